Background: an optimization exercise with open tools, aiming at small area, a short achievable clock period and few clock cycles per item. Do not read the settings as production practice. In this exercise RTL edits were held to simulation tests only and were not proved equivalent to the original. Runs are listed by start time; runs that overlapped did not see each other's results, and the first one shown may already differ from the original design. Not every run is shown, and edits may drop behaviour that the tests do not exercise. Power is estimated from default activity; no workload was simulated.

==> design/flow/design.v <==
module decode_alu_core (
    input  logic        clk,
    input  logic        rst,
    input  logic [6:0]  opcode,
    input  logic [2:0]  funct3,
    input  logic [6:0]  funct7,
    input  logic        NOP,
    output logic [2:0]  ImmType,
    output logic        B_Zero,
    output logic [1:0]  isPC_select,
    output logic        RegWriteHZ,
    output logic        MemWriteHZ,
    output logic        MemReadHZ,
    output logic        ALUSrcHZ,
    output logic        BranchHZ,
    output logic        JumpHZ,
    output logic        JumpRegHZ,
    output logic [1:0]  ResultSrcHZ,
    output logic [2:0]  ImmTypeHZ,
    output logic [4:0]  ALUControlHZ,
    input  logic [31:0] rdA,
    input  logic [31:0] rdB,
    input  logic [4:0]  ALUControl,
    output logic [31:0] ALUresult,
    output logic        Carry,
    output logic        Zero,
    output logic        mul_done,
    output logic        div_done
);
    localparam logic [4:0] A_ADD = 5'd0, A_SUB = 5'd1, A_AND = 5'd2, A_OR = 5'd3, A_XOR = 5'd4;
    localparam logic [4:0] A_SLL = 5'd5, A_SRL = 5'd6, A_SRA = 5'd7, A_SLT = 5'd8, A_SLTU = 5'd9;
    typedef enum logic [1:0] {IDLE, BUSY, DONE} state_t;
    logic       rw, mw, mr, as, br, jp, jr, bz, kill;
    logic [1:0] rs_sel, pcs;
    logic [2:0] it;
    logic [4:0] ac, fop;
    always_comb begin
        rw = 1'b0; mw = 1'b0; mr = 1'b0; as = 1'b0; br = 1'b0; jp = 1'b0; jr = 1'b0; bz = 1'b0;
        rs_sel = 2'b00; pcs = 2'b00; it = 3'b000; ac = A_ADD; fop = A_ADD;
        case (funct3)
            3'd1: fop = A_SLL;
            3'd2: fop = A_SLT;
            3'd3: fop = A_SLTU;
            3'd4: fop = A_XOR;
            3'd5: fop = A_SRL;
            3'd6: fop = A_OR;
            3'd7: fop = A_AND;
            default: fop = A_ADD;
        endcase
        case (opcode)
            7'b0110011: begin
                rw = 1'b1;
                ac = (funct7 == 7'b0000001) ? {2'b10, funct3} :
                     (funct7[5] && funct3 == 3'd0) ? A_SUB :
                     (funct7[5] && funct3 == 3'd5) ? A_SRA : fop;
            end
            7'b0010011: begin
                rw = 1'b1; as = 1'b1;
                ac = (funct7[5] && funct3 == 3'd5) ? A_SRA : fop;
            end
            7'b0000011: begin rw = 1'b1; as = 1'b1; mr = 1'b1; rs_sel = 2'b01; end
            7'b0100011: begin as = 1'b1; mw = 1'b1; it = 3'b001; end
            7'b1100011: begin
                br = 1'b1; it = 3'b010;
                case (funct3)
                    3'b100: begin ac = A_SLT;  bz = 1'b1; end
                    3'b101: begin ac = A_SLT;  bz = 1'b0; end
                    3'b110: begin ac = A_SLTU; bz = 1'b1; end
                    3'b111: begin ac = A_SLTU; bz = 1'b0; end
                    default: begin ac = A_SUB; bz = funct3[0]; end
                endcase
            end
            7'b1101111: begin rw = 1'b1; jp = 1'b1; it = 3'b100; rs_sel = 2'b10; end
            7'b1100111: begin rw = 1'b1; jr = 1'b1; as = 1'b1; rs_sel = 2'b10; end
            7'b0110111: begin rw = 1'b1; as = 1'b1; it = 3'b011; pcs = 2'b10; end
            7'b0010111: begin rw = 1'b1; as = 1'b1; it = 3'b011; pcs = 2'b01; end
            default: ;
        endcase
    end
    assign kill = rst | NOP;
    assign {ImmType, B_Zero, isPC_select} = rst ? 6'd0 : {it, bz, pcs};
    assign {RegWriteHZ, MemWriteHZ, MemReadHZ, ALUSrcHZ, BranchHZ, JumpHZ,
            JumpRegHZ, ResultSrcHZ, ImmTypeHZ, ALUControlHZ} =
           kill ? 17'd0 : {rw, mw, mr, as, br, jp, jr, rs_sel, it, ac};
    logic [31:0] a, b, alu_res;
    logic        alu_c;
    assign a = rdA;
    assign b = rdB;
    always_comb begin
        alu_res = '0;
        alu_c = 1'b0;
        case (ALUControl)
            A_ADD:  {alu_c, alu_res} = {1'b0, a} + {1'b0, b};
            A_SUB:  begin alu_res = a - b; alu_c = a >= b; end
            A_AND:  alu_res = a & b;
            A_OR:   alu_res = a | b;
            A_XOR:  alu_res = a ^ b;
            A_SLL:  alu_res = a << b[4:0];
            A_SRL:  alu_res = a >> b[4:0];
            A_SRA:  alu_res = $signed(a) >>> b[4:0];
            A_SLT:  alu_res = {31'd0, $signed(a) < $signed(b)};
            A_SLTU: alu_res = {31'd0, a < b};
            default: ;
        endcase
    end
    state_t      state, state_n;
    logic [2:0]  op_q;
    logic [31:0] a_q, b_q, q_q, r_q, am_in, bm, rsub, qv, rv, m_res, res;
    logic [63:0] ma, mb, prod;
    logic [32:0] rs;
    logic [4:0]  cnt;
    logic        m_start, ge;
    assign m_start = ALUControl[4:3] == 2'b10;
    assign ma = {{32{ALUControl[1:0] != 2'b11 && a[31]}}, a};
    assign mb = {{32{ALUControl[1:0] == 2'b01 && b[31]}}, b};
    assign prod = ma * mb;
    assign am_in = (!ALUControl[0] && a[31]) ? -a : a;
    assign bm = (!op_q[0] && b_q[31]) ? -b_q : b_q;
    assign rs = {r_q, q_q[31]};
    assign ge = rs >= {1'b0, bm};
    assign rsub = rs[31:0] - bm;
    assign qv = (b_q == '0) ? '1 : (!op_q[0] && (a_q[31] ^ b_q[31])) ? -q_q : q_q;
    assign rv = (b_q == '0) ? a_q : (!op_q[0] && a_q[31]) ? -r_q : r_q;
    assign m_res = !op_q[2] ? q_q : op_q[1] ? rv : qv;
    always_ff @(posedge clk) begin
        if (rst) state <= IDLE;
        else state <= state_n;
    end
    always_comb begin
        state_n = IDLE;
        case (state)
            IDLE: state_n = m_start ? (ALUControl[2] ? BUSY : DONE) : IDLE;
            BUSY: state_n = !ALUControl[4] ? IDLE : (cnt == 5'd31) ? DONE : BUSY;
            default: state_n = IDLE;
        endcase
    end
    always_ff @(posedge clk) begin
        if (state == IDLE && m_start) begin
            op_q <= ALUControl[2:0];
            a_q <= a;
            b_q <= b;
            q_q <= ALUControl[2] ? am_in : (ALUControl[1:0] == 2'b00 ? prod[31:0] : prod[63:32]);
            r_q <= '0;
            cnt <= '0;
        end else if (state == BUSY) begin
            cnt <= cnt + 5'd1;
            r_q <= ge ? rsub : rs[31:0];
            q_q <= {q_q[30:0], ge};
        end
    end
    assign res = (rst || state == BUSY) ? '0 : (state == DONE) ? m_res : ALUControl[4] ? '0 : alu_res;
    assign ALUresult = res;
    assign Carry = !rst && state == IDLE && alu_c;
    assign Zero = !rst && res == '0;
    assign mul_done = !rst && state == DONE && !op_q[2];
    assign div_done = !rst && state == DONE && op_q[2];
endmodule
==> design/flow/run.sh <==
#!/bin/bash
# synth_recipe.tcl (not shown) runs the flow's synth.tcl, then flattens the netlist and writes it again
# the make line also repeats each setting of config.mk as NAME=value (left out here)
make -C /OpenROAD-flow-scripts/flow DESIGN_CONFIG=/design/flow/config.mk WORK_HOME=/design/flow/orfs CLKGATE_MAP_FILE= SYNTH_SCRIPT=/design/flow/synth_recipe.tcl finish
==> design/flow/config.mk <==
export PLATFORM = sky130hd
export DESIGN_NAME = decode_alu_core
export DESIGN_NICKNAME = decode_alu_core
export VERILOG_FILES = /design/flow/design.v
export SDC_FILE = /design/flow/constraint.sdc
export NUM_CORES = 4
export LEC_CHECK = 0
export CAP_MARGIN = 20
export CORE_MARGIN = 2
export CORE_UTILIZATION = 40
export SLEW_MARGIN = 20
==> design/flow/constraint.sdc <==
create_clock -name core_clock -period 12.5 [get_ports {clk}]
set_input_delay 2.5000 -clock core_clock [delete_from_list [all_inputs] [get_ports {clk}]]
set_output_delay 2.5000 -clock core_clock [all_outputs]
set_load 0.01 [all_outputs]
==> impl_metrics.yaml, run 1 <==
status:
  run_status: "no timing/DRC/antenna violations"
place:
  gp_congestion: 1.070
  port_buffers: 147
  dp_hpwl_um: 232200
worst_setup_path:
  critPathKind: "in2out"
  cpPeakStageDelay_ns: 0.97
  cpMaxStageDelayCell: "a211oi_1"
  critPathCaptureType: "output pin"
  cp.required_ns: 10.00
  path_max_fanout: 16
  worstPathCellList: "buf_2 -> inv_2 -> ha_1 -> nor2b_1 -> o211ai_1 -> a21oi_1 -> a211oi_1 -> buf_4 -> o22ai_1 -> a2111oi_1 -> buf_4 -> o211ai_1 -> or4b_1 -> nor4b_2 -> nand4b_1 -> nor3_2 -> clkdlybuf4s50_1"
  arrival_ns: 9.10
  cp.buffers_inverters: 5
  cp_top_family: "compound AO/OA/AOI/OAI gates"
  worstSetupStartpointType: "primary input"
  rrSetupSlack_ns: 6.51
clock_tree:
  cts_resized: 0
  root_buffer: "clkbuf_16"
  cts_setup_buffers: 0
  cts_max_path_buffers: 2
  path_clk_slew_ns: 0.07
  htreeDepth: 4
  cts_hold_buf: 0
  cts_sinks: 138
  cts_tree: "built"
  clock_latency_ns: 0.48
  numCtsBuffers: 17
synthesis:
  yosysWarnings: 1
  async_flop_share_pct: 0
  yosysSeqAreaShare_pct: 6.429
  yosys_register_bits: 138
  syn_avg_cell_area_um2: 8.287
  ys.flop_type: "edfxtp_1"
  synthesis.area_um2: 58390
  syn_nets: 8610
  synth.lib_cells_used.distinct: 106
  synth-edff-count: 99
  syn_inst: 7046
sta:
  tightest_slew_ns: 1.219
  fin_crit_sh_pct: 92.81
  drv_slew: 0
  setup_viol: 0
  relSlewSlack_pct: 18.76
  skew_ns: 0.02511
  setup_tns_ns: 0
  hold_viol_final: 0
  max_freq_mhz: 86.20
  rsz0062_at_grt: "false"
  min_period_ns: 11.60
global_route:
  grt_use_met2_pct: 56.70
  antenna_found_initial: 25
  grt_start_max_net_pins: 86
  grt_pass1_vias: 54470
  grt_most_used_layer: "met2"
  grt_pass1_wl_um: 409900
  use_met3_pct: 10.65
  track_usage_pct: 38.91
  overflow: 0
  grt_util_met1_pct: 52.03
routing:
  wl_per_cell_um: 32.09
  vias: 54780
  viasPerCell: 6.074
  first_pass_iters: 7
  drt-initial-drc-count: 6304
  ant_nets: 0
  wirelength_um: 289400
  drc: 0
worst_hold_path:
  min_path_type: "reg2reg"
floorplan:
  pin_count: 148
  core-area_um2: 145200
  rows: 140
  initial_core_util_pct: 40.21
  dieArea_um2: 149000
  die-height_um: 386.1
  die_w_um: 386.1
layout:
  final_nets: 8643
  final_layout_size_suffix_gt1_share_pct: 7.262
  final.fill_count: 14600
  area_growth_pct: 8.419
run:
  max_cap_violations: 0
synth_stat cells (33+ instances only):
cell	n	area, µm²
or3_1	35	219.0
clkbuf_1	286	1074
nand2_1	1048	3934
nor4_1	40	250.2
a211oi_1	48	360.4
mux4_2	56	1261
buf_1	76	285.3
inv_1	1335	5011
edfxtp_1	99	2973
mux2i_1	66	660.6
o31ai_1	33	247.7
nand2b_1	39	244.0
fa_1	1128	22580
nand4_1	36	225.2
ha_1	347	4342
buf_2	47	235.2
o22ai_1	34	212.7
a21oi_1	290	1451
a31oi_1	67	419.2
xnor2_1	141	1235
o211ai_1	73	548.0
o21ai_0	244	1221
a21o_1	67	503.0
o21a_1	34	255.2
nand3_1	81	405.4
nor3_1	117	585.6
nor2_1	587	2203
xor2_1	63	551.8
dfxtp_1	39	780.8
per-stage QoR:
stage / setup slack, ns / hold slack (ns) / std cells / utilization [%] / cell area, µm²
floorplan: 1.056 / 0.4383 / 7046 / - / 58390
global placement: 0.5842 / 0.4452 / 8977 / 43.14 / 62640
detailed placement: 0.6032 / 0.4583 / 8977 / 43.14 / 62640
CTS: 1.073 / 0.4689 / 9009 / 43.56 / 63260
global route: 0.6957 / 0.5104 / 9009 / 43.58 / 63280
finish: 0.8984 / 0.4687 / 9019 / 43.59 / 63300
layout make-up:
type,count,area (µm²),share of cell area [%]
multi-input cells,5128,47860,75.61
repair buffers,439,3558,5.621
clock buffers,20,456.7,0.7214
inverters,1355,5087,8.036
diodes,10,25.02,0.03953
well taps,1917,2399,3.789
flip-flops and latches,138,3754,5.929
clock inverters,12,162.7,0.2569
worst paths after layout:
kind / start / end / cells past startpoint
hold reg to reg: cnt[4] / cnt[4] / 2
setup reg to reg: b_q[2] / r_q[28] / 18
setup / recovery: rdA[8] / Zero / 17
hold / removal: cnt[4] / cnt[4] / 2
registers in the layout (all words and copies together) (netlist names):
signal,cells
a_q,32
b_q,32
cnt,5
op_q,3
q_q,32
r_q,32
state,2
routing by layer:
metal | wire length (µm) | share of wire (%) | vias to the layer above
li1 | - | - | 22600
met1 | 115500 | 40 | 28080
met2 | 121600 | 42 | 3350
met3 | 32320 | 11 | 738
met4 | 19940 | 6.9 | 22
met5 | 132 | 0.046 | -
cells in the final DEF (no fill, tap or decap), types with 16 or more instances in the layout:
master              n
a211oi_1           48
a21o_1             67
a21oi_1           290
a221oi_1           23
a22oi_1            20
a31oi_1            67
and2_1             20
and3_1             27
buf_2              47
buf_4             284
clkbuf_16          17
clkdlybuf4s50_1    97
dfxtp_1            39
edfxtp_1           99
fa_1             1128
ha_1              347
inv_1            1333
mux2i_1            66
mux4_2             56
nand2_1          1048
nand2b_1           38
nand3_1            81
nand4_1            36
nor2_1            583
nor2b_1            27
nor3_1            116
nor4_1             40
o2111ai_1          18
o211ai_1           73
o21a_1             34
o21ai_0           244
o21bai_1           20
o22ai_1            34
o31ai_1            33
or3_1              35
or4_1              16
xnor2_1           140
xor2_1             62
worst register-to-register path: stages (launching register included):
cell      delay, ns
edfxtp_1       0.50
or4_4          0.60
or3_1          0.37
nor4_1         0.61
a21o_1         0.48
o21ai_0        0.21
xnor2_1        0.25
ha_1           0.32
a21o_1         0.18
a21oi_1        0.25
nand2_1        0.12
nor2_1         0.10
o211ai_1       0.22
a311oi_1       0.53
a21oi_1        0.16
nand2b_4       0.46
o21ai_0        0.30
a21oi_1        0.06
a21o_1         0.17
kinds of logic (layout without fill, tap and decap cells):
logic type      count (synthesis)  in the layout  synth area share, %
buf+inv                      1780           1826                11.70
xor+xnor                      204            204                3.060
compound gates               1160           1160                13.02
other cells                     0             10                    0
fa+ha+maj                    1475           1475                46.11
flops                         138            138                6.429
simple gates                 2152           2152                16.11
mux                           137            137                3.581
Testbench counts, summed over its fixed seeds: cycles 90,423, instrs 24,000.
Power of run 1 is not shown: default switching activity piles up to over one toggle a cycle in this logic, so the estimate is an artifact.
==> run 2, diff against run 1 <==
--- a/design/flow/design.v
+++ b/design/flow/design.v
@@ -1,3 +1,5 @@
-module decode_alu_core (
+module decode_alu_core #(
+    parameter int K = 8    
+) (
     input  logic        clk,
     input  logic        rst,
@@ -30,5 +32,5 @@
     localparam logic [4:0] A_ADD = 5'd0, A_SUB = 5'd1, A_AND = 5'd2, A_OR = 5'd3, A_XOR = 5'd4;
     localparam logic [4:0] A_SLL = 5'd5, A_SRL = 5'd6, A_SRA = 5'd7, A_SLT = 5'd8, A_SLTU = 5'd9;
-    typedef enum logic [1:0] {IDLE, BUSY, DONE} state_t;
+    localparam int NCH = 32 / K;
     logic       rw, mw, mr, as, br, jp, jr, bz, kill;
     logic [1:0] rs_sel, pcs;
@@ -83,75 +85,147 @@
             JumpRegHZ, ResultSrcHZ, ImmTypeHZ, ALUControlHZ} =
            kill ? 17'd0 : {rw, mw, mr, as, br, jp, jr, rs_sel, it, ac};
-    logic [31:0] a, b, alu_res;
-    logic        alu_c;
+    logic [31:0] a, b;
     assign a = rdA;
     assign b = rdB;
+    logic        inv, cout, ltu, lts;
+    logic [31:0] bx, sum;
+    assign inv = ALUControl[3] | ALUControl[0];           
+    assign bx  = b ^ {32{inv}};
+    assign {cout, sum} = {1'b0, a} + {1'b0, bx} + {32'd0, inv};
+    assign ltu = !cout;
+    assign lts = (a[31] ^ b[31]) ? a[31] : sum[31];
+    logic [31:0] zc;
+    logic        z_as;
+    assign zc   = a ^ bx ^ {a[30:0] | bx[30:0], inv};
+    assign z_as = ~|zc;
+    logic [31:0] sh_in, sh_out, sh_rev, shl;
+    logic        left, fill;
+    assign left = !ALUControl[1];                          
+    assign fill = ALUControl[1] & ALUControl[0] & a[31];
+    always_comb for (int i = 0; i < 32; i++) sh_rev[i] = a[31 - i];
+    assign sh_in  = left ? sh_rev : a;
+    assign sh_out = $signed({fill, sh_in}) >>> b[4:0];
+    always_comb for (int i = 0; i < 32; i++) shl[i] = sh_out[31 - i];
+    logic [31:0] alu_res;
+    logic        alu_c, alu_z;
     always_comb begin
         alu_res = '0;
         alu_c = 1'b0;
+        alu_z = 1'b1;
         case (ALUControl)
-            A_ADD:  {alu_c, alu_res} = {1'b0, a} + {1'b0, b};
-            A_SUB:  begin alu_res = a - b; alu_c = a >= b; end
-            A_AND:  alu_res = a & b;
-            A_OR:   alu_res = a | b;
-            A_XOR:  alu_res = a ^ b;
-            A_SLL:  alu_res = a << b[4:0];
-            A_SRL:  alu_res = a >> b[4:0];
-            A_SRA:  alu_res = $signed(a) >>> b[4:0];
-            A_SLT:  alu_res = {31'd0, $signed(a) < $signed(b)};
-            A_SLTU: alu_res = {31'd0, a < b};
+            A_ADD:  begin alu_res = sum; alu_c = cout; alu_z = z_as; end
+            A_SUB:  begin alu_res = sum; alu_c = cout; alu_z = z_as; end
+            A_AND:  begin alu_res = a & b; alu_z = ~|(a & b); end
+            A_OR:   begin alu_res = a | b; alu_z = ~|(a | b); end
+            A_XOR:  begin alu_res = a ^ b; alu_z = (a == b); end
+            A_SLL:  begin alu_res = shl;    alu_z = ~|sh_out; end
+            A_SRL:  begin alu_res = sh_out; alu_z = ~|sh_out; end
+            A_SRA:  begin alu_res = sh_out; alu_z = ~|sh_out; end
+            A_SLT:  begin alu_res = {31'd0, lts}; alu_z = !lts; end
+            A_SLTU: begin alu_res = {31'd0, ltu}; alu_z = !ltu; end
             default: ;
         endcase
     end
-    state_t      state, state_n;
-    logic [2:0]  op_q;
-    logic [31:0] a_q, b_q, q_q, r_q, am_in, bm, rsub, qv, rv, m_res, res;
-    logic [63:0] ma, mb, prod;
-    logic [32:0] rs;
+    logic        busy, done;
     logic [4:0]  cnt;
-    logic        m_start, ge;
-    assign m_start = ALUControl[4:3] == 2'b10;
-    assign ma = {{32{ALUControl[1:0] != 2'b11 && a[31]}}, a};
-    assign mb = {{32{ALUControl[1:0] == 2'b01 && b[31]}}, b};
-    assign prod = ma * mb;
-    assign am_in = (!ALUControl[0] && a[31]) ? -a : a;
-    assign bm = (!op_q[0] && b_q[31]) ? -b_q : b_q;
-    assign rs = {r_q, q_q[31]};
-    assign ge = rs >= {1'b0, bm};
-    assign rsub = rs[31:0] - bm;
-    assign qv = (b_q == '0) ? '1 : (!op_q[0] && (a_q[31] ^ b_q[31])) ? -q_q : q_q;
-    assign rv = (b_q == '0) ? a_q : (!op_q[0] && a_q[31]) ? -r_q : r_q;
-    assign m_res = !op_q[2] ? q_q : op_q[1] ? rv : qv;
+    logic [32:0] hi;           
+    logic [31:0] lo;           
+    logic [31:0] dd;           
+    logic        neg_q, neg_r;
+    logic m_op, is_div, start;
+    assign m_op   = ALUControl[4:3] == 2'b10;
+    assign is_div = ALUControl[2];
+    assign start  = m_op && !busy && !done;
+    logic              a_sgn, b_sgn;
+    logic signed [32:0] a_ext;
+    logic [K-1:0]      chunk;
+    logic [4:0]        cidx;
+    logic signed [K:0] chunk_s;
+    logic signed [33+K:0] mt;
+    assign a_sgn = ALUControl[1:0] != 2'b11;                        
+    assign b_sgn = ALUControl[1:0] == 2'b01;                        
+    assign a_ext = {a_sgn & a[31], a};
+    assign cidx  = busy ? cnt : 5'd0;
+    assign chunk = b[cidx*K +: K];
+    assign chunk_s = {(b_sgn && cidx == NCH - 1) ? chunk[K-1] : 1'b0, chunk};
+    assign mt = $signed(busy ? hi : 33'd0) + a_ext * chunk_s;
+    logic        d_sgn, a_neg, b_neg, b_zero;
+    logic [31:0] am, bm;
+    logic [5:0]  lza, lzb, nsh;
+    assign d_sgn  = !ALUControl[0];                                 
+    assign a_neg  = d_sgn & a[31];
+    assign b_neg  = d_sgn & b[31];
+    assign am     = a_neg ? -a : a;
+    assign bm     = b_neg ? -b : b;
+    assign b_zero = b == 32'd0;
+    always_comb begin
+        lza = 6'd32;
+        for (int i = 0; i < 32; i++) if (am[i]) lza = 6'(31 - i);
+        lzb = 6'd32;
+        for (int i = 0; i < 32; i++) if (bm[i]) lzb = 6'(31 - i);
+    end
+    assign nsh = lzb - lza;                                         
+    logic [32:0] dsub;
+    logic        ge;
+    assign dsub = {1'b0, hi[31:0]} - {1'b0, dd};
+    assign ge   = !dsub[32];
     always_ff @(posedge clk) begin
-        if (rst) state <= IDLE;
-        else state <= state_n;
-    end
-    always_comb begin
-        state_n = IDLE;
-        case (state)
-            IDLE: state_n = m_start ? (ALUControl[2] ? BUSY : DONE) : IDLE;
-            BUSY: state_n = !ALUControl[4] ? IDLE : (cnt == 5'd31) ? DONE : BUSY;
-            default: state_n = IDLE;
-        endcase
-    end
-    always_ff @(posedge clk) begin
-        if (state == IDLE && m_start) begin
-            op_q <= ALUControl[2:0];
-            a_q <= a;
-            b_q <= b;
-            q_q <= ALUControl[2] ? am_in : (ALUControl[1:0] == 2'b00 ? prod[31:0] : prod[63:32]);
-            r_q <= '0;
-            cnt <= '0;
-        end else if (state == BUSY) begin
+        if (rst) begin
+            busy <= 1'b0;
+            done <= 1'b0;
+        end else if (done) begin
+            done <= 1'b0;
+        end else if (start && !is_div) begin
+            hi   <= mt[33+K:K];
+            lo   <= {mt[K-1:0], lo[31:K]};
+            cnt  <= 5'd1;
+            busy <= NCH > 1;
+            done <= NCH == 1;
+        end else if (start) begin
+            hi    <= {1'b0, am};
+            neg_q <= a_neg ^ b_neg;
+            neg_r <= a_neg;
+            dd    <= bm << nsh[4:0];
+            cnt   <= nsh[4:0];
+            if (b_zero) begin
+                lo   <= '1;
+                neg_q <= 1'b0;
+                done <= 1'b1;
+            end else if (nsh[5]) begin
+                lo   <= '0;
+                done <= 1'b1;
+            end else begin
+                lo   <= '0;
+                busy <= 1'b1;
+            end
+        end else if (busy && !is_div) begin
+            hi  <= mt[33+K:K];
+            lo  <= {mt[K-1:0], lo[31:K]};
             cnt <= cnt + 5'd1;
-            r_q <= ge ? rsub : rs[31:0];
-            q_q <= {q_q[30:0], ge};
+            if (cnt == 5'(NCH - 1)) begin
+                busy <= 1'b0;
+                done <= 1'b1;
+            end
+        end else if (busy) begin
+            if (ge) hi <= dsub;
+            lo  <= {lo[30:0], ge};
+            dd  <= dd >> 1;
+            cnt <= cnt - 5'd1;
+            if (cnt == 5'd0) begin
+                busy <= 1'b0;
+                done <= 1'b1;
+            end
         end
     end
-    assign res = (rst || state == BUSY) ? '0 : (state == DONE) ? m_res : ALUControl[4] ? '0 : alu_res;
-    assign ALUresult = res;
-    assign Carry = !rst && state == IDLE && alu_c;
-    assign Zero = !rst && res == '0;
-    assign mul_done = !rst && state == DONE && !op_q[2];
-    assign div_done = !rst && state == DONE && op_q[2];
+    logic        sel_lo, negr;
+    logic [31:0] msel, m_res;
+    assign sel_lo = is_div ? !ALUControl[1] : ALUControl[1:0] == 2'b00;
+    assign msel   = sel_lo ? lo : hi[31:0];
+    assign negr   = is_div & (ALUControl[1] ? neg_r : neg_q);
+    assign m_res  = negr ? -msel : msel;
+    assign ALUresult = rst ? '0 : done ? m_res : ALUControl[4] ? '0 : alu_res;
+    assign Carry     = !rst && !done && !ALUControl[4] && alu_c;
+    assign Zero      = !rst && (done ? ~|msel : ALUControl[4] ? 1'b1 : alu_z);
+    assign mul_done  = !rst && done && !is_div;
+    assign div_done  = !rst && done && is_div;
 endmodule
==> impl_metrics.yaml, run 2 <==
status:
  run_status: "no timing/DRC/antenna violations"
clock_tree:
  numCtsBuffers: 9
  cts_resized: 0
  htreeDepth: 3
  cts_setup_buffers: 0
  clock_latency_ns: 0.37
  cts_sinks: 106
  cts_hold_buf: 0
  cts_tree: "built"
  cts_max_path_buffers: 2
  path_clk_slew_ns: 0.09
  root_buffer: "clkbuf_16"
synthesis:
  yosysMostFrequentCell: "nand2_1"
  synth.lib_cells_used.distinct: 85
  synth-edff-count: 104
  yosysSeqAreaShare_pct: 9.950
  yosysWarnings: 1
  synth_area_leaders: "fa_1, ha_1, edfxtp_1, nand2_1, xnor2_1"
  yosys_register_bits: 106
  async_flop_share_pct: 0
  synthTopCellsByCount: "nand2_1, inv_1, fa_1"
  synth_top_area_cell: "fa_1"
  ys.flop_type: "edfxtp_1"
  syn_avg_cell_area_um2: 8.107
  synth_top_area_share_pct: 17.32
  synthesis.area_um2: 31790
  syn_inst: 3921
  syn_nets: 4548
global_route:
  overflow: 0
  grt_start_max_net_pins: 65
  antenna_found_initial: 4
  grt_pass1_wl_um: 215900
  grt_pass1_vias: 31010
  track_usage_pct: 35.91
sta:
  setup_tns_ns: 0
  min_period_ns: 10.93
  rsz0062_at_grt: "false"
  tightest_slew_ns: 1.187
  max_freq_mhz: 91.51
  hold_viol_final: 0
  setup_viol: 0
  drv_slew: 0
  relSlewSlack_pct: 20.62
  skew_ns: 0.01269
  fin_crit_sh_pct: 87.43
floorplan:
  core-area_um2: 78870
  dieArea_um2: 81740
  rows: 103
  initial_core_util_pct: 40.30
  die_w_um: 285.9
  pin_count: 148
  die-height_um: 285.9
worst_setup_path:
  path_max_fanout: 35
  cp.required_ns: 12.69
  critPathKind: "in2reg"
  critPathCaptureType: "flip-flop"
  worstSetupStartpointType: "primary input"
  arrival_ns: 11.12
layout:
  diodes: 0
  reg_top3: "hi (33), dd (32), lo (32)"
  final_cell_mix: "nand2_1, inv_1, fa_1"
  final_common_cell: "nand2_1"
  largest_reg_flops: 33
  final_layout_size_suffix_gt1_share_pct: 6.921
  fin_cells: 4951
  area_growth_pct: 9.285
  regMostFlops: "hi"
  final_core_util_pct: 44.05
  final_nets: 4523
place:
  port_buffers: 147
  dp.cells: 4934
  gp_congestion: 1.106
  dp_hpwl_um: 116000
routing:
  wirelength_um: 149100
  vias: 32380
  drt-initial-drc-count: 4912
  wl_per_cell_um: 30.12
  ant_nets: 0
  viasPerCell: 6.540
  drc: 0
  first_pass_iters: 7
worst_hold_path:
  min_path_type: "reg2reg"
run:
  max_cap_violations: 0
[run 2: cell count changes in the layout (fill, tap and decap cells not counted), sizes merged, moves of 61 or more]
cell / before / now
o21ai: 248 / 179
nand2: 1049 / 476
ha: 347 / 263
and2: 20 / 151
nor2: 588 / 218
fa: 1128 / 275
inv: 1343 / 404
buf: 342 / 95
xnor2: 141 / 202
a21oi: 290 / 189
[run 2: cell type report]
cell class                 count  area (µm²)
fill                        7965       44130
multi-input combinational   3138       26290
sequential                   106        3166
timing repair buffer         236        2136
inverter                     405        1520
tap                         1050        1314
clock buffer                   9       225.2
clock inverter                 7       86.33
[run 2: kinds of logic (layout without fill, tap and decap cells)]
family	after synthesis	after routing	share of synthesized area, %
xor gates and xnor gates	260	260	7.164
muxes	175	175	8.636
DFF	106	106	9.950
AOI/OAI and AO/OA	923	923	19.58
and+or+nand+nor	1242	1242	18.92
buffers and inverters	677	657	8.085
adders and majority gates	538	538	27.67
[run 2: routing by layer]
metal  wire length, µm  GRT usage, %  up-vias
met5                 0             0        -
met4             11630         23.08        0
met3             18170         7.695      516
met2             61730         52.40     2323
met1             57600         48.08    15750
li1                  -             -    13800
[run 2: metrics by stage]
step	worst slack (ns)	cell area, µm²	hold slack, ns
2_1_floorplan	2.079	31790	0.5219
3_3_place_gp	1.601	34370	0.5357
3_5_place_dp	1.393	34410	0.5560
4_1_cts	1.695	34720	0.5781
5_1_grt	1.280	34740	0.6086
6_report	1.572	34740	0.5685
[run 2: path summary, 6_finish.rpt]
kind | startpoint | endpoint | slack, ns | depth (start not counted)
worst max-delay path | rdB[23] | hi[30] | 1.57 | 25
worst min-delay path | dd[24] | dd[23] | 0.57 | 2
worst max register to register | cnt[0] | hi[30] | 3.48 | 24
worst min register to register | dd[24] | dd[23] | 0.57 | 2
[run 2: critical path: stages]
cell	delay [ns]
clkdlybuf4s50_1	0.67
clkinv_1	0.31
nor2_1	0.20
a211oi_1	0.09
a311oi_4	0.30
buf_4	0.45
and4b_1	0.66
nand2_1	0.15
fa_1	0.55
fa_1	0.45
fa_1	0.48
fa_1	0.51
inv_1	0.05
fa_1	0.45
ha_1	0.34
and3_1	0.21
a211oi_1	0.34
o21ai_0	0.21
o22ai_1	0.44
o32ai_1	0.28
or4b_2	0.71
nand3_1	0.10
nand4b_1	0.15
xnor2_1	0.17
a222oi_1	0.32
Testbench counts for the RTL of run 2, summed over its fixed seeds: cycles 44,497, instrs 24,000.
Power of run 2 is not shown: the default activity estimate is doubtful for this run.
==> run 3, diff against run 2 <==
--- a/design/flow/design.v
+++ b/design/flow/design.v
@@ -1,4 +1,5 @@
 module decode_alu_core #(
-    parameter int K = 8    
+    parameter int K = 8,   
+    parameter int DR = 2   
 ) (
     input  logic        clk,
@@ -131,5 +132,6 @@
     logic [32:0] hi;           
     logic [31:0] lo;           
-    logic [31:0] dd;           
+    logic [32:0] dd;           
+    logic        pb;           
     logic        neg_q, neg_r;
     logic m_op, is_div, start;
@@ -137,20 +139,67 @@
     assign is_div = ALUControl[2];
     assign start  = m_op && !busy && !done;
-    logic              a_sgn, b_sgn;
-    logic signed [32:0] a_ext;
-    logic [K-1:0]      chunk;
-    logic [4:0]        cidx;
-    logic signed [K:0] chunk_s;
-    logic signed [33+K:0] mt;
+    localparam int W = 35 + K;
+    logic              a_sgn, b_sgn, last, corr, prev;
+    logic [32:0]       A;
+    logic [K-1:0]      c;
+    logic [32:0]       H;
     assign a_sgn = ALUControl[1:0] != 2'b11;                        
     assign b_sgn = ALUControl[1:0] == 2'b01;                        
-    assign a_ext = {a_sgn & a[31], a};
-    assign cidx  = busy ? cnt : 5'd0;
-    assign chunk = b[cidx*K +: K];
-    assign chunk_s = {(b_sgn && cidx == NCH - 1) ? chunk[K-1] : 1'b0, chunk};
-    assign mt = $signed(busy ? hi : 33'd0) + a_ext * chunk_s;
+    assign A     = {a_sgn & a[31], a};
+    assign c     = start ? b[K-1:0] : lo[K-1:0];
+    assign prev  = start ? 1'b0 : pb;
+    assign H     = start ? 33'd0 : hi;
+    assign last  = start ? (NCH == 1) : (cnt == 5'(NCH - 1));
+    assign corr  = last & b[31] & !b_sgn;                           
+    logic [W-1:0] rows [K/2 + 3];
+    logic [W-1:0] mt;
+    always_comb begin
+        logic [W-1:0] cst;
+        cst = '0;
+        rows[0] = '0;
+        rows[0][31:0] = H[31:0];
+        rows[0][32] = ~H[32];
+        cst = cst - (W'(1) << 32);
+        rows[1] = '0;
+        rows[1][K +: 32] = corr ? A[31:0] : 32'd0;
+        rows[1][K + 32] = ~(corr & A[32]);
+        cst = cst - (W'(1) << (K + 32));
+        rows[2] = '0;
+        for (int i = 0; i < K / 2; i++) begin
+            logic b2, b1, b0, one, two, neg;
+            logic [33:0] p;
+            b2 = c[2*i+1];
+            b1 = c[2*i];
+            b0 = (i == 0) ? prev : c[2*i-1];
+            neg = b2;
+            one = b1 ^ b0;
+            two = (b2 & !b1 & !b0) | (!b2 & b1 & b0);
+            for (int j = 0; j < 34; j++)
+                p[j] = ((one & A[j > 32 ? 32 : j]) | (two & (j == 0 ? 1'b0 : A[j - 1 > 32 ? 32 : j - 1]))) ^ neg;
+            rows[3 + i] = '0;
+            rows[3 + i][2*i +: 33] = p[32:0];
+            rows[3 + i][2*i + 33] = ~p[33];
+            rows[2][2*i] = neg;
+            cst = cst - (W'(1) << (2*i + 33));
+        end
+        rows[2] = rows[2] | cst;    
+    end
+    function automatic logic [2*W-1:0] csa(input logic [W-1:0] x, input logic [W-1:0] y, input logic [W-1:0] z);
+        logic [W-1:0] s, cy;
+        s  = x ^ y ^ z;
+        cy = (x & y) | (x & z) | (y & z);
+        csa = {cy[W-2:0], 1'b0, s};
+    endfunction
+    logic [W-1:0] sA, cA, sB, cB, sC, cC, sD, cD, sE, cE;
+    assign {cA, sA} = csa(rows[3], rows[4], rows[5]);
+    assign {cB, sB} = csa(rows[6], rows[0], rows[1]);
+    assign {cC, sC} = csa(sA, cA, sB);
+    assign {cD, sD} = csa(sC, cC, cB);
+    assign {cE, sE} = csa(sD, cD, rows[2]);
+    assign mt = sE + cE;
     logic        d_sgn, a_neg, b_neg, b_zero;
     logic [31:0] am, bm;
     logic [5:0]  lza, lzb, nsh;
+    logic [4:0]  npad;
     assign d_sgn  = !ALUControl[0];                                 
     assign a_neg  = d_sgn & a[31];
@@ -165,9 +214,17 @@
         for (int i = 0; i < 32; i++) if (bm[i]) lzb = 6'(31 - i);
     end
-    assign nsh = lzb - lza;                                         
-    logic [32:0] dsub;
-    logic        ge;
-    assign dsub = {1'b0, hi[31:0]} - {1'b0, dd};
-    assign ge   = !dsub[32];
+    assign nsh  = lzb - lza;                                        
+    assign npad = nsh[4:0] | 5'(DR - 1);                            
+    logic [31:0] rst_r [DR + 1];
+    logic [DR-1:0] qb;
+    always_comb begin
+        rst_r[0] = hi[31:0];
+        for (int s = 0; s < DR; s++) begin
+            logic [33:0] df;
+            df = {2'b0, rst_r[s]} - {1'b0, dd >> s};
+            qb[DR - 1 - s] = !df[33];
+            rst_r[s + 1] = df[33] ? rst_r[s] : df[31:0];
+        end
+    end
     always_ff @(posedge clk) begin
         if (rst) begin
@@ -177,6 +234,7 @@
             done <= 1'b0;
         end else if (start && !is_div) begin
-            hi   <= mt[33+K:K];
-            lo   <= {mt[K-1:0], lo[31:K]};
+            hi   <= mt[32+K:K];
+            lo   <= {mt[K-1:0], b[31:K]};
+            pb   <= c[K-1];
             cnt  <= 5'd1;
             busy <= NCH > 1;
@@ -186,6 +244,6 @@
             neg_q <= a_neg ^ b_neg;
             neg_r <= a_neg;
-            dd    <= bm << nsh[4:0];
-            cnt   <= nsh[4:0];
+            dd    <= {1'b0, bm} << npad;
+            cnt   <= npad >> (DR / 2);
             if (b_zero) begin
                 lo   <= '1;
@@ -200,6 +258,7 @@
             end
         end else if (busy && !is_div) begin
-            hi  <= mt[33+K:K];
+            hi  <= mt[32+K:K];
             lo  <= {mt[K-1:0], lo[31:K]};
+            pb  <= c[K-1];
             cnt <= cnt + 5'd1;
             if (cnt == 5'(NCH - 1)) begin
@@ -208,7 +267,7 @@
             end
         end else if (busy) begin
-            if (ge) hi <= dsub;
-            lo  <= {lo[30:0], ge};
-            dd  <= dd >> 1;
+            hi  <= {1'b0, rst_r[DR]};
+            lo  <= {lo[31-DR:0], qb};
+            dd  <= dd >> DR;
             cnt <= cnt - 5'd1;
             if (cnt == 5'd0) begin
--- a/design/flow/config.mk
+++ b/design/flow/config.mk
@@ -6,6 +6,8 @@
 export NUM_CORES = 4
 export LEC_CHECK = 0
+export ABC_CLOCK_PERIOD_IN_PS = 8000
 export CAP_MARGIN = 20
 export CORE_MARGIN = 2
 export CORE_UTILIZATION = 40
+export SETUP_SLACK_MARGIN = 4.5
 export SLEW_MARGIN = 20
==> impl_metrics.yaml, run 3 <==
worst_hold_path:
  min_to: "dd[21]"
  whs_path_depth: 2
  min_path_type: "reg2reg"
  hp-start: "dd[23]"
routing:
  drt-initial-drc-count: 5396
  first_pass_iters: 9
  drc: 0
  wirelength_um: 172900
  ant_nets: 0
  viasPerCell: 6.795
  wl_per_cell_um: 31.50
  vias: 37300
worst_setup_path:
  reg2regPathDepth: 25
  cp.required_ns: 10.00
  critPathKind: "in2out"
  crit_start: "ALUControl[3]"
  reg2reg_to: "hi[9]"
  critPathCaptureType: "output pin"
  r2r-start: "hi[0]"
  worstSetupStartpointType: "primary input"
  arrival_ns: 6.58
  cpPeakStageDelay_ns: 0.46
  path_max_fanout: 7
  cp.depth: 20
  worstPathCellList: "buf_16 -> buf_4 -> nor2_4 -> buf_12 -> buf_12 -> xnor2_4 -> fa_2 -> a21o_1 -> a21oi_2 -> o21bai_2 -> a2111o_1 -> nand2_2 -> a21oi_4 -> a21oi_2 -> o211ai_1 -> a31oi_1 -> mux2i_1 -> a21oi_1 -> a211oi_2 -> buf_2"
  rrSetupSlack_ns: 4.74
  cpMaxStageDelayCell: "a211oi_2"
  cp_top_family: "compound AO/OA/AOI/OAI gates"
  cp.buffers_inverters: 5
synthesis:
  syn_inst: 4192
  synth_top_area_cell: "ha_1"
  yosys_register_bits: 108
  async_flop_share_pct: 0
  synth.lib_cells_used.distinct: 99
  synth_area_leaders: "ha_1, edfxtp_1, fa_1, xnor2_1, a21oi_1"
  synthTopCellsByCount: "nand2_1, a21oi_1, inv_1"
  yosysMostFrequentCell: "nand2_1"
  syn_nets: 4711
  synth-edff-count: 106
  synthesis.area_um2: 31560
  synth_top_area_share_pct: 11.93
  syn_avg_cell_area_um2: 7.529
  yosysSeqAreaShare_pct: 10.21
  ys.flop_type: "edfxtp_1"
  yosysWarnings: 3
sta:
  setup_tns_ns: 0
  fin_ws_ns: 3.425
  rsz0062_at_grt: "true"
  tightest_slew_ns: 1.166
  skew_ns: 0.01561
  relSlewSlack_pct: 21.79
  setup_viol: 0
  fin_crit_sh_pct: 72.60
  hold_viol_final: 0
  max_freq_mhz: 110.2
  min_period_ns: 9.075
  drv_slew: 0
global_route:
  track_usage_pct: 40.46
  antenna_found_initial: 7
  grt_pass1_vias: 34860
  grt_pass1_wl_um: 242500
  grt_start_max_net_pins: 71
  overflow: 0
clock_tree:
  cts_sinks: 108
  htreeDepth: 3
  numCtsBuffers: 9
  path_clk_slew_ns: 0.09
  clock_latency_ns: 0.39
  cts_hold_buf: 0
  root_buffer: "clkbuf_16"
  cts_max_path_buffers: 2
  cts_tree: "built"
place:
  postPlaceCellArea_um2: 34680
  dp_slack_ns: 1.639
  port_buffers: 147
  dp_hpwl_um: 121400
  gp_congestion: 1.085
layout:
  final_cell_mix: "nand2_1, inv_1, a21oi_1"
  reg_top3: "dd (33), hi (33), lo (32)"
  stdcell_area_um2: 41220
  final_common_cell: "nand2_1"
  final_layout_size_suffix_gt1_share_pct: 24.69
  final_nets: 4949
  area_growth_pct: 30.58
  final.fill_count: 7371
floorplan:
  core-area_um2: 78610
  initial_core_util_pct: 40.15
  dieArea_um2: 81170
  rows: 103
  die_w_um: 284.9
  pin_count: 148
  die-height_um: 284.9
status:
  run_status: "no timing/DRC/antenna violations"
run:
  max_cap_violations: 0
-- run 3: cell count changes after synthesis, sizes merged, moves of 33 or more --
cell	before	now
xnor2	202	235
nor2	218	259
fa	275	129
a22oi	47	107
o21ai	179	231
a221oi	30	81
a211oi	57	101
and2	151	33
mux2	14	60
inv	400	337
ha	263	301
mux4	78	33
a21oi	189	375
-- run 3: per-stage QoR --
stage | hold slack [ns] | instances | utilization [%]
after CTS | 0.5688 | 5412 | 50.20
after detailed placement | 0.5587 | 5197 | 44.12
after floorplan | 0.5297 | 4192 | -
after global placement | 0.5468 | 5197 | 44.12
final | 0.5776 | 5489 | 52.43
after global routing | 0.6455 | 5485 | 52.42
-- run 3: layer usage --
| layer | share of wire [%] | global-route usage (%) | routed length, µm | vias up |
|---|---|---|---|---|
| li1 | - | - | - | 15760 |
| met1 | 36 | 50.40 | 62230 | 17790 |
| met2 | 40 | 58.84 | 69760 | 2888 |
| met3 | 14 | 13.18 | 24720 | 854 |
| met4 | 9.3 | 28.51 | 16140 | 10 |
| met5 | 0.032 | 0 | 55 | - |
-- run 3: timing repair --
item / in CTS / in global routing
gates resized for setup: 715 / 252
setup endpoints to repair: 110 / 100
pin swaps: 204 / 161
cloned: 30 / 3
setup buffers: 169 / 70
-- run 3: cells by family after synthesis --
logic type	share of synthesized area, %
buffers and inverters	8.067
XOR/XNOR	8.959
AND/OR/NAND/NOR	17.19
AO/OA/AOI/OAI	27.25
flip-flops	10.21
adder cells (fa/ha/maj)	20.15
multiplexers	8.178
-- run 3: cell type report --
class	instances	area, µm²	area share, %
multi-input combinational	3435	29560	71.72
sequential	108	3224	7.823
antenna	4	10.01	0.02429
tap	1050	1314	3.188
timing repair buffer	517	5355	12.99
clock buffer	9	225.2	0.5464
clock inverter	7	85.08	0.2064
timing repair inverter	1	5.005	0.01214
inverter	358	1438	3.488
-- run 3: worst max path at each step --
stage,slack (ns),to
3_3_place_gp,1.75,hi[32]
3_5_place_dp,1.64,hi[32]
2_1_floorplan,3.58,hi[32]
4_1_cts,3.72,ALUresult[0]
5_1_grt,3.34,hi[31]
6_report,3.42,ALUresult[26]
-- run 3: tightest hold or removal path, stage by stage (launching register included) --
cell	delay, ns
edfxtp_1	0.35
nand2_1	0.05
o221ai_1	0.07
Testbench counts for the RTL of run 3, summed over its fixed seeds: cycles 41,189, instrs 24,000.
Power of run 3 is not shown: the default activity estimate is doubtful for this run.
==> run 4, diff against run 3 <==
--- a/design/flow/design.v
+++ b/design/flow/design.v
@@ -89,15 +89,13 @@
     assign a = rdA;
     assign b = rdB;
-    logic        inv, cout, ltu, lts;
-    logic [31:0] bx, sum;
-    assign inv = ALUControl[3] | ALUControl[0];           
-    assign bx  = b ^ {32{inv}};
-    assign {cout, sum} = {1'b0, a} + {1'b0, bx} + {32'd0, inv};
-    assign ltu = !cout;
-    assign lts = (a[31] ^ b[31]) ? a[31] : sum[31];
-    logic [31:0] zc;
-    logic        z_as;
-    assign zc   = a ^ bx ^ {a[30:0] | bx[30:0], inv};
-    assign z_as = ~|zc;
+    logic        cout, geu, ltu, lts;
+    logic [31:0] sum, dif;
+    assign {cout, sum} = {1'b0, a} + {1'b0, b};
+    assign {geu, dif}  = {1'b0, a} + {1'b0, ~b} + 33'd1;      
+    assign ltu = !geu;
+    assign lts = (a[31] ^ b[31]) ? a[31] : dif[31];
+    logic z_add, z_sub;
+    assign z_add = ~|(a ^ b ^ {a[30:0] | b[30:0], 1'b0});
+    assign z_sub = a == b;
     logic [31:0] sh_in, sh_out, sh_rev, shl;
     logic        left, fill;
@@ -115,6 +113,6 @@
         alu_z = 1'b1;
         case (ALUControl)
-            A_ADD:  begin alu_res = sum; alu_c = cout; alu_z = z_as; end
-            A_SUB:  begin alu_res = sum; alu_c = cout; alu_z = z_as; end
+            A_ADD:  begin alu_res = sum; alu_c = cout; alu_z = z_add; end
+            A_SUB:  begin alu_res = dif; alu_c = geu;  alu_z = z_sub; end
             A_AND:  begin alu_res = a & b; alu_z = ~|(a & b); end
             A_OR:   begin alu_res = a | b; alu_z = ~|(a | b); end
==> impl_metrics.yaml, run 4 <==
status:
  run_status: "no timing/DRC/antenna violations"
sta:
  drv_slew: 0
  rsz0062_at_grt: "true"
  min_period_ns: 8.907
  skew_ns: 0.008907
  tightest_slew_ns: 1.140
  max_freq_mhz: 112.3
  relSlewSlack_pct: 23.91
  hold_viol_final: 0
  setup_viol: 0
  fin_crit_sh_pct: 71.26
  setup_tns_ns: 0
synthesis:
  synth.lib_cells_used.distinct: 95
  async_flop_share_pct: 0
  synth-edff-count: 106
  synth_area_leaders: "ha_1, edfxtp_1, fa_1, xnor2_1, a21oi_1"
  synth_top_area_share_pct: 10.49
  synthTopCellsByCount: "nand2_1, nor2_1, a21oi_1"
  ys.flop_type: "edfxtp_1"
  yosysWarnings: 3
  syn_inst: 4437
  syn_avg_cell_area_um2: 7.287
  yosysSeqAreaShare_pct: 9.969
  synth_top_area_cell: "ha_1"
  yosysMostFrequentCell: "nand2_1"
  synthesis.area_um2: 32330
  yosys_register_bits: 108
  syn_nets: 4928
clock_tree:
  cts_tree: "built"
  cts_sinks: 108
  cts_max_path_buffers: 2
  clock_latency_ns: 0.37
  numCtsBuffers: 9
  root_buffer: "clkbuf_16"
  htreeDepth: 3
  cts_hold_buf: 0
  path_clk_slew_ns: 0.08
routing:
  first_pass_iters: 9
  vias: 40000
  drt-initial-drc-count: 6091
  drc: 0
  wl_per_cell_um: 32.54
  ant_nets: 0
  viasPerCell: 6.912
  wirelength_um: 188300
place:
  gp_congestion: 1.089
  dp.cells: 5413
  dp_hpwl_um: 131100
  port_buffers: 147
global_route:
  grt_pass1_wl_um: 265000
  grt_pass1_vias: 37220
  track_usage_pct: 43.52
  antenna_found_initial: 16
  overflow: 0
  grt_start_max_net_pins: 59
floorplan:
  pin_count: 148
  core-area_um2: 80290
  rows: 104
  die-height_um: 288.3
  die_w_um: 288.3
  dieArea_um2: 83120
  initial_core_util_pct: 40.27
layout:
  area_growth_pct: 31.92
  final_nets: 5205
  final_layout_size_suffix_gt1_share_pct: 24.96
  final_cell_mix: "nand2_1, nor2_1, buf_4"
  reg_top3: "dd (33), hi (33), lo (32)"
  final_common_cell: "nand2_1"
  fin_cells: 5787
run:
  max_cap_violations: 0
worst_setup_path:
  critPathCaptureType: "output pin"
  cp.required_ns: 10.00
  arrival_ns: 6.41
  worstSetupStartpointType: "primary input"
  critPathKind: "in2out"
  cpPeakStageDelay_ns: 0.43
  worstPathCellList: "buf_4 -> clkinvlp_4 -> ha_4 -> a21oi_1 -> nor2_1 -> a211oi_2 -> a21bo_4 -> a21oi_4 -> a221o_1 -> a31oi_4 -> nand2b_1 -> a21oi_2 -> fa_2 -> buf_4 -> buf_6 -> a31oi_4 -> o311ai_2 -> a21oi_1 -> o221ai_1 -> o2bb2ai_2 -> buf_2"
  cpMaxStageDelayCell: "fa_2"
  path_max_fanout: 7
power:
  switchingPower_w: 0.006006
  pwr-share-seq_pct: 5.4
  clkPwrFrac_pct: 2.9
  power_density_nw_per_um2: 260.6
  p_sw_share_pct: 54.05
  ir_worst_vdd_v: 0.0003332
  pwr-share-comb_pct: 91.7
  power.internal_w: 0.005107
  p_leak_nw: 17.22
worst_hold_path:
  min_path_type: "reg2reg"
-- run 4: logic make-up after synthesis --
| group | Yosys count | synth area share (%) |
|---|---|---|
| AND/OR/NAND/NOR | 1309 | 18.78 |
| adder cells (fa/ha/maj) | 403 | 18.63 |
| XOR/XNOR | 289 | 7.945 |
| multiplexers | 163 | 6.238 |
| buffers and inverters | 692 | 8.108 |
| AO/OA/AOI/OAI | 1473 | 30.33 |
| flip-flops | 108 | 9.969 |
-- run 4: per-layer routing --
layer	vias to the layer above	global-route usage, %	share of wire (%)
li1	16860	-	-
met1	18760	52.27	35
met2	3327	62.34	40
met3	1043	15.36	15
met4	10	35.83	11
met5	-	0	0.082
-- run 4: repair_timing --
item | in CTS | in global routing
gates cloned | 35 | 4
resized for setup | 876 | 330
endpoints found under the setup margin | 106 | 101
pin swaps | 173 | 160
setup buffers | 222 | 89
-- run 4: layout make-up --
cell class	instances	area [µm²]
timing repair buffer	600	5984
fill	7503	37640
tap	1060	1326
timing repair inverter	2	17.52
multi-input combinational	3655	30280
antenna	8	20.02
clock buffer	11	242.7
clock inverter	5	67.56
sequential	108	3224
inverter	338	1491
-- run 4: per-stage QoR --
stage                     area, µm²  hold slack (ns)  setup slack [ns]  power [W]  util [%]
after detailed placement      35320           0.5544             1.509   0.008020     43.99
after global placement        35320           0.5458             1.469   0.008034     43.99
after global routing          42630           0.5958             3.502    0.01183     53.10
after floorplan               33110           0.5207             3.767   0.005894         -
final                         42650           0.5710             3.593    0.01111     53.12
after CTS                     40790           0.5738             3.637   0.009951     50.80
-- run 4: final timing paths --
kind / start / endpoint / slack [ns] / cells past startpoint
worst max-delay path: rdB[10] / ALUresult[0] / 3.59 / 21
worst min-delay path: dd[20] / dd[18] / 0.57 / 2
worst max register to register: hi[8] / hi[20] / 4.65 / 27
worst min register to register: dd[20] / dd[18] / 0.57 / 2
-- run 4: critical path: cells and delay by family --
family	cells	cell delay [ns]
buf+inv	5	0.89
compound gates	12	2.00
simple gates	2	0.25
fa+ha+maj	2	0.75
-- run 4: power by group through the flow --
stage | logic (W) | registers, W | clock network [W]
finish | 0.0102 | 0.000603 | 0.000320
global route | 0.0109 | 0.000599 | 0.000333
CTS | 0.00903 | 0.000597 | 0.000319
detailed placement | 0.00742 | 0.000603 | 0
global placement | 0.00743 | 0.000603 | 0
floorplan | 0.00535 | 0.000541 | 0
Testbench counts for the RTL of run 4, summed over its fixed seeds: cycles 41,189, instrs 24,000.
==> run 5, diff against run 4 <==
--- a/design/flow/design.v
+++ b/design/flow/design.v
@@ -89,41 +89,4 @@
     assign a = rdA;
     assign b = rdB;
-    logic        cout, geu, ltu, lts;
-    logic [31:0] sum, dif;
-    assign {cout, sum} = {1'b0, a} + {1'b0, b};
-    assign {geu, dif}  = {1'b0, a} + {1'b0, ~b} + 33'd1;      
-    assign ltu = !geu;
-    assign lts = (a[31] ^ b[31]) ? a[31] : dif[31];
-    logic z_add, z_sub;
-    assign z_add = ~|(a ^ b ^ {a[30:0] | b[30:0], 1'b0});
-    assign z_sub = a == b;
-    logic [31:0] sh_in, sh_out, sh_rev, shl;
-    logic        left, fill;
-    assign left = !ALUControl[1];                          
-    assign fill = ALUControl[1] & ALUControl[0] & a[31];
-    always_comb for (int i = 0; i < 32; i++) sh_rev[i] = a[31 - i];
-    assign sh_in  = left ? sh_rev : a;
-    assign sh_out = $signed({fill, sh_in}) >>> b[4:0];
-    always_comb for (int i = 0; i < 32; i++) shl[i] = sh_out[31 - i];
-    logic [31:0] alu_res;
-    logic        alu_c, alu_z;
-    always_comb begin
-        alu_res = '0;
-        alu_c = 1'b0;
-        alu_z = 1'b1;
-        case (ALUControl)
-            A_ADD:  begin alu_res = sum; alu_c = cout; alu_z = z_add; end
-            A_SUB:  begin alu_res = dif; alu_c = geu;  alu_z = z_sub; end
-            A_AND:  begin alu_res = a & b; alu_z = ~|(a & b); end
-            A_OR:   begin alu_res = a | b; alu_z = ~|(a | b); end
-            A_XOR:  begin alu_res = a ^ b; alu_z = (a == b); end
-            A_SLL:  begin alu_res = shl;    alu_z = ~|sh_out; end
-            A_SRL:  begin alu_res = sh_out; alu_z = ~|sh_out; end
-            A_SRA:  begin alu_res = sh_out; alu_z = ~|sh_out; end
-            A_SLT:  begin alu_res = {31'd0, lts}; alu_z = !lts; end
-            A_SLTU: begin alu_res = {31'd0, ltu}; alu_z = !ltu; end
-            default: ;
-        endcase
-    end
     logic        busy, done;
     logic [4:0]  cnt;
@@ -133,4 +96,5 @@
     logic        pb;           
     logic        neg_q, neg_r;
+    logic [2:0]  op_q;         
     logic m_op, is_div, start;
     assign m_op   = ALUControl[4:3] == 2'b10;
@@ -145,23 +109,23 @@
     assign b_sgn = ALUControl[1:0] == 2'b01;                        
     assign A     = {a_sgn & a[31], a};
-    assign c     = start ? b[K-1:0] : lo[K-1:0];
-    assign prev  = start ? 1'b0 : pb;
-    assign H     = start ? 33'd0 : hi;
-    assign last  = start ? (NCH == 1) : (cnt == 5'(NCH - 1));
+    assign c     = busy ? lo[K-1:0] : b[K-1:0];
+    assign prev  = busy ? pb : 1'b0;
+    assign H     = busy ? hi : 33'd0;
+    assign last  = busy ? (cnt == 5'(NCH - 1)) : (NCH == 1);
     assign corr  = last & b[31] & !b_sgn;                           
-    logic [W-1:0] rows [K/2 + 3];
+    logic [W-1:0] rows [K/2 + 2];
     logic [W-1:0] mt;
     always_comb begin
         logic [W-1:0] cst;
         cst = '0;
+        cst = cst - (W'(1) << 32);                        
+        cst = cst - (W'(1) << (K + 32));                  
+        for (int i = 0; i < K / 2; i++) cst = cst - (W'(1) << (2*i + 33));    
         rows[0] = '0;
         rows[0][31:0] = H[31:0];
-        rows[0][32] = ~H[32];
-        cst = cst - (W'(1) << 32);
+        rows[0][W-1:32] = H[32] ? cst[W-1:32] : cst[W-1:32] + 1'b1;
         rows[1] = '0;
         rows[1][K +: 32] = corr ? A[31:0] : 32'd0;
         rows[1][K + 32] = ~(corr & A[32]);
-        cst = cst - (W'(1) << (K + 32));
-        rows[2] = '0;
         for (int i = 0; i < K / 2; i++) begin
             logic b2, b1, b0, one, two, neg;
@@ -175,11 +139,9 @@
             for (int j = 0; j < 34; j++)
                 p[j] = ((one & A[j > 32 ? 32 : j]) | (two & (j == 0 ? 1'b0 : A[j - 1 > 32 ? 32 : j - 1]))) ^ neg;
-            rows[3 + i] = '0;
-            rows[3 + i][2*i +: 33] = p[32:0];
-            rows[3 + i][2*i + 33] = ~p[33];
-            rows[2][2*i] = neg;
-            cst = cst - (W'(1) << (2*i + 33));
+            rows[2 + i] = '0;
+            rows[2 + i][2*i +: 33] = p[32:0];
+            rows[2 + i][2*i + 33] = ~p[33];
+            rows[1][2*i] = neg;
         end
-        rows[2] = rows[2] | cst;    
     end
     function automatic logic [2*W-1:0] csa(input logic [W-1:0] x, input logic [W-1:0] y, input logic [W-1:0] z);
@@ -189,11 +151,10 @@
         csa = {cy[W-2:0], 1'b0, s};
     endfunction
-    logic [W-1:0] sA, cA, sB, cB, sC, cC, sD, cD, sE, cE;
-    assign {cA, sA} = csa(rows[3], rows[4], rows[5]);
-    assign {cB, sB} = csa(rows[6], rows[0], rows[1]);
+    logic [W-1:0] sA, cA, sB, cB, sC, cC, sD, cD;
+    assign {cA, sA} = csa(rows[2], rows[3], rows[4]);
+    assign {cB, sB} = csa(rows[5], rows[0], rows[1]);
     assign {cC, sC} = csa(sA, cA, sB);
     assign {cD, sD} = csa(sC, cC, cB);
-    assign {cE, sE} = csa(sD, cD, rows[2]);
-    assign mt = sE + cE;
+    assign mt = sD + cD;
     logic        d_sgn, a_neg, b_neg, b_zero;
     logic [31:0] am, bm;
@@ -231,58 +192,172 @@
         end else if (done) begin
             done <= 1'b0;
-        end else if (start && !is_div) begin
-            hi   <= mt[32+K:K];
-            lo   <= {mt[K-1:0], b[31:K]};
-            pb   <= c[K-1];
-            cnt  <= 5'd1;
-            busy <= NCH > 1;
-            done <= NCH == 1;
         end else if (start) begin
-            hi    <= {1'b0, am};
-            neg_q <= a_neg ^ b_neg;
-            neg_r <= a_neg;
-            dd    <= {1'b0, bm} << npad;
-            cnt   <= npad >> (DR / 2);
-            if (b_zero) begin
-                lo   <= '1;
-                neg_q <= 1'b0;
-                done <= 1'b1;
-            end else if (nsh[5]) begin
-                lo   <= '0;
-                done <= 1'b1;
+            if (!is_div) begin
+                busy <= NCH > 1;
+                done <= NCH == 1;
+            end else if (b_zero || nsh[5]) begin
+                done <= 1'b1;                        
             end else begin
-                lo   <= '0;
                 busy <= 1'b1;
             end
-        end else if (busy && !is_div) begin
+        end else if (busy && cnt == (is_div ? 5'd0 : 5'(NCH - 1))) begin
+            busy <= 1'b0;
+            done <= 1'b1;
+        end
+    end
+    always_ff @(posedge clk) begin
+        if (!busy && !done) begin
+            op_q  <= ALUControl[2:0];
+            neg_q <= (a_neg ^ b_neg) & !b_zero;
+            neg_r <= a_neg;
+        end
+    end
+    always_ff @(posedge clk) begin
+        if (!is_div) begin
             hi  <= mt[32+K:K];
-            lo  <= {mt[K-1:0], lo[31:K]};
-            pb  <= c[K-1];
-            cnt <= cnt + 5'd1;
-            if (cnt == 5'(NCH - 1)) begin
-                busy <= 1'b0;
-                done <= 1'b1;
-            end
+            lo  <= {mt[K-1:0], busy ? lo[31:K] : b[31:K]};
+            cnt <= busy ? cnt + 5'd1 : 5'd1;
         end else if (busy) begin
             hi  <= {1'b0, rst_r[DR]};
             lo  <= {lo[31-DR:0], qb};
-            dd  <= dd >> DR;
             cnt <= cnt - 5'd1;
-            if (cnt == 5'd0) begin
-                busy <= 1'b0;
-                done <= 1'b1;
-            end
+        end else begin
+            hi  <= {1'b0, am};
+            lo  <= {32{b_zero}};
+            cnt <= npad >> (DR / 2);
         end
+        pb <= c[K-1];
+        dd <= busy ? dd >> DR : {1'b0, bm} << npad;
     end
     logic        sel_lo, negr;
     logic [31:0] msel, m_res;
-    assign sel_lo = is_div ? !ALUControl[1] : ALUControl[1:0] == 2'b00;
+    assign sel_lo = op_q[2] ? !op_q[1] : op_q[1:0] == 2'b00;
     assign msel   = sel_lo ? lo : hi[31:0];
-    assign negr   = is_div & (ALUControl[1] ? neg_r : neg_q);
+    assign negr   = op_q[2] & (op_q[1] ? neg_r : neg_q);
     assign m_res  = negr ? -msel : msel;
-    assign ALUresult = rst ? '0 : done ? m_res : ALUControl[4] ? '0 : alu_res;
-    assign Carry     = !rst && !done && !ALUControl[4] && alu_c;
-    assign Zero      = !rst && (done ? ~|msel : ALUControl[4] ? 1'b1 : alu_z);
-    assign mul_done  = !rst && done && !is_div;
-    assign div_done  = !rst && done && is_div;
+    decode_alu_core_alu u_alu (
+        .a(a), .b(b), .op(ALUControl), .rst(rst), .done(done), .m_res(m_res), .m_zero(~|msel),
+        .result(ALUresult), .carry(Carry), .zero(Zero)
+    );
+    assign mul_done  = !rst && done && !op_q[2];
+    assign div_done  = !rst && done && op_q[2];
+endmodule
+module decode_alu_core_alu (
+    input  logic [31:0] a,
+    input  logic [31:0] b,
+    input  logic [4:0]  op,
+    input  logic        rst,
+    input  logic        done,
+    input  logic [31:0] m_res,
+    input  logic        m_zero,
+    output logic [31:0] result,
+    output logic        carry,
+    output logic        zero
+);
+    logic        cout, geu, lts, z_sh;
+    logic [31:0] sum, dif, shr, early;
+    logic        s_add, s_sub, s_shl, s_shr, s_slt, s_sltu, s_m, z_early;
+    decode_alu_core_add   u_add   (.a(a), .b(b), .sum(sum), .cout(cout));
+    decode_alu_core_sub   u_sub   (.a(a), .b(b), .dif(dif), .geu(geu), .lts(lts));
+    decode_alu_core_shift u_shift (.a(a), .sh(b[4:0]), .op(op[1:0]), .shr(shr), .zero(z_sh));
+    decode_alu_core_early u_early (
+        .a(a), .b(b), .op(op), .rst(rst), .done(done),
+        .s_add(s_add), .s_sub(s_sub), .s_shl(s_shl), .s_shr(s_shr), .s_slt(s_slt), .s_sltu(s_sltu),
+        .s_m(s_m), .early(early), .z_early(z_early)
+    );
+    decode_alu_core_out u_out (
+        .s_add(s_add), .s_sub(s_sub), .s_shl(s_shl), .s_shr(s_shr), .s_slt(s_slt), .s_sltu(s_sltu),
+        .s_m(s_m), .early(early), .z_early(z_early),
+        .sum(sum), .cout(cout), .dif(dif), .geu(geu), .lts(lts), .shr(shr), .z_sh(z_sh),
+        .m_res(m_res), .m_zero(m_zero),
+        .result(result), .carry(carry), .zero(zero)
+    );
+endmodule
+module decode_alu_core_early (
+    input  logic [31:0] a,
+    input  logic [31:0] b,
+    input  logic [4:0]  op,
+    input  logic        rst,
+    input  logic        done,
+    output logic        s_add, s_sub, s_shl, s_shr, s_slt, s_sltu, s_m,
+    output logic [31:0] early,
+    output logic        z_early
+);
+    logic ok, s_and, s_or, s_xor, s_none;
+    assign ok     = !rst && !done;
+    assign s_add  = ok && op == 5'd0;
+    assign s_sub  = ok && op == 5'd1;
+    assign s_and  = ok && op == 5'd2;
+    assign s_or   = ok && op == 5'd3;
+    assign s_xor  = ok && op == 5'd4;
+    assign s_shl  = ok && op == 5'd5;
+    assign s_shr  = ok && (op == 5'd6 || op == 5'd7);
+    assign s_slt  = ok && op == 5'd8;
+    assign s_sltu = ok && op == 5'd9;
+    assign s_none = ok && op > 5'd9;                  
+    assign s_m    = !rst && done;
+    assign early  = ({32{s_and}} & (a & b)) | ({32{s_or}} & (a | b)) | ({32{s_xor}} & (a ^ b));
+    assign z_early = (s_add && ~|(a ^ b ^ {a[30:0] | b[30:0], 1'b0})) ||
+                     (s_sub && a == b) ||
+                     (s_and && ~|(a & b)) || (s_or && ~|(a | b)) || (s_xor && a == b) ||
+                     s_none;
+endmodule
+module decode_alu_core_out (
+    input  logic        s_add, s_sub, s_shl, s_shr, s_slt, s_sltu, s_m,
+    input  logic [31:0] early,
+    input  logic        z_early,
+    input  logic [31:0] sum,
+    input  logic        cout,
+    input  logic [31:0] dif,
+    input  logic        geu,
+    input  logic        lts,
+    input  logic [31:0] shr,
+    input  logic        z_sh,
+    input  logic [31:0] m_res,
+    input  logic        m_zero,
+    output logic [31:0] result,
+    output logic        carry,
+    output logic        zero
+);
+    logic [31:0] shl, lt;
+    always_comb for (int i = 0; i < 32; i++) shl[i] = shr[31 - i];
+    assign lt = {31'd0, (s_slt & lts) | (s_sltu & !geu)};
+    assign result = early | ({32{s_add}} & sum) | ({32{s_sub}} & dif) | ({32{s_shl}} & shl) |
+                    ({32{s_shr}} & shr) | ({32{s_m}} & m_res) | lt;
+    assign carry  = (s_add & cout) | (s_sub & geu);
+    assign zero   = z_early | ((s_shl | s_shr) & z_sh) | (s_slt & !lts) | (s_sltu & geu) | (s_m & m_zero);
+endmodule
+module decode_alu_core_add (
+    input  logic [31:0] a,
+    input  logic [31:0] b,
+    output logic [31:0] sum,
+    output logic        cout
+);
+    assign {cout, sum} = {1'b0, a} + {1'b0, b};
+endmodule
+module decode_alu_core_sub (
+    input  logic [31:0] a,
+    input  logic [31:0] b,
+    output logic [31:0] dif,
+    output logic        geu,      
+    output logic        lts       
+);
+    assign {geu, dif} = {1'b0, a} + {1'b0, ~b} + 33'd1;
+    assign lts = (a[31] ^ b[31]) ? a[31] : dif[31];
+endmodule
+module decode_alu_core_shift (
+    input  logic [31:0] a,
+    input  logic [4:0]  sh,
+    input  logic [1:0]  op,        
+    output logic [31:0] shr,       
+    output logic        zero
+);
+    logic [31:0] sh_in, sh_rev;
+    logic        left, fill;
+    assign left = !op[1];
+    assign fill = op[1] & op[0] & a[31];
+    always_comb for (int i = 0; i < 32; i++) sh_rev[i] = a[31 - i];
+    assign sh_in = left ? sh_rev : a;
+    assign shr   = $signed({fill, sh_in}) >>> sh;
+    assign zero  = shr == 32'd0;
 endmodule
--- a/design/flow/config.mk
+++ b/design/flow/config.mk
@@ -6,5 +6,4 @@
 export NUM_CORES = 4
 export LEC_CHECK = 0
-export ABC_CLOCK_PERIOD_IN_PS = 8000
 export CAP_MARGIN = 20
 export CORE_MARGIN = 2
@@ -12,2 +11,4 @@
 export SETUP_SLACK_MARGIN = 4.5
 export SLEW_MARGIN = 20
+export SYNTH_HIERARCHICAL = 1
+export TNS_END_PERCENT = 0
==> impl_metrics.yaml, run 5 <==
status:
  run_status: "no timing/DRC/antenna violations"
worst_setup_path:
  reg2regPathDepth: 27
  worstSetupStartpointType: "primary input"
  critPathCaptureType: "output pin"
  cp.required_ns: 10.00
  arrival_ns: 5.86
  rrSetupSlack_ns: 4.67
  path_max_fanout: 6
  critPathKind: "in2out"
  reg2reg_to: "hi[23]"
  r2r-start: "hi[1]"
synthesis:
  synthSimpleGateAreaFrac_pct: 19.69
  synth_top_area_cell: "ha_1"
  synth_compound_area_share_pct: 27.01
  synthXorXnorAreaFrac_pct: 8.430
  synth_comb_area_leader: "compound AO/OA/AOI/OAI gates"
  synth_area_leaders: "ha_1, fa_1, dfxtp_1, a21oi_1, xnor2_1"
  async_flop_share_pct: 0
  synthTopCellsByCount: "nor2_1, nand2_1, inv_1"
  syn_inst: 4542
  synthesis.area_um2: 32940
  yosysWarnings: 11
  syn_avg_cell_area_um2: 7.252
  yosys_register_bits: 111
  synth.lib_cells_used.distinct: 125
  synth_top_area_share_pct: 9.991
  yosysMostFrequentCell: "nor2_1"
  synth-edff-count: 5
  syn_nets: 5026
  yosys-mux-area-fraction_pct: 11.27
  ys.flop_type: "dfxtp_1"
  synth-adder-area-share_pct: 18.01
  yosysSeqAreaShare_pct: 6.899
routing:
  drt-initial-drc-count: 5017
  wirelength_um: 152800
  ant_nets: 0
  viasPerCell: 6.501
  vias: 37080
  drc: 0
  first_pass_iters: 6
  wl_per_cell_um: 26.78
clock_tree:
  numCtsBuffers: 9
  cts_sinks: 111
  path_clk_slew_ns: 0.08
  htreeDepth: 3
  clock_latency_ns: 0.39
  root_buffer: "clkbuf_16"
  cts_max_path_buffers: 2
  cts_hold_buf: 0
  cts_tree: "built"
sta:
  max_freq_mhz: 119.7
  skew_ns: 0.01438
  rsz0062_at_grt: "true"
  fin_ws_ns: 4.143
  tightest_slew_ns: 1.005
  drv_slew: 0
  setup_tns_ns: 0
  hold_viol_final: 0
  setup_viol: 0
  min_period_ns: 8.357
  relSlewSlack_pct: 31.29
  fin_crit_sh_pct: 66.86
layout:
  ff_latch_area_um2: 2276
  final_cell_mix: "nor2_1, nand2_1, inv_1"
  final.fill_count: 8172
  area_growth_pct: 16.78
  final_core_util_pct: 46.99
  multi_input_comb_area_um2: 28870
  final_common_cell: "nor2_1"
  reg_top3: "dd (33), hi (33), lo (32)"
  final_nets: 5110
  fin_cells: 5703
  final_layout_size_suffix_gt1_share_pct: 14.32
floorplan:
  core-area_um2: 81850
  die_w_um: 291.0
  dieArea_um2: 84650
  die-height_um: 291.0
  pin_count: 148
  rows: 105
  initial_core_util_pct: 40.24
power:
  power.internal_w: 0.004093
  pwr-share-seq_pct: 7.6
  p_sw_share_pct: 58.18
  clkPwrFrac_pct: 3.3
  ir_worst_vdd_v: 0.0002226
  switchingPower_w: 0.005694
  power_density_nw_per_um2: 254.5
  power.total_w: 0.009787
  p_leak_nw: 16.25
  pwr-share-comb_pct: 89.1
global_route:
  grt_start_max_net_pins: 63
  grt_pass1_wl_um: 222200
  overflow: 0
  track_usage_pct: 34.21
  grt_pass1_vias: 33980
  antenna_found_initial: 5
worst_hold_path:
  whs_path_depth: 2
  min_path_type: "reg2reg"
  hp-start: "dd[28]"
  min_to: "dd[26]"
place:
  port_buffers: 147
  gp_congestion: 1.042
  dp_hpwl_um: 109900
  dp.cells: 5542
  dp_slack_ns: 2.446
run:
  max_cap_violations: 0
## run 5: cell count changes in the layout (fill, tap and decap cells not counted), moves of 51 or more
cell | previous run | this run
buf_4 | 320 | 161
dfxtp_1 | 1 | 105
inv_1 | 278 | 381
o21ai_0 | 201 | 304
edfxtp_1 | 106 | 5
nor2_1 | 335 | 412
xor2_1 | 68 | 119
## run 5: power by group through the flow
stage / registers [W] / clock network (W) / logic [W]
after floorplan: 0.000592 / 0 / 0.00570
after global placement: 0.000734 / 0 / 0.00797
after detailed placement: 0.000736 / 0 / 0.00798
after CTS: 0.000727 / 0.000321 / 0.00817
after global routing: 0.000743 / 0.000334 / 0.00941
final: 0.000743 / 0.000321 / 0.00872
## run 5: logic make-up after synthesis
| kind of cell | Yosys count |
|---|---|
| muxes | 276 |
| AOI/OAI and AO/OA | 1366 |
| DFF | 111 |
| xor gates and xnor gates | 317 |
| adders and majority gates | 395 |
| and+or+nand+nor | 1364 |
| buffers and inverters | 713 |
## run 5: cell type report
| class | instances | area share (%) |
|---|---|---|
| well taps | 1070 | 3.481 |
| repair inverters | 2 | 0.03253 |
| flip-flops and latches | 111 | 5.917 |
| clock buffers | 9 | 0.5856 |
| clock inverters | 7 | 0.2115 |
| repair buffers | 386 | 10.81 |
| multi-input cells | 3723 | 75.05 |
| inverters | 393 | 3.897 |
| diodes | 2 | 0.01301 |
## run 5: what timing repair did
action / CTS / global route
resized for setup: 400 / 179
pin swaps: 26 / 53
setup buffers: 48 / 67
cloned: 19 / 9
setup endpoints to repair: 102 / 102
## run 5: worst max-delay path, cell delays in order
cell	delay [ns]
buf_4	0.16
buf_12	0.14
buf_4	0.19
mux4_2	0.51
mux2i_4	0.19
mux2i_2	0.16
a221o_1	0.44
o2bb2ai_1	0.24
a22oi_1	0.52
nand3_1	0.27
clkdlybuf4s50_1	0.54
## run 5: worst max path at each step
stage                          to   start  slack [ns]  cells after the start
finish              ALUresult[23]  rdA[0]        4.14                     11
global placement           hi[31]  rdB[3]        2.49                     28
detailed placement         hi[30]  rdB[3]        2.45                     28
floorplan                  hi[30]  rdB[3]        4.51                     27
CTS                  ALUresult[0]  rdB[1]        4.17                     16
global route               hi[30]  rdB[5]        4.12                     28
## run 5: metal layers
metal  global-route usage, %  vias to the layer above  part of all wire [%]
met1                   44.46                    17550                    38
li1                        -                    16580                     -
met5                       0                        -                 0.017
met2                   52.71                     2396                    43
met3                   6.818                      539                    11
met4                   19.75                        4                   7.5
## run 5: per-module statistics from Yosys (local to each module, per instance), a selection
module | copies in the design | area, µm² | flops+latches | cells inside
decode_alu_core_sub | 1 | 1918 | 0 | 288
decode_alu_core_early | 1 | 2343 | 0 | 366
decode_alu_core_out | 1 | 962.2 | 0 | 156
decode_alu_core_shift | 1 | 3174 | 0 | 366
decode_alu_core_add | 1 | 1617 | 0 | 225
decode_alu_core | 1 | 22920 | 111 | 3141
## run 5: through the flow
step | area, µm² | hold slack [ns]
floorplan | 32960 | 0.4283
global placement | 35170 | 0.4432
CTS | 37170 | 0.4866
detailed placement | 35170 | 0.4537
global route | 38460 | 0.4996
finish | 38460 | 0.4836
Testbench counts for the RTL of run 5, summed over its fixed seeds: cycles 41,189, instrs 24,000.
==> run 6, diff against run 5 <==
--- a/design/flow/design.v
+++ b/design/flow/design.v
@@ -157,4 +157,6 @@
     assign {cD, sD} = csa(sC, cC, cB);
     assign mt = sD + cD;
+    logic        sel_lo, negr;
+    logic [31:0] msel, m_res;
     logic        d_sgn, a_neg, b_neg, b_zero;
     logic [31:0] am, bm;
@@ -164,5 +166,5 @@
     assign a_neg  = d_sgn & a[31];
     assign b_neg  = d_sgn & b[31];
-    assign am     = a_neg ? -a : a;
+    assign am     = nego;                                           
     assign bm     = b_neg ? -b : b;
     assign b_zero = b == 32'd0;
@@ -230,10 +232,11 @@
         dd <= busy ? dd >> DR : {1'b0, bm} << npad;
     end
-    logic        sel_lo, negr;
-    logic [31:0] msel, m_res;
     assign sel_lo = op_q[2] ? !op_q[1] : op_q[1:0] == 2'b00;
     assign msel   = sel_lo ? lo : hi[31:0];
     assign negr   = op_q[2] & (op_q[1] ? neg_r : neg_q);
-    assign m_res  = negr ? -msel : msel;
+    logic [31:0] negi, nego;
+    assign negi  = done ? msel : a;
+    assign nego  = (done ? negr : a_neg) ? -negi : negi;
+    assign m_res = nego;
     decode_alu_core_alu u_alu (
         .a(a), .b(b), .op(ALUControl), .rst(rst), .done(done), .m_res(m_res), .m_zero(~|msel),
@@ -300,5 +303,5 @@
     assign z_early = (s_add && ~|(a ^ b ^ {a[30:0] | b[30:0], 1'b0})) ||
                      (s_sub && a == b) ||
-                     (s_and && ~|(a & b)) || (s_or && ~|(a | b)) || (s_xor && a == b) ||
+                     ((s_and || s_or || s_xor) && early == 32'd0) ||
                      s_none;
 endmodule
@@ -360,4 +363,6 @@
     assign sh_in = left ? sh_rev : a;
     assign shr   = $signed({fill, sh_in}) >>> sh;
-    assign zero  = shr == 32'd0;
+    logic [31:0] keep;
+    always_comb for (int i = 0; i < 32; i++) keep[i] = left ? (i <= 31 - sh) : (i >= sh);
+    assign zero  = ~|(a & keep) & !fill;
 endmodule
==> impl_metrics.yaml, run 6 <==
worst_setup_path:
  worstSetupStartpointType: "primary input"
  cp.depth: 12
  arrival_ns: 5.79
  cpPeakStageDelay_ns: 0.52
  crit_start: "rdA[22]"
  reg2regPathDepth: 33
  cp.buffers_inverters: 6
  critPathKind: "in2out"
  path_max_fanout: 22
  worstPathCellList: "clkdlybuf4s50_1 -> buf_8 -> clkinvlp_4 -> o221ai_1 -> a211o_1 -> a21oi_1 -> o311ai_1 -> buf_4 -> clkinvlp_4 -> a22oi_1 -> nand3_1 -> clkdlybuf4s50_1"
  cpMaxStageDelayCell: "clkdlybuf4s50_1"
  critPathCaptureType: "output pin"
  cp_top_family: "buffers and inverters"
  r2r-start: "dd[1]"
  cp.required_ns: 10.00
synthesis:
  synthTopCellsByCount: "nor2_1, inv_1, nand2_1"
  syn_inst: 4747
  yosys_register_bits: 111
  synthesis.area_um2: 33920
  syn_avg_cell_area_um2: 7.146
  yosysWarnings: 11
  synth_top_area_share_pct: 9.664
  synth-edff-count: 5
  async_flop_share_pct: 0
  yosysMostFrequentCell: "nor2_1"
  syn_nets: 5230
  synth_area_leaders: "ha_1, fa_1, dfxtp_1, nor2_1, a21oi_1"
  synth.lib_cells_used.distinct: 135
  ys.flop_type: "dfxtp_1"
  yosysSeqAreaShare_pct: 6.698
  synth_top_area_cell: "ha_1"
sta:
  tightest_slew_ns: 1.034
  fin_crit_sh_pct: 66.35
  min_period_ns: 8.294
  max_freq_mhz: 120.6
  skew_ns: 0.01831
  setup_tns_ns: 0
  rsz0062_at_grt: "true"
  relSlewSlack_pct: 30.90
  setup_viol: 0
  hold_viol_final: 0
  drv_slew: 0
layout:
  final_cell_mix: "nor2_1, inv_1, nand2_1"
  stdcell_area_um2: 40440
  fin_cells: 5964
  final_layout_size_suffix_gt1_share_pct: 16.58
  area_growth_pct: 19.22
  reg_top3: "dd (33), hi (33), lo (32)"
  final.fill_count: 8521
  final_common_cell: "nor2_1"
  final_nets: 5296
floorplan:
  rows: 106
  die-height_um: 295.2
  pin_count: 148
  initial_core_util_pct: 40.47
  dieArea_um2: 87150
  core-area_um2: 83820
  die_w_um: 295.2
routing:
  wl_per_cell_um: 29.27
  vias: 40090
  drc: 0
  viasPerCell: 6.721
  wirelength_um: 174500
  first_pass_iters: 7
  ant_nets: 0
  drt-initial-drc-count: 5754
clock_tree:
  cts_sinks: 111
  cts_tree: "built"
  clock_latency_ns: 0.40
  htreeDepth: 3
  root_buffer: "clkbuf_16"
  cts_hold_buf: 0
  path_clk_slew_ns: 0.09
  cts_max_path_buffers: 2
  numCtsBuffers: 9
global_route:
  grt_start_max_net_pins: 80
  grt_pass1_vias: 36520
  antenna_found_initial: 11
  track_usage_pct: 37.97
  grt_pass1_wl_um: 246700
  overflow: 0
place:
  dp_hpwl_um: 121400
  gp_congestion: 1.022
  port_buffers: 147
  postPlaceCellArea_um2: 36090
  dp.cells: 5794
power:
  power_density_nw_per_um2: 266.9
  ir_worst_vdd_v: 0.0003017
  p_leak_nw: 16.94
worst_hold_path:
  hp-start: "dd[22]"
  min_path_type: "reg2reg"
  whs_path_depth: 1
status:
  run_status: "no timing/DRC/antenna violations"
run:
  max_cap_violations: 0
==> run 6: cell count changes after synthesis, sizes merged, moves of 21 or more <==
| cell | delta |
|---|---|
| buf | +29 |
| nor2 | +86 |
| a22o | +35 |
| inv | +22 |
| mux4 | -21 |
| xnor2 | -39 |
| mux2i | -45 |
| a21oi | +23 |
| or2 | +26 |
| o21ai | -43 |
==> run 6: metal layers <==
metal  share of wire [%]  wire length, µm  GRT usage, %  vias to the layer above
met4                 7.4            12900         22.99                       16
met5               0.084              146        0.9424                        -
met3                  14            24330         11.55                      668
met2                  40            69170         53.73                     2857
li1                    -                -             -                    17440
met1                  39            68010         50.21                    19100
==> run 6: logic make-up (layout without fill, tap and decap cells) <==
| logic type | after synthesis | in the layout | synth area share (%) |
|---|---|---|---|
| AO/OA/AOI/OAI | 1513 | 1513 | 30.12 |
| AND/OR/NAND/NOR | 1486 | 1495 | 20.78 |
| buffers and inverters | 750 | 810 | 9.089 |
| adder cells (fa/ha/maj) | 398 | 398 | 17.58 |
| XOR/XNOR | 272 | 274 | 7.123 |
| multiplexers | 217 | 217 | 8.609 |
| flip-flops | 111 | 111 | 6.698 |
| other | 0 | 12 | 0 |
==> run 6: per-module statistics from Yosys (local to each module, per instance), excerpt <==
module                 area, µm²  copies in the design
decode_alu_core_add         1902                     1
decode_alu_core_out        962.2                     1
decode_alu_core_sub         1823                     1
decode_alu_core_shift       3221                     1
decode_alu_core_early       2427                     1
decode_alu_core            23590                     1
==> run 6: power by group <==
part,leakage [nW],switching (W),internal [W]
combinational,15.8,0.00587,0.00379
sequential,0.942,0.000286,0.000518
clock,0.151,0.000173,0.000161
==> run 6: worst paths after layout <==
path	endpoint	slack (ns)
setup reg to reg	hi[5]	4.64
hold reg to reg	dd[20]	0.50
setup / recovery	ALUresult[23]	4.21
hold / removal	dd[20]	0.50
==> run 6: repair_timing <==
action	in CTS	in global routing
setup buffers	53	51
gates resized for setup	465	262
setup endpoints to repair	103	103
pin swaps	61	76
gates cloned	26	12
==> run 6: metrics by stage <==
stage | hold slack, ns | utilization, % | total power, W | worst slack (ns)
after floorplan | 0.4545 | - | 0.006731 | 4.501
after global placement | 0.4793 | 43.05 | 0.009264 | 2.355
after detailed placement | 0.4901 | 43.06 | 0.009282 | 2.180
after CTS | 0.4976 | 46.26 | 0.009980 | 4.227
after global routing | 0.5226 | 48.21 | 0.01160 | 4.187
final | 0.5044 | 48.25 | 0.01079 | 4.206
==> run 6: worst register-to-register path: cells and delay by family, from the launching register on <==
family                   cells  cell delay [ns]
AO/OA/AOI/OAI               19             4.11
adder cells (fa/ha/maj)      3             0.70
buffers and inverters        4             0.67
flip-flops                   1             0.51
multiplexers                 1             0.43
AND/OR/NAND/NOR              6             1.35
==> run 6: area by class of cell <==
class	instances	area [µm²]	area share, %
inverters	414	1590	3.932
clock buffers	9	225.2	0.5569
well taps	1134	1419	3.509
multi-input cells	3897	30560	75.56
clock inverters	7	87.58	0.2166
repair inverters	2	10.01	0.02475
repair buffers	378	4242	10.49
diodes	12	30.03	0.07426
flip-flops and latches	111	2280	5.637
Testbench counts for the RTL of run 6, summed over its fixed seeds: cycles 41,189, instrs 24,000.
==> run 7, diff against run 6 <==
--- a/design/flow/design.v
+++ b/design/flow/design.v
@@ -363,6 +363,4 @@
     assign sh_in = left ? sh_rev : a;
     assign shr   = $signed({fill, sh_in}) >>> sh;
-    logic [31:0] keep;
-    always_comb for (int i = 0; i < 32; i++) keep[i] = left ? (i <= 31 - sh) : (i >= sh);
-    assign zero  = ~|(a & keep) & !fill;
+    assign zero  = shr == 32'd0;
 endmodule
==> design/flow/flow/run.sh (new file) <==
#!/bin/bash
# The standard layout (standard.sh: synthesis to the routed layout), with one change:
# the port buffers that global placement inserts are buf_4 cells rather than the
# default choice, a slow delay buffer. Every port is still buffered.
set -o pipefail
export BUFFER_PORTS_ARGS="-buffer_cell sky130_fd_sc_hd__buf_4"
bash standard.sh > standard.log 2>&1
status=$?
tail -40 standard.log
exit $status
==> design/flow/standard.sh (new file) <==
#!/bin/bash
# synth_recipe.tcl (not shown) runs the flow's synth.tcl, then flattens the netlist and writes it again
# the make line also repeats each setting of config.mk as NAME=value (left out here)
make -C /OpenROAD-flow-scripts/flow DESIGN_CONFIG=/design/flow/config.mk WORK_HOME=/design/flow/orfs CLKGATE_MAP_FILE= SYNTH_SCRIPT=/design/flow/synth_recipe.tcl "${@:-finish}"
removed: design/flow/run.sh
==> impl_metrics.yaml, run 7 <==
layout:
  final.fill_count: 8191
  stdcell_area_um2: 36610
  final_nets: 5024
  final_layout_size_suffix_gt1_share_pct: 13.81
  reg_top3: "dd (33), hi (33), lo (32)"
  diodes: 0
  final_cell_mix: "nor2_1, nand2_1, inv_1"
  final_common_cell: "nor2_1"
  area_growth_pct: 12.98
clock_tree:
  path_clk_slew_ns: 0.09
  cts_sinks: 111
  clock_latency_ns: 0.39
  cts_max_path_buffers: 2
  cts_tree: "built"
  htreeDepth: 3
  root_buffer: "clkbuf_16"
  cts_hold_buf: 0
  numCtsBuffers: 9
floorplan:
  die-height_um: 288.6
  core-area_um2: 80420
  die_w_um: 288.6
  initial_core_util_pct: 40.30
  dieArea_um2: 83310
  rows: 104
  pin_count: 148
routing:
  viasPerCell: 6.564
  wirelength_um: 155900
  vias: 36800
  drc: 0
  drt-initial-drc-count: 5214
  first_pass_iters: 10
  ant_nets: 0
  wl_per_cell_um: 27.81
synthesis:
  yosysMostFrequentCell: "nor2_1"
  yosysSeqAreaShare_pct: 7.011
  async_flop_share_pct: 0
  ys.flop_type: "dfxtp_1"
  synthesis.area_um2: 32410
  synth_top_area_share_pct: 10.12
  syn_nets: 5019
  synthTopCellsByCount: "nor2_1, nand2_1, inv_1"
  synth-edff-count: 5
  synth_area_leaders: "ha_1, fa_1, dfxtp_1, nor2_1, a21oi_1"
  synth_top_area_cell: "ha_1"
  yosys_register_bits: 111
  synth.lib_cells_used.distinct: 124
  syn_inst: 4536
  yosysWarnings: 11
  syn_avg_cell_area_um2: 7.144
power:
  ir_worst_vdd_v: 0.0003361
  switchingPower_w: 0.005951
  power.internal_w: 0.004139
  p_sw_share_pct: 58.97
  pwr-share-seq_pct: 7.7
  p_leak_nw: 15.54
  power_density_nw_per_um2: 275.6
  clkPwrFrac_pct: 3.2
  pwr-share-comb_pct: 89.1
run:
  max_cap_violations: 0
worst_setup_path:
  arrival_ns: 5.85
  critPathKind: "in2out"
  cp.required_ns: 10.00
  path_max_fanout: 6
  critPathCaptureType: "output pin"
  worstSetupStartpointType: "primary input"
place:
  port_buffers: 147
  dp_slack_ns: 2.832
  dp_hpwl_um: 112100
  gp_congestion: 1.035
  postPlaceCellArea_um2: 34050
status:
  run_status: "no timing/DRC/antenna violations"
sta:
  setup_viol: 0
  setup_tns_ns: 0
  max_freq_mhz: 119.7
  rsz0062_at_grt: "true"
  relSlewSlack_pct: 19.18
  fin_ws_ns: 4.149
  skew_ns: 0.01997
  min_period_ns: 8.351
  tightest_slew_ns: 1.204
  fin_crit_sh_pct: 66.81
  hold_viol_final: 0
  drv_slew: 0
global_route:
  overflow: 0
  grt_start_max_net_pins: 98
  track_usage_pct: 35.93
  antenna_found_initial: 6
  grt_pass1_wl_um: 224300
  grt_pass1_vias: 33800
worst_hold_path:
  min_path_type: "reg2reg"
[run 7: through the flow]
step | total power [W] | instances | hold slack [ns] | utilization [%]
after floorplan | 0.006633 | 4536 | 0.4188 | -
after global routing | 0.01087 | 5606 | 0.4720 | 45.53
final | 0.01009 | 5606 | 0.4531 | 45.53
after detailed placement | 0.009164 | 5486 | 0.4365 | 42.35
after global placement | 0.009169 | 5486 | 0.4399 | 42.35
after CTS | 0.009674 | 5567 | 0.4538 | 44.52
[run 7: modules after synthesis (local to each module, per instance), a selection]
module | times used | area, µm² | cells
decode_alu_core | 1 | 22340 | 3157
decode_alu_core_early | 1 | 2399 | 344
decode_alu_core_add | 1 | 1617 | 225
decode_alu_core_shift | 1 | 3174 | 366
decode_alu_core_out | 1 | 962.2 | 156
decode_alu_core_sub | 1 | 1918 | 288
[run 7: power by group through the flow]
stage,combinational (W),clock [W],sequential (W)
floorplan,0.00602,0,0.000616
global placement,0.00841,0,0.000760
detailed placement,0.00841,0,0.000759
CTS,0.00860,0.000320,0.000754
global route,0.00977,0.000332,0.000771
finish,0.00899,0.000320,0.000775
[run 7: kinds of logic (layout without fill, tap and decap cells)]
logic type	Yosys count	in the layout	share of synthesized area, %
xor+xnor	293	294	7.942
compound gates	1400	1400	28.35
fa+ha+maj	395	395	18.30
mux	188	189	8.594
simple gates	1440	1447	20.98
buf+inv	709	710	8.830
flops	111	111	7.011
[run 7: area by class of cell]
cell class,instances,area (µm²),area share (%)
Clock buffer,10,239.0,0.6527
Timing Repair inverter,3,22.52,0.06151
Clock inverter,6,70.07,0.1914
Multi-Input combinational cell,3725,28260,77.20
Tap cell,1060,1326,3.622
Inverter,400,1570,4.289
Sequential cell,111,2280,6.227
Timing Repair Buffer,291,2840,7.757
[run 7: metal layers]
layer,routed length (µm),vias to the layer above,global-route usage (%)
met1,60030,17360,47.04
met3,18680,625,7.773
li1,-,16330,-
met2,64900,2476,53.64
met4,12220,8,22.54
met5,55,-,0
[run 7: path summary, 6_finish.rpt]
path / end / depth (start not counted) / start / slack [ns]
setup reg to reg: hi[9] / 30 / dd[8] / 4.59
setup / recovery: Zero / 14 / rdB[1] / 4.15
hold / removal: dd[13] / 2 / dd[15] / 0.45
hold reg to reg: dd[13] / 2 / dd[15] / 0.45
[run 7: timing repair]
| item | 4_1_cts | 5_1_grt |
|---|---|---|
| pin swaps | 30 | 37 |
| endpoints found under the setup margin | 101 | 94 |
| cloned | 15 | 6 |
| setup buffers | 50 | 33 |
| resized for setup | 155 | 102 |
[run 7: critical path, stage by stage]
cell and delay [ns]:
buf_16 0.11, buf_16 0.14, buf_4 0.15, mux4_2 0.49, and3_1 0.21, a31oi_1 0.15
o21ai_0 0.38, o31ai_1 0.35, a41oi_1 0.15, or4_1 0.50, nor4_2 0.27, o21ai_1 0.13
nand3_1 0.17, buf_4 0.15
Testbench counts for the RTL of run 7, summed over its fixed seeds: cycles 41,189, instrs 24,000.
==> run 8, diff against run 7 <==
--- a/design/flow/design.v
+++ b/design/flow/design.v
@@ -363,4 +363,6 @@
     assign sh_in = left ? sh_rev : a;
     assign shr   = $signed({fill, sh_in}) >>> sh;
-    assign zero  = shr == 32'd0;
+    logic [31:0] keep;
+    always_comb for (int i = 0; i < 32; i++) keep[i] = left ? (i <= 31 - sh) : (i >= sh);
+    assign zero  = ~|(a & keep) & !fill;
 endmodule
==> impl_metrics.yaml, run 8 <==
status:
  run_status: "no timing/DRC/antenna violations"
worst_setup_path:
  cp.buffers_inverters: 3
  worstSetupStartpointType: "primary input"
  cp_top_family: "simple AND/OR/NAND/NOR gates"
  crit_start: "ALUControl[1]"
  cp.required_ns: 10.00
  cp_common_cell: "buf_16"
  cpPeakStageDelay_ns: 0.54
  arrival_ns: 5.66
  r2r-start: "busy"
  worstPathCellList: "buf_16 -> buf_16 -> mux2_4 -> maj3_2 -> a2bb2oi_1 -> or4_1 -> a211o_1 -> nor4_4 -> o21ai_0 -> nand3_1 -> buf_4"
  path_max_fanout: 29
  critPathKind: "in2out"
  cpMaxStageDelayCell: "or4_1"
  critPathCaptureType: "output pin"
routing:
  viasPerCell: 6.709
  vias: 39480
  drc: 0
  ant_nets: 0
  wirelength_um: 168500
  drt-initial-drc-count: 5598
  first_pass_iters: 10
  wl_per_cell_um: 28.64
clock_tree:
  root_buffer: "clkbuf_16"
  path_clk_slew_ns: 0.09
  cts_tree: "built"
  clock_latency_ns: 0.42
  cts_max_path_buffers: 2
  cts_hold_buf: 0
  cts_sinks: 111
  numCtsBuffers: 9
  htreeDepth: 3
power:
  power_density_nw_per_um2: 281.7
  p_sw_share_pct: 59.26
  switchingPower_w: 0.006461
  pwr-share-comb_pct: 89.7
  p_leak_nw: 16.35
  ir_worst_vdd_v: 0.0002865
  power.internal_w: 0.004442
  pwr-share-seq_pct: 7.4
  clkPwrFrac_pct: 2.9
synthesis:
  synth.lib_cells_used.distinct: 135
  syn_inst: 4747
  yosys_register_bits: 111
  syn_nets: 5230
  synthTopCellsByCount: "nor2_1, inv_1, nand2_1"
  async_flop_share_pct: 0
  synthSimpleGateAreaFrac_pct: 20.78
  yosys-mux-area-fraction_pct: 8.609
  yosysWarnings: 11
  synth_top_area_share_pct: 9.664
  synthesis.area_um2: 33920
  synth-edff-count: 5
  ys.flop_type: "dfxtp_1"
  synth_compound_area_share_pct: 30.12
  synth_comb_area_leader: "compound AO/OA/AOI/OAI gates"
  yosysMostFrequentCell: "nor2_1"
  synthXorXnorAreaFrac_pct: 7.123
  synth_area_leaders: "ha_1, fa_1, dfxtp_1, nor2_1, a21oi_1"
  yosysSeqAreaShare_pct: 6.698
  synth_top_area_cell: "ha_1"
  syn_avg_cell_area_um2: 7.146
  synth-adder-area-share_pct: 17.58
sta:
  setup_tns_ns: 0
  max_freq_mhz: 122.6
  relSlewSlack_pct: 20.53
  hold_viol_final: 0
  min_period_ns: 8.155
  holdWs_ns: 0.5050
  rsz0062_at_grt: "true"
  fin_crit_sh_pct: 65.24
  tightest_slew_ns: 1.191
  skew_ns: 0.01805
  drv_slew: 0
  setup_viol: 0
floorplan:
  dieArea_um2: 87150
  die_w_um: 295.2
  rows: 106
  pin_count: 148
  die-height_um: 295.2
  initial_core_util_pct: 40.47
  core-area_um2: 83820
layout:
  reg_top3: "dd (33), hi (33), lo (32)"
  final_layout_size_suffix_gt1_share_pct: 15.70
  final_common_cell: "nor2_1"
  final_nets: 5223
  final.fill_count: 8678
  final_cell_mix: "nor2_1, inv_1, nand2_1"
  fin_cells: 5885
  area_growth_pct: 14.12
global_route:
  grt_pass1_vias: 35770
  track_usage_pct: 37.09
  antenna_found_initial: 2
  overflow: 0
  grt_pass1_wl_um: 241300
  grt_start_max_net_pins: 73
run:
  max_cap_violations: 0
worst_hold_path:
  min_path_type: "reg2reg"
  hp-start: "dd[21]"
place:
  port_buffers: 147
  dp_hpwl_um: 121700
  dp.cells: 5753
  gp_congestion: 1.077
## run 8: changes by cell type in the layout (fill, tap and decap cells not counted), moves of 18 or more
| cell | delta |
|---|---|
| inv_1 | +19 |
| or2_2 | +18 |
| o22ai_1 | +23 |
| o21ai_0 | -55 |
| mux2_2 | +39 |
| mux4_2 | -31 |
| xnor2_1 | -19 |
| nor2_1 | +32 |
| a21oi_1 | +32 |
| nand2_1 | -45 |
## run 8: logic make-up (layout without fill, tap and decap cells)
family	after synthesis	after routing
AO/OA/AOI/OAI	1513	1513
AND/OR/NAND/NOR	1486	1492
buffers and inverters	750	740
adder cells (fa/ha/maj)	398	398
XOR/XNOR	272	274
multiplexers	217	217
flip-flops	111	111
other	0	6
## run 8: cell type report
cell class / count / area, µm² / area share [%]
multi-input cells: 3894 / 29980 / 77.44
repair buffers: 309 / 3143 / 8.119
flip-flops and latches: 111 / 2285 / 5.902
inverters: 414 / 1569 / 4.053
well taps: 1134 / 1419 / 3.665
clock buffers: 9 / 225.2 / 0.5818
clock inverters: 7 / 71.32 / 0.1842
diodes: 6 / 15.01 / 0.03879
repair inverters: 1 / 5.005 / 0.01293
## run 8: per-module statistics from Yosys, one instance, submodules excluded, a selection
module,flops+latches,area (µm²),cells
decode_alu_core_out,0,962.2,156
decode_alu_core,111,23590,3274
decode_alu_core_early,0,2427,341
decode_alu_core_shift,0,3221,426
decode_alu_core_add,0,1902,274
decode_alu_core_sub,0,1823,276
## run 8: per-layer routing
layer | GRT usage, % | up-vias | share of wire, %
li1 | - | 17280 | -
met1 | 50.89 | 18790 | 41
met2 | 52.58 | 2861 | 40
met3 | 8.360 | 555 | 12
met4 | 22.31 | 0 | 7.0
met5 | 0 | - | 0
## run 8: what timing repair did
item | CTS | global route
pin swaps | 39 | 62
gates resized for setup | 194 | 190
endpoints found under the setup margin | 100 | 89
setup buffers | 41 | 49
gates cloned | 12 | 8
## run 8: power by group through the flow
stage                     sequential (W)  combinational [W]  clock, W
after global placement          0.000794            0.00859         0
final                           0.000808            0.00978  0.000316
after global routing            0.000802             0.0105  0.000330
after CTS                       0.000784            0.00900  0.000318
after floorplan                 0.000618            0.00611         0
after detailed placement        0.000792            0.00860         0
## run 8: final timing paths
kind                               end  slack, ns  depth (start not counted)
worst max register to register  hi[29]       4.76                         24
worst min register to register  dd[19]       0.51                          1
worst min-delay path            dd[19]       0.51                          1
worst max-delay path              Zero       4.34                         11
## run 8: through the flow
stage	setup slack, ns	area, µm²	util, %	total power (W)
final	4.345	38710	46.18	0.01090
after global routing	4.298	38690	46.16	0.01164
after CTS	4.408	37270	44.46	0.01010
after detailed placement	2.488	35470	42.32	0.009396
after global placement	2.575	35470	42.32	0.009385
after floorplan	4.501	33960	-	0.006731
Testbench counts for the RTL of run 8, summed over its fixed seeds: cycles 41,189, instrs 24,000.
==> run 9, diff against run 8 <==
--- a/design/flow/config.mk
+++ b/design/flow/config.mk
@@ -6,4 +6,5 @@
 export NUM_CORES = 4
 export LEC_CHECK = 0
+export ABC_AREA = 1
 export CAP_MARGIN = 20
 export CORE_MARGIN = 2
==> impl_metrics.yaml, run 9 <==
clock_tree:
  htreeDepth: 3
  cts_hold_buf: 0
  clock_latency_ns: 0.39
  cts_tree: "built"
  cts_sinks: 111
  root_buffer: "clkbuf_16"
  cts_max_path_buffers: 2
  numCtsBuffers: 9
  path_clk_slew_ns: 0.09
routing:
  wirelength_um: 159300
  wl_per_cell_um: 23.61
  first_pass_iters: 6
  drc: 0
  viasPerCell: 5.638
  drt-initial-drc-count: 4235
  ant_nets: 0
  vias: 38040
worst_setup_path:
  critPathKind: "in2out"
  crit_end: "ALUresult[27]"
  crit_start: "rdA[8]"
  reg2regPathDepth: 48
  reg2reg_to: "hi[10]"
  critPathCaptureType: "output pin"
  r2r-start: "hi[2]"
  cp.required_ns: 10.00
  path_max_fanout: 9
  worstSetupStartpointType: "primary input"
  arrival_ns: 5.88
  rrSetupSlack_ns: 4.57
global_route:
  grt_pass1_wl_um: 229400
  grt_start_max_net_pins: 70
  grt_use_met2_pct: 59.27
  track_usage_pct: 37.33
  antenna_found_initial: 3
  use_met3_pct: 5.071
  grt_most_used_layer: "met2"
  grt_pass1_vias: 35590
  grt_util_met1_pct: 46.56
  overflow: 0
layout:
  area_growth_pct: 11.67
  final_layout_size_suffix_gt1_share_pct: 10.34
  final_nets: 6166
  ff_latch_area_um2: 2277
  reg_top3: "dd (33), hi (33), lo (32)"
  final.fill_count: 8923
  diodes: 0
  multi_input_comb_area_um2: 25820
  final_common_cell: "nand2_1"
  final_cell_mix: "nand2_1, inv_1, nand3_1"
synthesis:
  yosysWarnings: 11
  yosysMostFrequentCell: "nand2_1"
  synth_area_leaders: "nand2_1, inv_1, ha_1, fa_1, nand3_1"
  yosysSeqAreaShare_pct: 7.044
  synthTopCellsByCount: "nand2_1, inv_1, nand3_1"
  synth_top_area_cell: "nand2_1"
  syn_avg_cell_area_um2: 5.769
  synth_top_area_share_pct: 19.20
  syn_inst: 5591
  yosys_register_bits: 111
  synth.lib_cells_used.distinct: 71
  async_flop_share_pct: 0
  synth-edff-count: 5
  ys.flop_type: "dfxtp_1"
  syn_nets: 6074
  synthesis.area_um2: 32260
place:
  port_buffers: 147
  dp_hpwl_um: 125000
  gp_congestion: 1.041
  dp_slack_ns: 2.288
floorplan:
  die-height_um: 288.0
  pin_count: 148
  dieArea_um2: 82930
  initial_core_util_pct: 40.24
  core-area_um2: 80160
  rows: 104
  die_w_um: 288.0
sta:
  holdWs_ns: 0.4652
  hold_viol_final: 0
  fin_ws_ns: 4.119
  setup_tns_ns: 0
  fin_crit_sh_pct: 67.05
  min_period_ns: 8.381
  setup_viol: 0
  drv_slew: 0
  max_freq_mhz: 119.3
  tightest_slew_ns: 1.220
  relSlewSlack_pct: 17.81
  skew_ns: 0.02338
  rsz0062_at_grt: "true"
status:
  run_status: "no timing/DRC/antenna violations"
run:
  max_cap_violations: 0
worst_hold_path:
  hp-start: "cnt[4]"
  min_path_type: "reg2reg"
## run 9: logic make-up (layout without fill, tap and decap cells)
kind of cell,after synthesis,count (layout),synth area share [%]
AO/OA/AOI/OAI,890,891,16.05
flip-flops,111,111,7.044
XOR/XNOR,293,293,8.072
multiplexers,11,11,0.3685
buffers and inverters,1197,1293,14.85
AND/OR/NAND/NOR,2695,2695,35.26
adder cells (fa/ha/maj),394,394,18.36
## run 9: layer usage
| layer | routed length [µm] | vias up |
|---|---|---|
| met2 | 69460 | 1926 |
| met5 | 23 | - |
| met3 | 13460 | 464 |
| met1 | 62940 | 17570 |
| li1 | - | 18080 |
| met4 | 13460 | 4 |
## run 9: stage by stage
step           instance area (µm²)  utilization (%)  instances
6_report                     36020            44.94       6748
5_1_grt                      36020            44.94       6748
4_1_cts                      35180            43.89       6696
3_5_place_dp                 34090            42.53       6635
3_3_place_gp                 34090            42.53       6635
2_1_floorplan                32460                -       5591
## run 9: worst min-delay path by stage
stage             end  slack [ns]  cells past startpoint
2_1_floorplan   dd[0]        0.41                      2
6_report       cnt[4]        0.47                      1
4_1_cts        cnt[4]        0.46                      1
3_5_place_dp   cnt[4]        0.44                      1
5_1_grt        dd[27]        0.50                      2
3_3_place_gp   cnt[4]        0.45                      1
## run 9: timing repair
action                     CTS  global route
pin swaps                   11            38
gates resized for setup     96            97
setup endpoints to repair   84            94
setup buffers               36            48
cloned                       9             4
## run 9: cell type report
class | count | area share (%)
Timing Repair inverter | 5 | 0.09726
Timing Repair Buffer | 271 | 6.656
Sequential cell | 111 | 6.322
Clock buffer | 9 | 0.6253
Clock inverter | 7 | 0.2154
Inverter | 1001 | 10.73
Multi-Input combinational cell | 4284 | 71.67
Tap cell | 1060 | 3.682
## run 9: critical path, stage by stage
cell      delay (ns)
buf_4           0.21
clkinv_1        0.26
nand2_2         0.20
nand2_2         0.19
inv_2           0.06
nor2_1          0.15
nand3_2         0.15
nor2_1          0.12
nand3_1         0.14
nor2_2          0.17
nand3_1         0.12
nor3_2          0.16
nand3_1         0.14
nor2_2          0.18
nand2_1         0.06
nand2_1         0.12
xnor2_2         0.23
clkinv_2        0.18
a21oi_4         0.25
nand3_1         0.10
buf_4           0.15
## run 9: per-module statistics from Yosys (local to each module, per instance), excerpt
| module | cell area [µm²] | flip-flops and latches |
|---|---|---|
| decode_alu_core_add | 2424 | 0 |
| decode_alu_core | 20360 | 111 |
| decode_alu_core_sub | 2519 | 0 |
| decode_alu_core_shift | 2813 | 0 |
| decode_alu_core_early | 2676 | 0 |
| decode_alu_core_out | 1464 | 0 |
Power of run 9 is not shown: the default activity estimate is doubtful for this run.
==> run 10, diff against run 9 <==
--- a/design/flow/design.v
+++ b/design/flow/design.v
@@ -363,6 +363,4 @@
     assign sh_in = left ? sh_rev : a;
     assign shr   = $signed({fill, sh_in}) >>> sh;
-    logic [31:0] keep;
-    always_comb for (int i = 0; i < 32; i++) keep[i] = left ? (i <= 31 - sh) : (i >= sh);
-    assign zero  = ~|(a & keep) & !fill;
+    assign zero  = shr == 32'd0;
 endmodule
--- a/design/flow/config.mk
+++ b/design/flow/config.mk
@@ -6,8 +6,7 @@
 export NUM_CORES = 4
 export LEC_CHECK = 0
-export ABC_AREA = 1
 export CAP_MARGIN = 20
 export CORE_MARGIN = 2
-export CORE_UTILIZATION = 40
+export CORE_UTILIZATION = 50
 export SETUP_SLACK_MARGIN = 4.5
 export SLEW_MARGIN = 20
==> impl_metrics.yaml, run 10 <==
floorplan:
  initial_core_util_pct: 50.45
  pin_count: 148
  die_w_um: 258.6
  rows: 93
  core-area_um2: 64230
  die-height_um: 258.6
  dieArea_um2: 66870
power:
  power.internal_w: 0.004103
  p_leak_nw: 15.31
  power_density_nw_per_um2: 275.6
  switchingPower_w: 0.005757
  p_sw_share_pct: 58.38
  ir_worst_vdd_v: 0.0003898
  pwr-share-seq_pct: 7.9
  pwr-share-comb_pct: 89.1
  clkPwrFrac_pct: 3.1
sta:
  max_freq_mhz: 118.3
  rsz0062_at_grt: "true"
  min_period_ns: 8.451
  hold_viol_final: 0
  setup_viol: 0
  setup_tns_ns: 0
  relSlewSlack_pct: 17.74
  tightest_slew_ns: 1.225
  skew_ns: 0.01432
  drv_slew: 0
  fin_crit_sh_pct: 67.61
worst_setup_path:
  arrival_ns: 5.95
  worstSetupStartpointType: "primary input"
  critPathKind: "in2out"
  path_max_fanout: 22
  cp.required_ns: 10.00
  critPathCaptureType: "output pin"
global_route:
  antenna_found_initial: 9
  track_usage_pct: 44.42
  grt_pass1_vias: 33690
  overflow: 0
  grt_pass1_wl_um: 222900
  grt_start_max_net_pins: 91
synthesis:
  synth.lib_cells_used.distinct: 124
  syn_nets: 5019
  ys.flop_type: "dfxtp_1"
  yosys_register_bits: 111
  synth_top_area_cell: "ha_1"
  synthTopCellsByCount: "nor2_1, nand2_1, inv_1"
  synth-edff-count: 5
  yosysSeqAreaShare_pct: 7.011
  synth_top_area_share_pct: 10.12
  syn_avg_cell_area_um2: 7.144
  yosysMostFrequentCell: "nor2_1"
  syn_inst: 4536
  synthesis.area_um2: 32410
  async_flop_share_pct: 0
  synth_area_leaders: "ha_1, fa_1, dfxtp_1, nor2_1, a21oi_1"
  yosysWarnings: 11
layout:
  final_core_util_pct: 55.71
  reg_top3: "dd (33), hi (33), lo (32)"
  final_common_cell: "nor2_1"
  area_growth_pct: 10.41
  final_layout_size_suffix_gt1_share_pct: 12.74
  final_cell_mix: "nor2_1, nand2_1, inv_1"
  final_nets: 4999
clock_tree:
  cts_max_path_buffers: 2
  clock_latency_ns: 0.39
  cts_sinks: 111
  numCtsBuffers: 9
  root_buffer: "clkbuf_16"
  cts_tree: "built"
  htreeDepth: 3
  path_clk_slew_ns: 0.09
  cts_hold_buf: 0
worst_hold_path:
  min_path_type: "reg2reg"
routing:
  wirelength_um: 153300
  ant_nets: 0
  first_pass_iters: 7
  wl_per_cell_um: 28.51
  drc: 0
  vias: 36490
  viasPerCell: 6.784
  drt-initial-drc-count: 5487
place:
  gp_congestion: 1.060
  port_buffers: 147
  dp_hpwl_um: 111900
status:
  run_status: "no timing/DRC/antenna violations"
run:
  max_cap_violations: 0
==> run 10: cell types whose count changed in the layout (fill, tap and decap cells not counted), moves of 64 or more <==
cell / change
a21o_1: +64
a21oi_1: +72
a22oi_1: +131
inv_1: -534
mux2i_1: +76
mux4_2: +69
nand2_1: -1211
nand3_1: -342
nor2_1: +116
o21ai_0: +107
o22ai_1: -130
xnor2_1: +115
xor2_1: -109
==> run 10: power by group through the flow <==
| stage | registers [W] | logic (W) | clock network (W) |
|---|---|---|---|
| 5_1_grt | 0.000769 | 0.00958 | 0.000320 |
| 2_1_floorplan | 0.000616 | 0.00602 | 0 |
| 3_5_place_dp | 0.000760 | 0.00829 | 0 |
| 3_3_place_gp | 0.000761 | 0.00828 | 0 |
| 6_report | 0.000775 | 0.00878 | 0.000304 |
| 4_1_cts | 0.000754 | 0.00843 | 0.000308 |
==> run 10: area by class of cell <==
class	instances	area [µm²]
diodes	3	7.507
clock buffers	10	229.0
clock inverters	6	63.81
fillers	6355	28450
inverters	400	1546
multi-input cells	3721	28010
flip-flops and latches	111	2277
well taps	855	1070
repair buffers	272	2574
repair inverters	1	5.005
==> run 10: logic make-up after synthesis <==
kind of cell             share of synthesized area [%]
AND/OR/NAND/NOR                                  20.98
AO/OA/AOI/OAI                                    28.35
buffers and inverters                            8.830
flip-flops                                       7.011
multiplexers                                     8.594
adder cells (fa/ha/maj)                          18.30
XOR/XNOR                                         7.942
==> run 10: worst max-delay path, cell delays in order <==
cell	delay (ns)
buf_4	0.39
clkinvlp_4	0.44
o221ai_2	0.66
nor4_4	0.17
nand4_4	0.22
o21ai_0	0.13
xnor2_1	0.94
a22oi_1	0.15
nand3_1	0.18
buf_4	0.14
==> run 10: routing by layer <==
layer	vias up	part of all wire, %	global-route usage, %
li1	16270	-	-
met1	17070	38	58.33
met2	2547	41	65.07
met3	603	13	11.50
met4	10	7.7	27.31
met5	-	0.043	0
==> run 10: modules after synthesis, one instance, submodules excluded, excerpt <==
module | area [µm²] | times used
decode_alu_core_sub | 1918 | 1
decode_alu_core_shift | 3174 | 1
decode_alu_core_add | 1617 | 1
decode_alu_core_out | 962.2 | 1
decode_alu_core | 22340 | 1
decode_alu_core_early | 2399 | 1
==> run 10: stage by stage <==
stage,power [W],worst slack (ns),std cells,hold slack (ns),instance area (µm²)
2_1_floorplan,0.006633,4.495,4536,0.4188,32500
3_3_place_gp,0.009039,2.805,5294,0.4540,33870
3_5_place_dp,0.009052,2.714,5294,0.4558,33870
4_1_cts,0.009492,4.196,5352,0.4677,35220
5_1_grt,0.01067,4.075,5377,0.4784,35780
6_report,0.009860,4.049,5379,0.4653,35780
==> run 10: path summary, 6_finish.rpt <==
kind / startpoint / end / slack [ns] / depth (start not counted)
worst max register to register: dd[1] / hi[21] / 4.69 / 33
worst min register to register: dd[15] / dd[13] / 0.47 / 2
worst min-delay path: dd[15] / dd[13] / 0.47 / 2
worst max-delay path: rdA[5] / ALUresult[22] / 4.05 / 10
==> run 10: timing repair <==
| item | in CTS | in global routing |
|---|---|---|
| setup buffers | 30 | 22 |
| gates cloned | 12 | 2 |
| resized for setup | 120 | 73 |
| pin swaps | 20 | 19 |
| endpoints found under the setup margin | 102 | 97 |
Testbench counts for the RTL of run 10, summed over its fixed seeds: cycles 41,189, instrs 24,000.
==> run 11, diff against run 10 <==
--- a/design/flow/design.v
+++ b/design/flow/design.v
@@ -363,4 +363,6 @@
     assign sh_in = left ? sh_rev : a;
     assign shr   = $signed({fill, sh_in}) >>> sh;
-    assign zero  = shr == 32'd0;
+    logic [31:0] keep;
+    always_comb for (int i = 0; i < 32; i++) keep[i] = left ? (i <= 31 - sh) : (i >= sh);
+    assign zero  = ~|(a & keep) & !fill;
 endmodule
--- a/design/flow/config.mk
+++ b/design/flow/config.mk
@@ -6,4 +6,5 @@
 export NUM_CORES = 4
 export LEC_CHECK = 0
+export ABC_AREA = 1
 export CAP_MARGIN = 20
 export CORE_MARGIN = 2
==> impl_metrics.yaml, run 11 <==
clock_tree:
  path_clk_slew_ns: 0.09
  htreeDepth: 3
  cts_max_path_buffers: 2
  root_buffer: "clkbuf_16"
  numCtsBuffers: 9
  cts_tree: "built"
  cts_hold_buf: 0
  cts_sinks: 111
  clock_latency_ns: 0.40
synthesis:
  yosysMostFrequentCell: "nand2_1"
  ys.flop_type: "dfxtp_1"
  synthTopCellsByCount: "nand2_1, inv_1, nand3_1"
  syn_avg_cell_area_um2: 5.769
  synth_top_area_cell: "nand2_1"
  yosysWarnings: 11
  yosysSeqAreaShare_pct: 7.044
  yosys_register_bits: 111
  syn_nets: 6074
  synth_area_leaders: "nand2_1, inv_1, ha_1, fa_1, nand3_1"
  synthesis.area_um2: 32260
  synth.lib_cells_used.distinct: 71
  async_flop_share_pct: 0
  synth-edff-count: 5
  synth_top_area_share_pct: 19.20
  syn_inst: 5591
worst_setup_path:
  critPathCaptureType: "output pin"
  cpPeakStageDelay_ns: 0.46
  worstSetupStartpointType: "primary input"
  cpMaxStageDelayCell: "fa_1"
  worstPathCellList: "buf_6 -> buf_6 -> inv_1 -> ha_1 -> nand3_1 -> nand3_1 -> nand2_1 -> nand2_1 -> nand2_1 -> nand3b_1 -> a21oi_1 -> fa_1 -> inv_1 -> a21oi_1 -> nand3_1 -> buf_4"
  cp_top_family: "simple AND/OR/NAND/NOR gates"
  path_max_fanout: 43
  cp.buffers_inverters: 5
  arrival_ns: 5.72
  critPathKind: "in2out"
  cp.required_ns: 10.00
layout:
  reg_top3: "dd (33), hi (33), lo (32)"
  diodes: 0
  final_nets: 6175
  area_growth_pct: 12.76
  final_cell_mix: "nand2_1, inv_1, nand3_1"
  final_layout_size_suffix_gt1_share_pct: 11.06
  final_common_cell: "nand2_1"
floorplan:
  dieArea_um2: 66560
  rows: 93
  pin_count: 148
  core-area_um2: 64120
  initial_core_util_pct: 50.31
  die-height_um: 258.0
  die_w_um: 258.0
routing:
  first_pass_iters: 7
  ant_nets: 0
  vias: 38490
  wl_per_cell_um: 23.47
  drc: 0
  wirelength_um: 153800
  viasPerCell: 5.875
  drt-initial-drc-count: 4538
sta:
  hold_viol_final: 0
  setup_viol: 0
  min_period_ns: 8.221
  tightest_slew_ns: 1.129
  skew_ns: 0.02117
  fin_crit_sh_pct: 65.77
  max_freq_mhz: 121.6
  relSlewSlack_pct: 24.51
  setup_tns_ns: 0
  drv_slew: 0
  rsz0062_at_grt: "true"
global_route:
  grt_start_max_net_pins: 70
  grt_pass1_vias: 35400
  grt_pass1_wl_um: 223600
  overflow: 0
  antenna_found_initial: 1
  track_usage_pct: 44.62
place:
  gp_congestion: 1.084
  port_buffers: 147
  dp_hpwl_um: 118300
status:
  run_status: "no timing/DRC/antenna violations"
worst_hold_path:
  min_path_type: "reg2reg"
run:
  max_cap_violations: 0
## run 11: cell types whose count changed after synthesis, sizes merged, moves of 112 or more
cell	before	now
nand2	431	1689
inv	394	974
nand3	106	462
o22ai	24	164
a22oi	141	8
xnor2	171	51
xor2	122	242
clkbuf	206	94
## run 11: area by class of cell
cell class	instances	area, µm²
Fill cell	6802	27740
Clock buffer	9	225.2
Timing Repair Buffer	281	2735
Tap cell	855	1070
Sequential cell	111	2278
Inverter	1001	3899
Clock inverter	7	88.84
Timing Repair inverter	3	22.52
Multi-Input combinational cell	4285	26050
## run 11: routing by layer
| metal | up-vias | wire (µm) | global-route usage, % |
|---|---|---|---|
| met1 | 17640 | 57790 | 55.03 |
| met5 | - | 0 | 0 |
| met4 | 0 | 15100 | 34.73 |
| li1 | 18100 | - | - |
| met2 | 2219 | 64950 | 68.87 |
| met3 | 534 | 15950 | 8.019 |
## run 11: logic make-up (layout without fill, tap and decap cells)
logic type / Yosys count / after routing / share of synthesized area [%]
simple gates: 2695 / 2695 / 35.26
mux: 11 / 11 / 0.3685
fa+ha+maj: 394 / 394 / 18.36
buf+inv: 1197 / 1301 / 14.85
compound gates: 890 / 892 / 16.05
xor+xnor: 293 / 293 / 8.072
flops: 111 / 111 / 7.044
## run 11: timing repair
item,in CTS,in global routing
pin swaps,42,51
resized for setup,184,84
setup endpoints to repair,82,81
cloned,14,5
setup buffers,50,37
## run 11: modules after synthesis (local to each module, per instance), excerpt
| module | flops+latches | cell area (µm²) | cells inside | copies in the design |
|---|---|---|---|---|
| decode_alu_core_sub | 0 | 2519 | 527 | 1 |
| decode_alu_core_add | 0 | 2424 | 505 | 1 |
| decode_alu_core_out | 0 | 1464 | 339 | 1 |
| decode_alu_core_shift | 0 | 2813 | 631 | 1 |
| decode_alu_core | 111 | 20360 | 3103 | 1 |
| decode_alu_core_early | 0 | 2676 | 486 | 1 |
## run 11: final timing paths
kind | startpoint | endpoint | slack, ns | cells after the start
min | cnt[4] | cnt[4] | 0.46 | 1
max reg2reg | dd[2] | hi[24] | 4.71 | 50
max | rdB[1] | Zero | 4.28 | 16
min reg2reg | cnt[4] | cnt[4] | 0.46 | 1
## run 11: stage by stage
step	hold slack, ns	setup WS (ns)	std cells	utilization (%)	cell area [µm²]
2_1_floorplan	0.4133	4.420	5591	-	32460
3_3_place_gp	0.4451	2.475	6430	52.76	33830
3_5_place_dp	0.4501	2.398	6430	52.76	33830
4_1_cts	0.4704	4.468	6510	55.62	35660
5_1_grt	0.5032	4.086	6552	56.73	36370
6_report	0.4647	4.279	6552	56.73	36370
Testbench counts for the RTL of run 11, summed over its fixed seeds: cycles 41,189, instrs 24,000.
Power of run 11 is not shown: the default activity estimate is doubtful for this run.
==> run 12, diff against run 11 <==
--- a/design/flow/config.mk
+++ b/design/flow/config.mk
@@ -10,5 +10,5 @@
 export CORE_MARGIN = 2
 export CORE_UTILIZATION = 50
-export SETUP_SLACK_MARGIN = 4.5
+export SETUP_SLACK_MARGIN = 5.0
 export SLEW_MARGIN = 20
 export SYNTH_HIERARCHICAL = 1
==> impl_metrics.yaml, run 12 <==
synthesis:
  synth_area_leaders: "nand2_1, inv_1, ha_1, fa_1, nand3_1"
  yosysMostFrequentCell: "nand2_1"
  ys.flop_type: "dfxtp_1"
  synth.lib_cells_used.distinct: 71
  synth-edff-count: 5
  synth_top_area_cell: "nand2_1"
  syn_avg_cell_area_um2: 5.769
  syn_nets: 6074
  async_flop_share_pct: 0
  synthTopCellsByCount: "nand2_1, inv_1, nand3_1"
  syn_inst: 5591
  yosysSeqAreaShare_pct: 7.044
  synth_top_area_share_pct: 19.20
  yosysWarnings: 11
  yosys_register_bits: 111
  synthesis.area_um2: 32260
sta:
  tightest_slew_ns: 1.173
  min_period_ns: 8.199
  relSlewSlack_pct: 21.51
  fin_ws_ns: 4.301
  hold_viol_final: 0
  setup_viol: 0
  skew_ns: 0.02252
  max_freq_mhz: 122.0
  drv_slew: 0
  rsz0062_at_grt: "true"
  setup_tns_ns: 0
  fin_crit_sh_pct: 65.60
floorplan:
  die_w_um: 258.0
  die-height_um: 258.0
  rows: 93
  pin_count: 148
  core-area_um2: 64120
  initial_core_util_pct: 50.31
  dieArea_um2: 66560
place:
  dp_slack_ns: 2.398
  port_buffers: 147
  gp_congestion: 1.084
  dp_hpwl_um: 118300
worst_hold_path:
  hp-start: "cnt[4]"
  whs_path_depth: 1
  min_path_type: "reg2reg"
  min_to: "cnt[4]"
routing:
  viasPerCell: 5.861
  drc: 0
  vias: 38490
  wl_per_cell_um: 23.64
  wirelength_um: 155300
  drt-initial-drc-count: 4708
  first_pass_iters: 8
  ant_nets: 0
clock_tree:
  clock_latency_ns: 0.40
  cts_max_path_buffers: 2
  path_clk_slew_ns: 0.09
  numCtsBuffers: 9
  cts_sinks: 111
  root_buffer: "clkbuf_16"
  cts_hold_buf: 0
  cts_tree: "built"
  htreeDepth: 3
worst_setup_path:
  reg2regPathDepth: 50
  arrival_ns: 5.70
  critPathKind: "in2out"
  rrSetupSlack_ns: 4.71
  cp.required_ns: 10.00
  critPathCaptureType: "output pin"
  reg2reg_to: "hi[24]"
  path_max_fanout: 9
  r2r-start: "dd[2]"
  worstSetupStartpointType: "primary input"
layout:
  final_layout_size_suffix_gt1_share_pct: 11.42
  final_core_util_pct: 57.12
  reg_top3: "dd (33), hi (33), lo (32)"
  area_growth_pct: 13.53
  final_nets: 6187
  final_common_cell: "nand2_1"
  final_cell_mix: "nand2_1, inv_1, nand3_1"
  final.fill_count: 6774
run:
  max_cap_violations: 0
global_route:
  grt_pass1_wl_um: 225600
  overflow: 0
  grt_pass1_vias: 35740
  track_usage_pct: 45.08
  grt_start_max_net_pins: 70
  antenna_found_initial: 1
status:
  run_status: "no timing/DRC/antenna violations"
[run 12: routing by layer]
metal	vias to the layer above	track usage, %	part of all wire (%)
li1	18130	-	-
met1	17600	54.79	38
met2	2198	69.23	42
met3	570	9.865	10
met4	0	35.18	9.5
met5	-	0	0
[run 12: timing repair]
action / CTS / global route
pin swaps: 55 / 60
cloned: 18 / 2
resized for setup: 205 / 80
setup endpoints to repair: 104 / 105
setup buffers: 66 / 32
[run 12: worst max path at each step]
stage	start	endpoint	slack, ns
after floorplan	rdB[3]	hi[24]	4.42
after global placement	rdB[3]	hi[31]	2.47
after detailed placement	rdB[3]	hi[31]	2.40
after CTS	rdB[1]	hi[31]	4.51
after global routing	rdB[3]	hi[32]	4.09
final	rdA[2]	ALUresult[31]	4.30
[run 12: critical path: stages]
cell and delay, ns:
buf_4 0.22, inv_8 0.14, nand2_1 0.10, nand2_4 0.13, nand2_1 0.07, nor2_2 0.10, nand4_1 0.14, inv_2 0.13
nand3_4 0.10, nor2_4 0.14, nand3_4 0.08, nor2_4 0.13, nand3_2 0.09, nor3_2 0.22, nand3_1 0.14, nor2_2 0.20
nand3_1 0.10, nand2_2 0.15, xor2_4 0.19, inv_2 0.08, nand2_1 0.07, nand2_1 0.08, nor2_1 0.11, nand2_1 0.10
buf_4 0.16
[run 12: final cells by class]
class	count	area [µm²]	share of cell area (%)
diodes	3	7.507	0.02050
clock buffers	9	225.2	0.6150
repair buffers	292	2885	7.879
well taps	855	1070	2.921
inverters	1001	3900	10.65
multi-input cells	4285	26130	71.36
flip-flops and latches	111	2278	6.222
repair inverters	4	31.28	0.08542
clock inverters	7	88.84	0.2426
[run 12: cell families (layout without fill, tap and decap cells)]
kind of cell	after synthesis	in the layout	synth area share, %
and+or+nand+nor	2695	2695	35.26
buffers and inverters	1197	1313	14.85
AOI/OAI and AO/OA	890	892	16.05
adders and majority gates	394	394	18.36
xor gates and xnor gates	293	293	8.072
DFF	111	111	7.044
muxes	11	11	0.3685
other	0	3	0
[run 12: per-module statistics from Yosys (local to each module, per instance), a selection]
| module | area, µm² | times used | cells | flip-flops and latches |
|---|---|---|---|---|
| decode_alu_core | 20360 | 1 | 3103 | 111 |
| decode_alu_core_add | 2424 | 1 | 505 | 0 |
| decode_alu_core_early | 2676 | 1 | 486 | 0 |
| decode_alu_core_out | 1464 | 1 | 339 | 0 |
| decode_alu_core_shift | 2813 | 1 | 631 | 0 |
| decode_alu_core_sub | 2519 | 1 | 527 | 0 |
[run 12: stage by stage]
| stage | hold slack [ns] | instances | instance area [µm²] |
|---|---|---|---|
| 2_1_floorplan | 0.4133 | 5591 | 32460 |
| 3_3_place_gp | 0.4451 | 6430 | 33830 |
| 3_5_place_dp | 0.4501 | 6430 | 33830 |
| 4_1_cts | 0.4704 | 6530 | 35950 |
| 5_1_grt | 0.5032 | 6564 | 36610 |
| 6_report | 0.4652 | 6567 | 36620 |
Power of run 12 is not shown: the default activity estimate is doubtful for this run.
==> run 13, diff against run 12 <==
--- a/design/flow/config.mk
+++ b/design/flow/config.mk
@@ -10,5 +10,6 @@
 export CORE_MARGIN = 2
 export CORE_UTILIZATION = 50
-export SETUP_SLACK_MARGIN = 5.0
+export GPL_ROUTABILITY_DRIVEN = 0
+export SETUP_SLACK_MARGIN = 4.5
 export SLEW_MARGIN = 20
 export SYNTH_HIERARCHICAL = 1
==> impl_metrics.yaml, run 13 <==
synthesis:
  ys.flop_type: "dfxtp_1"
  yosys_register_bits: 111
  synth-edff-count: 5
  yosysMostFrequentCell: "nand2_1"
  syn_avg_cell_area_um2: 5.769
  syn_inst: 5591
  synth_top_area_share_pct: 19.20
  synthesis.area_um2: 32260
  yosysWarnings: 11
  synth_area_leaders: "nand2_1, inv_1, ha_1, fa_1, nand3_1"
  synth_top_area_cell: "nand2_1"
  yosysSeqAreaShare_pct: 7.044
  syn_nets: 6074
  synth.lib_cells_used.distinct: 71
  synthTopCellsByCount: "nand2_1, inv_1, nand3_1"
  async_flop_share_pct: 0
global_route:
  antenna_found_initial: 3
  overflow: 0
  grt_pass1_vias: 35320
  grt_start_max_net_pins: 70
  track_usage_pct: 44.32
  grt_pass1_wl_um: 222000
clock_tree:
  htreeDepth: 3
  path_clk_slew_ns: 0.10
  numCtsBuffers: 9
  cts_max_path_buffers: 2
  cts_hold_buf: 0
  root_buffer: "clkbuf_16"
  cts_sinks: 111
  clock_latency_ns: 0.40
  cts_tree: "built"
run:
  max_cap_violations: 0
routing:
  viasPerCell: 5.862
  drc: 0
  first_pass_iters: 8
  wl_per_cell_um: 23.35
  drt-initial-drc-count: 4504
  ant_nets: 0
  vias: 38560
  wirelength_um: 153600
layout:
  reg_top3: "dd (33), hi (33), lo (32)"
  final_cell_mix: "nand2_1, inv_1, nand3_1"
  area_growth_pct: 13.31
  final_common_cell: "nand2_1"
  final_core_util_pct: 57.01
  final_layout_size_suffix_gt1_share_pct: 11.57
  final_nets: 6198
sta:
  setup_tns_ns: 0
  relSlewSlack_pct: 25.50
  rsz0062_at_grt: "true"
  fin_crit_sh_pct: 66.39
  hold_viol_final: 0
  tightest_slew_ns: 1.113
  setup_viol: 0
  min_period_ns: 8.299
  drv_slew: 0
  holdWs_ns: 0.4715
  max_freq_mhz: 120.5
  skew_ns: 0.02163
floorplan:
  core-area_um2: 64120
  die-height_um: 258.0
  dieArea_um2: 66560
  rows: 93
  initial_core_util_pct: 50.31
  die_w_um: 258.0
  pin_count: 148
worst_setup_path:
  cp.required_ns: 10.00
  path_max_fanout: 9
  arrival_ns: 5.80
  critPathKind: "in2out"
  worstSetupStartpointType: "primary input"
  critPathCaptureType: "output pin"
  rrSetupSlack_ns: 4.60
status:
  run_status: "no timing/DRC/antenna violations"
place:
  port_buffers: 147
  dp_hpwl_um: 117500
worst_hold_path:
  min_path_type: "reg2reg"
==> run 13: final timing paths <==
kind	startpoint	endpoint	cells past startpoint
worst max-delay path	rdA[8]	ALUresult[21]	17
worst min-delay path	cnt[4]	cnt[4]	1
worst min register to register	cnt[4]	cnt[4]	1
worst max register to register	hi[2]	hi[1]	48
==> run 13: metal layers <==
| layer | GRT usage (%) | up-vias | wire length (µm) |
|---|---|---|---|
| met5 | 0 | - | 0 |
| met4 | 34.70 | 0 | 15140 |
| met3 | 6.675 | 567 | 16220 |
| met2 | 68.30 | 2328 | 64550 |
| met1 | 55.48 | 17510 | 57720 |
| li1 | - | 18160 | - |
==> run 13: Yosys stat by module (local to each module, per instance), a selection <==
module / copies in the design / area (µm²) / flops+latches
decode_alu_core: 1 / 20360 / 111
decode_alu_core_shift: 1 / 2813 / 0
decode_alu_core_early: 1 / 2676 / 0
decode_alu_core_sub: 1 / 2519 / 0
decode_alu_core_add: 1 / 2424 / 0
decode_alu_core_out: 1 / 1464 / 0
==> run 13: final cells by class <==
cell class | count | area [µm²]
Antenna cell | 3 | 7.507
Clock buffer | 9 | 225.2
Clock inverter | 7 | 93.84
Fill cell | 6755 | 27570
Inverter | 1001 | 3885
Multi-Input combinational cell | 4284 | 26120
Sequential cell | 111 | 2278
Tap cell | 855 | 1070
Timing Repair Buffer | 305 | 2845
Timing Repair inverter | 3 | 22.52
==> run 13: what timing repair did <==
item	in CTS	in global routing
endpoints found under the setup margin	82	81
cloned	11	5
pin swaps	47	77
setup buffers	60	52
gates resized for setup	160	111
==> run 13: cell families (layout without fill, tap and decap cells) <==
family / Yosys count / count (layout) / synth area share [%]
other: 0 / 3 / 0
AND/OR/NAND/NOR: 2695 / 2695 / 35.26
XOR/XNOR: 293 / 293 / 8.072
buffers and inverters: 1197 / 1325 / 14.85
adder cells (fa/ha/maj): 394 / 394 / 18.36
flip-flops: 111 / 111 / 7.044
multiplexers: 11 / 11 / 0.3685
AO/OA/AOI/OAI: 890 / 891 / 16.05
==> run 13: metrics by stage <==
| stage | cell area (µm²) | worst slack [ns] | std cells |
|---|---|---|---|
| after floorplan | 32460 | 4.420 | 5591 |
| after global placement | 33840 | 2.423 | 6431 |
| after detailed placement | 33840 | 2.372 | 6431 |
| after CTS | 35600 | 4.412 | 6518 |
| after global routing | 36550 | 3.934 | 6576 |
| final | 36550 | 4.201 | 6578 |
==> run 13: worst max-delay path, stage by stage <==
cell	delay, ns
buf_4	0.26
clkinv_1	0.47
nand2_1	0.30
nand2_2	0.14
inv_2	0.09
nor2_1	0.06
nand3_2	0.13
nor2_1	0.06
nand3_1	0.11
nor2_2	0.05
nand3_1	0.10
nand2_1	0.08
xor2_1	0.58
inv_1	0.09
a21oi_1	0.44
nand3_1	0.15
buf_4	0.17
Power of run 13 is not shown: the default activity estimate is doubtful for this run.

-- port drivers added, routing unchanged --
How much do the figures lean on ideal ports? The routed layouts below were timed once more, with nothing changed but the port constraints.
Step 1 assumes that a clkbuf_16 drives the clock port and a buf_2 every other input.
Step 2 adds t to the input delays and takes it off the output delays; t is the mean of the earliest and latest rising clock arrival at the registers after step 1. Input paths then give back, and output paths get back, about the clock's delay inside the block.
a / b / c = no drivers / after step 1 / after step 2; a / b = the first two.
| run | t, ns | setup WS [ns] | pins driven straight from the clock port |
|---|---|---|---|
| run 1 | 0.519 | 0.898 / 0.868 / 0.449 | 1 |
| run 2 | 0.406 | 1.572 / 1.590 / 1.184 | 1 |
| run 3 | 0.431 | 3.425 / 3.336 / 2.982 | 1 |
| run 4 | 0.406 | 3.593 / 3.565 / 3.227 | 1 |
| run 5 | 0.429 | 4.143 / 4.002 / 3.884 | 1 |
| run 6 | 0.438 | 4.206 / 4.145 / 3.948 | 1 |
| run 7 | 0.435 | 4.149 / 3.952 / 3.877 | 1 |
| run 8 | 0.455 | 4.345 / 4.139 / 3.982 | 1 |
| run 9 | 0.433 | 4.119 / 4.056 / 3.622 | 1 |
| run 10 | 0.433 | 4.049 / 3.875 / 3.729 | 1 |
| run 11 | 0.440 | 4.279 / 4.168 / 3.776 | 1 |
| run 12 | 0.448 | 4.301 / 4.176 / 3.728 | 1 |
| run 13 | 0.443 | 4.201 / 4.149 / 3.706 | 1 |
After both steps every run listed still meets setup and hold. The setup slack of run 12, which loses most, moves by -0.125 ns with the drivers and by -0.573 ns with both steps.
